What follows belongs to an exercise in optimizing a design on an open flow for small area; a production flow would make more cautious choices. The RTL was checked by simulation tests, not by an equivalence proof against the original design. The runs stand in the order in which they began. Some may have run side by side, so a run need not build on the results above it, and the first need not be the original design. Not every run is shown, and edits may drop behaviour that the tests do not exercise. Power figures rest on the tool's default switching activity, not on a simulated workload.

### design.v
package artp_pkg;
  localparam int SLOTS_DEF = 8;
endpackage
module ack_retry_pending_table (
  input  logic        clk,
  input  logic        rst_n,
  input  logic        in_valid,
  output logic        in_ready,
  input  logic [1:0]  in_req_type,
  input  logic [31:0] in_now_ms,
  input  logic [7:0]  in_dest_addr,
  input  logic [7:0]  in_packet_kind,
  input  logic [7:0]  in_ack_seq,
  input  logic [7:0]  in_ack_source,
  output logic        out_valid,
  input  logic        out_ready,
  output logic [2:0]  out_event,
  output logic [2:0]  out_slot,
  output logic [7:0]  out_seq,
  output logic [7:0]  out_peer_addr,
  output logic [7:0]  out_kind,
  output logic [3:0]  out_retry_count,
  output logic        out_ack_needed,
  output logic [31:0] out_lost_total,
  output logic        out_last,
  input  logic        cfg_we,
  input  logic [2:0]  cfg_idx,
  input  logic [15:0] cfg_wdata
);
  localparam logic [1:0] ST_IDLE = 2'd0, ST_EVAL = 2'd1, ST_ACC = 2'd2, ST_EMIT = 2'd3;
  logic        cfg_gw;
  logic [7:0]  cfg_own, cfg_bcast, cfg_dkind;
  logic [15:0] cfg_tmo;
  logic [3:0]  cfg_limit;
  always_ff @(posedge clk) begin
    if (!rst_n) begin
      cfg_gw    <= 1'b0;
      cfg_own   <= 8'd0;
      cfg_bcast <= 8'd255;
      cfg_dkind <= 8'd0;
      cfg_tmo   <= 16'd2000;
      cfg_limit <= 4'd3;
    end else if (cfg_we) begin
      case (cfg_idx)
        3'd0: cfg_gw    <= cfg_wdata[0];
        3'd1: cfg_own   <= cfg_wdata[7:0];
        3'd2: cfg_bcast <= cfg_wdata[7:0];
        3'd3: cfg_dkind <= cfg_wdata[7:0];
        3'd4: cfg_tmo   <= cfg_wdata;
        3'd5: cfg_limit <= cfg_wdata[3:0];
        default: ;
      endcase
    end
  end
  logic [1:0]   st;
  logic [2:0]   head_slot;
  logic [7:0]   seq_r;
  logic [31:0]  loss_r;
  logic         found;       
  logic         blk;         
  logic         to_q;        
  logic [1:0]   rt;          
  logic [7:0]   v_q, m_q;
  logic [63:0]  dest_q, kind_q, seq_q;
  logic [255:0] stamp_q;
  logic [31:0]  retr_q;
  logic         ov, o_last, o_an;
  logic [2:0]   o_ev, o_slot;
  logic [7:0]   o_seq, o_peer, o_kind;
  logic [3:0]   o_retr;
  wire        e_v    = v_q[0];
  wire        e_m    = m_q[0];
  wire [7:0]  e_dest = dest_q[7:0];
  wire [7:0]  e_kind = kind_q[7:0];
  wire [7:0]  e_seq  = seq_q[7:0];
  wire [31:0] e_stmp = stamp_q[31:0];
  wire [3:0]  e_retr = retr_q[3:0];
  wire gwk    = cfg_gw && (e_kind == cfg_dkind);
  wire is_bc  = (e_dest == cfg_bcast);
  wire for_us = (in_dest_addr == cfg_own) || (in_dest_addr == cfg_bcast);
  wire r_lt   = (e_retr < cfg_limit);
  wire [31:0] age1   = in_now_ms - stamp_q[63:32];
  wire        to_nxt = (age1[31:16] != 16'd0) || (age1[15:0] > cfg_tmo);
  wire eval   = (st == ST_EVAL);
  wire wr_new = eval && (in_req_type == 2'd0) && !e_v && !found;
  wire a_hit  = eval && (in_req_type == 2'd1) && e_v && for_us && (e_seq == in_ack_seq);
  wire tk     = eval && (in_req_type == 2'd2) && e_v;
  wire t_send = tk && gwk;
  wire t_bc   = tk && !gwk && is_bc;
  wire t_to   = tk && !gwk && !is_bc && to_q;
  wire t_retx = t_to && r_lt;
  wire t_fail = t_to && !r_lt;
  wire out_free = !ov || out_ready;
  wire any_m    = |m_q;
  wire others   = |m_q[7:1];
  wire acc_fire = (st == ST_ACC) && in_valid && !ov;
  wire emit_ld  = (st == ST_EMIT) && e_m && !blk && out_free;
  wire fail_ld  = emit_ld && (rt == 2'd2) && !e_v && !gwk;
  assign in_ready = (st == ST_ACC) && !ov;
  wire        v_new    = wr_new || (e_v && !(a_hit || t_send || t_bc || t_fail));
  wire        m_new    = eval ? (wr_new || a_hit || t_send || t_to) : (e_m && !emit_ld);
  wire [31:0] stmp_new = (wr_new || t_retx) ? in_now_ms : e_stmp;
  wire [3:0]  retr_new = wr_new ? 4'd0 : (t_retx ? e_retr + 4'd1 : e_retr);
  wire [7:0]  dest_new = wr_new ? in_dest_addr   : e_dest;
  wire [7:0]  kind_new = wr_new ? in_packet_kind : e_kind;
  wire [7:0]  seq_new  = wr_new ? seq_r          : e_seq;
  always_ff @(posedge clk) begin
    v_q     <= rst_n ? {v_new, v_q[7:1]} : 8'd0;
    m_q     <= {m_new, m_q[7:1]};
    dest_q  <= {dest_new, dest_q[63:8]};
    kind_q  <= {kind_new, kind_q[63:8]};
    seq_q   <= {seq_new, seq_q[63:8]};
    stamp_q <= {stmp_new, stamp_q[255:32]};
    retr_q  <= {retr_new, retr_q[31:4]};
    to_q    <= to_nxt;
  end
  always_ff @(posedge clk) begin
    if (!rst_n) begin
      st        <= ST_IDLE;
      head_slot <= 3'd0;
      seq_r     <= 8'd0;
      loss_r    <= 32'd0;
      ov        <= 1'b0;
    end else begin
      head_slot <= head_slot + 3'd1;
      if (wr_new)  seq_r  <= seq_r + 8'd1;
      if (fail_ld) loss_r <= loss_r + 32'd1;
      case (st)
        ST_IDLE: if (in_valid && head_slot == 3'd7) st <= ST_EVAL;
        ST_EVAL: if (head_slot == 3'd7) st <= ST_ACC;
        ST_ACC:  if (acc_fire) st <= any_m ? ST_EMIT : ST_IDLE;
        default: if (emit_ld && !others) st <= ST_IDLE;
      endcase
      if (acc_fire)     ov <= !any_m;
      else if (emit_ld) ov <= 1'b1;
      else if (out_ready) ov <= 1'b0;
    end
  end
  always_ff @(posedge clk) begin
    found <= (st == ST_IDLE) ? 1'b0 : (found || wr_new);
    if (head_slot == 3'd7) blk <= 1'b0;
    else if (acc_fire)     blk <= 1'b1;
    else if (e_m && !out_free) blk <= 1'b1;
    if (acc_fire) rt <= in_req_type;
  end
  always_ff @(posedge clk) begin
    if (acc_fire) begin
      o_ev   <= (in_req_type == 2'd0) ? 3'd1 : (in_req_type == 2'd1) ? 3'd3 : 3'd7;
      o_slot <= 3'd0;
      o_seq  <= (in_req_type == 2'd1) ? in_ack_seq : 8'd0;
      o_peer <= (in_req_type == 2'd1) ? in_ack_source :
                (in_req_type == 2'd0) ? in_dest_addr : 8'd0;
      o_kind <= 8'd0;
      o_retr <= 4'd0;
      o_an   <= 1'b0;
      o_last <= 1'b1;
    end else if (emit_ld) begin
      o_ev   <= (rt == 2'd0) ? 3'd0 : (rt == 2'd1) ? 3'd2 :
                e_v ? 3'd5 : (gwk ? 3'd4 : 3'd6);
      o_slot <= head_slot;
      o_seq  <= e_seq;
      if (rt == 2'd2) o_peer <= e_dest;
      o_kind <= e_kind;
      o_retr <= e_retr;
      o_an   <= (rt == 2'd0) && !cfg_gw && !is_bc;
      o_last <= !others;
    end
  end
  assign out_valid       = ov;
  assign out_event       = o_ev;
  assign out_slot        = o_slot;
  assign out_seq         = o_seq;
  assign out_peer_addr   = o_peer;
  assign out_kind        = o_kind;
  assign out_retry_count = o_retr;
  assign out_ack_needed  = o_an;
  assign out_lost_total  = loss_r;
  assign out_last        = o_last;
endmodule
### run.sh
#!/bin/bash
# synth_recipe.tcl (not shown) runs the flow's synth.tcl, then flattens the netlist and writes it again
# the make line also repeats each setting of config.mk as NAME=value (left out here)
make -C /OpenROAD-flow-scripts/flow DESIGN_CONFIG=/design/flow/config.mk WORK_HOME=/design/flow/orfs CLKGATE_MAP_FILE= SYNTH_SCRIPT=/design/flow/synth_recipe.tcl finish
### config.mk
export PLATFORM = sky130hd
export DESIGN_NAME = ack_retry_pending_table
export DESIGN_NICKNAME = ack_retry_pending_table
export VERILOG_FILES = /design/flow/design.v
export SDC_FILE = /design/flow/constraint.sdc
export NUM_CORES = 4
export LEC_CHECK = 0
export CAP_MARGIN = 20
export CORE_MARGIN = 2
export CORE_UTILIZATION = 40
export SLEW_MARGIN = 20
### constraint.sdc
create_clock -name core_clock -period 10.0 [get_ports {clk}]
set_input_delay 2.0000 -clock core_clock [delete_from_list [all_inputs] [get_ports {clk}]]
set_output_delay 2.0000 -clock core_clock [all_outputs]
set_load 0.01 [all_outputs]
==> reports/metrics.cfg, run 1 <==
[setup_path]
cp-start-kind = input pin
required_ns = 10.47
cp.arrival_ns = 6.31
critPathCaptureType = register
crit_type = input pin to register
worstPathMaxFanout = 3

[synth]
synth_cell_types = 76
synth_edf_count = 21
synth_common_cells = 607 x dfxtp_1, 181 x nand2_1, 64 x a21oi_1, 64 x inv_1, 62 x xnor2_1
netlist.area_leader.share_pct = 63.3
synthFlopType = dfxtp_1
ys_ff_latch = 628
syn_inst = 1603
avgSynthCellArea_um2 = 12.0
yosys.cell_count.top_type = dfxtp_1
synth-async-reset-ratio_pct = 0
yosysWarnings = 1
synthDominantAreaCellType = dfxtp_1
synthesis.area_um2 = 19200
yosys-top-cells-area = dfxtp_1 63%, ha_1 3.8%, nand2_1 3.5%, edfxtp_1 3.3%, mux2_2 3.0%
synth-seq-area-share_pct = 66.6
syn_nets = 1753

[clock_network]
h-tree-depth = 2
post_cts_resized = 0
clk_latency_ns = 0.62
numCtsBuffers = 60
cts_setup_buffers = 0
cts_tree = done
clkSlewWorstSetupHoldPaths_ns = 0.07
clkSinkCount = 628
cts_buffer_depth = 3
cts_hold_buf = 0
root_buffer = clkbuf_16

[route]
drt-met1-wl_um = 19000
drtAntennaViolNets = 0
drt_pass1_iterations = 5
met3_wirelength_um = 1970
post-route-drc-count = 0
via_per_inst = 4.73
routedWlPerCell_um = 15.6
wl_um = 38300
highest_layer = met4
drt-initial-drc-count = 628
vias = 11600
route.met2.wl_um = 16500

[timing]
setup_viol = 0
rsz0062_at_grt = false
period_needed_ns = 5.84
worstMarginPinSlew_ns = 0.969
max_freq_mhz = 171
skew_ns = 0.0279
maxSlewViolCount = 0
slew_headroom_pct = 35.3
finalSetupTns_ns = 0
final_hold_viol_count = 0
period_share_pct = 58.4

[pwr]
power-per-cell-area_nw_per_um2 = 215
clkPwrFrac_pct = 46.4
power_frac_seq_pct = 50.0
p_leak_nw = 9.26
vdd_drop_max_mv = 0.146
p_switching_mw = 1.07
internal-power_mw = 4.01
swShare_pct = 21.1
combPwrFrac_pct = 3.7

[global_routing]
grt_pass1_wl_um = 61200
grt_start_max_net_pins = 100
antenna_found_initial = 0
grt_pass1_vias = 11300
groute.usage.overall_pct = 15.5
grt_overflow = 0

[final_layout]
diodes = 0
design_area_um2 = 23600
syn_to_final_growth_pct = 23.1
drive_gt1_share_pct = 10.8
layout.cells.non_filler = 2455
nets = 1938

[placement]
globalplace.congestion = 0.849
place.detailed.hpwl_um = 26700
placedCellCount = 2340
numPortBuffers = 159
place_area_um2 = 21400

[die]
die_y_um = 223
fp-row-count = 80
floorplan.initialDensity_pct = 40.4
core-area_um2 = 47500
die_x_um = 223
dieArea_um2 = 49700
ioPinCount = 160

[job]
maxCapViolations = 0

[worst_hold_path]
hold_class = register to register

[run_status]
status = timing/DRC/antenna clean

## registers in the layout, indices dropped and copies added (netlist names), 4 cells and up
register and flops:
loss_r 32, v_q 8, o_peer 8, kind_q 64
seq_r 8, m_q 8, o_retr 4, dest_q 64
cfg_own 8, cfg_tmo 16, o_kind 8, seq_q 64
cfg_dkind 8, stamp_q 256, cfg_limit 4, o_seq 8
retr_q 32, cfg_bcast 8
## power groups by stage
stage	Combinational, mW	Clock (mW)	Sequential [mW]
detailed placement	0.185	0	2.59
global placement	0.184	0	2.59
CTS	0.187	2.43	2.54
global route	0.206	2.53	2.54
floorplan	0.105	0	2.59
finish	0.187	2.36	2.54
## cell families after synthesis
kind of cell / synth area share [%]
xor+xnor: 4.25
buf+inv: 2.15
flops: 66.6
mux: 4.64
compound gates: 7.62
fa+ha+maj: 3.95
simple gates: 10.8
## critical path, stage by stage
cell and delay [ns]:
clkdlybuf4s50_1 0.46, inv_1 0.08, ha_1 0.23, fa_1 0.40
and2b_1 0.25, o2111ai_2 0.17, nand2_1 0.17, a21oi_1 0.08
nor2b_1 0.16, o21ai_0 0.09, nand2b_1 0.08, a21oi_1 0.08
xnor2_1 0.14, ha_1 0.29, nand4_1 0.16, a21oi_1 0.06
a2111oi_0 0.37, o21ai_0 0.17, a221oi_2 0.29, nand3_1 0.10
nor4_1 0.32, nand4_1 0.15
## cell type report
type	instances	area [um^2]
flip-flops and latches	628	12800
repair buffers	165	1650
clock inverters	33	395
well taps	615	769
multi-input cells	868	6020
inverters	65	244
fillers	4223	23900
clock buffers	81	1740
## routing by layer
metal  track usage (%)  up-vias
met5                 0        -
met4              4.50        0
met3              3.54       59
met2              23.6      242
met1              22.0     5534
li1                  -     5782
## stage by stage
stage,worst slack [ns],hold slack [ns],util (%),total power [mW]
2_1_floorplan,4.58,0.310,-,2.70
3_3_place_gp,3.56,0.310,45.1,2.78
3_5_place_dp,3.53,0.312,45.1,2.78
4_1_cts,4.15,0.308,49.6,5.15
5_1_grt,3.81,0.313,49.7,5.27
6_report,4.16,0.316,49.7,5.08
## path summary, 6_finish.rpt
kind / from / to / slack (ns) / cells after the start
setup / recovery: in_now_ms[0] / to_q / 4.16 / 22
setup reg to reg: stamp_q[36] / to_q / 5.79 / 20
hold reg to reg: retr_q[19] / retr_q[15] / 0.32 / 0
hold / removal: retr_q[19] / retr_q[15] / 0.32 / 0
## placed cells by master (no fill, tap or decap), types with 31 or more instances in the layout
| cell | n |
|---|---|
| clkbuf_16 | 61 |
| nor2_1 | 38 |
| ha_1 | 59 |
| and2_1 | 43 |
| a21oi_1 | 64 |
| nand2_1 | 181 |
| clkdlybuf4s50_1 | 158 |
| a21boi_0 | 33 |
| mux2_2 | 51 |
| o21ai_0 | 32 |
| xor2_1 | 31 |
| dfxtp_1 | 607 |
| inv_1 | 64 |
| xnor2_1 | 62 |
==> run 2, diff against run 1 <==
--- a/config.mk
+++ b/config.mk
@@ -9,3 +9,4 @@
 export CORE_MARGIN = 2
 export CORE_UTILIZATION = 40
+export CTS_BUF_LIST = sky130_fd_sc_hd__clkbuf_4
 export SLEW_MARGIN = 20
==> run 2 against run 1 <==
Against the previous run: synthesized cell count unchanged; clock power shrank 17%; critical path depth did not move; register-to-register slack worse by 0.05 ns; non-clock buffer count stayed put; hold slack got worse by 0.023 ns; worst setup slack better by 0.29 ns; cell count increased by 5.7%; global-route usage is 0.61 points higher; sequential power about the same; area after synthesis is the same; largest cell class unchanged.
==> reports/metrics.cfg, run 2 <==
[synth]
synthesis.area_um2 = 19200
synth_cell_types = 76
synth-seq-area-share_pct = 66.6
syn_inst = 1603
avgSynthCellArea_um2 = 12.0
netlist.area_leader.share_pct = 63.3
synth-async-reset-ratio_pct = 0
syn_nets = 1753
synthDominantAreaCellType = dfxtp_1
synth_common_cells = 607 x dfxtp_1, 181 x nand2_1, 64 x a21oi_1, 64 x inv_1, 62 x xnor2_1
yosys.cell_count.top_type = dfxtp_1
ys_ff_latch = 628
yosys-top-cells-area = dfxtp_1 63%, ha_1 3.8%, nand2_1 3.5%, edfxtp_1 3.3%, mux2_2 3.0%
synthFlopType = dfxtp_1
synth_edf_count = 21
yosysWarnings = 1

[setup_path]
critPathCaptureType = register
reg2reg_depth = 20
cp.arrival_ns = 6.32
worstPathMaxFanout = 3
crit_type = input pin to register
cp-start-kind = input pin
required_ns = 10.76

[worst_hold_path]
min_path_cells = 0
hold_class = register to register

[clock_network]
clk_latency_ns = 0.92
root_buffer = clkbuf_4
h-tree-depth = 4
clkSinkCount = 628
numCtsBuffers = 156
post_cts_resized = 0
cts_buffer_depth = 3
clkSlewWorstSetupHoldPaths_ns = 0.07
cts_hold_buf = 0
cts_setup_buffers = 0
cts_tree = done

[global_routing]
grt_start_max_net_pins = 100
antenna_found_initial = 2
groute.usage.overall_pct = 16.1
grt_pass1_wl_um = 62600
grt_pass1_vias = 12200
grt_overflow = 0

[final_layout]
drive_gt1_share_pct = 16.4
fill_cells = 4337
register_area_um2 = 12800
nets = 2034
mostFrequentLayoutCell = dfxtp_1
regMostFlops = stamp_q
layout.cells.non_filler = 2594
syn_to_final_growth_pct = 21.6
multiInputGateArea_um2 = 6020
design_area_um2 = 23300
largest_register_ffs = 256
final_cell_mix = 607 x dfxtp_1, 216 x clkbuf_4, 181 x nand2_1, 158 x clkdlybuf4s50_1

[placement]
numPortBuffers = 159
placedCellCount = 2340
globalplace.congestion = 0.849
place.detailed.hpwl_um = 26700
place_area_um2 = 21400

[pwr]
p_leak_nw = 9.28
power.total_mw = 4.69
power-per-cell-area_nw_per_um2 = 201
vdd_drop_max_mv = 0.112

[route]
via_per_inst = 4.68
drt-initial-drc-count = 552
post-route-drc-count = 0
drtAntennaViolNets = 0
wl_um = 38900
drt_pass1_iterations = 6
vias = 12100
routedWlPerCell_um = 15.0

[timing]
period_share_pct = 55.5
worstMarginPinSlew_ns = 0.971
final_hold_viol_count = 0
worst_hold_slack_ns = 0.293
skew_ns = 0.0424
period_needed_ns = 5.55
finalSetupTns_ns = 0
setup_viol = 0
slew_headroom_pct = 35.2
maxSlewViolCount = 0
max_freq_mhz = 180
rsz0062_at_grt = false

[die]
die_y_um = 223
core-area_um2 = 47500
floorplan.initialDensity_pct = 40.4
fp-row-count = 80
dieArea_um2 = 49700
die_x_um = 223
ioPinCount = 160

[job]
maxCapViolations = 0

[run_status]
status = timing/DRC/antenna clean

-- run 2: worst max-delay path, cell delays in order --
cell	delay [ns]
clkdlybuf4s50_1	0.46
inv_1	0.07
ha_1	0.23
fa_1	0.40
and2b_1	0.25
o2111ai_2	0.17
nand2_1	0.17
a21oi_1	0.08
nor2b_1	0.17
o21ai_0	0.10
nand2b_1	0.09
a21oi_1	0.08
xnor2_1	0.14
ha_1	0.29
nand4_1	0.16
a21oi_1	0.06
a2111oi_0	0.37
o21ai_0	0.17
a221oi_2	0.29
nand3_1	0.10
nor4_1	0.31
nand4_1	0.16
-- run 2: worst paths after layout --
check                           slack [ns]          from    endpoint
worst max-delay path                  4.45  in_now_ms[0]        to_q
worst min-delay path                  0.29    retr_q[28]  retr_q[24]
worst max register to register        5.74   stamp_q[32]        to_q
worst min register to register        0.29    retr_q[28]  retr_q[24]
-- run 2: final cells by class --
cell class              instances  share of cell area, %
multi-input cells             868                   25.8
clock buffers                 216                   6.95
diodes                          2                 0.0215
repair buffers                165                   7.08
clock inverters                35                  0.950
well taps                     615                   3.30
inverters                      65                   1.05
flip-flops and latches        628                   54.8
-- run 2: cell families after synthesis --
kind of cell / after synthesis / share of synthesized area, %
flops: 628 / 66.6
compound gates: 218 / 7.62
fa+ha+maj: 60 / 3.95
xor+xnor: 93 / 4.25
mux: 82 / 4.64
buf+inv: 107 / 2.15
simple gates: 415 / 10.8
-- run 2: power breakdown --
part / total, mW / internal (mW) / switching (mW)
sequential: 2.54 / 2.53 / 0.00619
clock: 1.97 / 1.02 / 0.946
combinational: 0.187 / 0.0869 / 0.0998
total: 4.69 / 3.64 / 1.05
-- run 2: routing by layer --
layer,global-route usage (%),part of all wire (%),vias up
li1,-,-,6044
met1,21.4,49,5727
met2,23.4,43,301
met3,5.16,5.4,72
met4,8.25,2.5,0
met5,0,0,-
-- run 2: per-stage QoR --
step / util [%] / setup slack, ns
finish: 49.0 / 4.45
global route: 49.0 / 4.17
CTS: 49.0 / 4.55
detailed placement: 45.1 / 3.53
global placement: 45.1 / 3.56
floorplan: - / 4.58
==> run 3, diff against run 2 <==
--- a/config.mk
+++ b/config.mk
@@ -8,5 +8,6 @@
 export CAP_MARGIN = 20
 export CORE_MARGIN = 2
-export CORE_UTILIZATION = 40
-export CTS_BUF_LIST = sky130_fd_sc_hd__clkbuf_4
+export CORE_UTILIZATION = 60
+export CTS_CLUSTER_DIAMETER = 100
+export CTS_CLUSTER_SIZE = 30
 export SLEW_MARGIN = 20
==> run 3 against run 2 <==
Against the previous run: still clean; sequential power is essentially flat; design area shrank 6.3%; combinational power fell by 2%; highest routed layer unchanged.
==> reports/metrics.cfg, run 3 <==
[die]
fp-row-count = 65
die_y_um = 183
dieArea_um2 = 33400
ioPinCount = 160
floorplan.initialDensity_pct = 60.8
die_x_um = 183
core-area_um2 = 31600

[setup_path]
r2r-end = to_q
cp_slowest_cell = clkdlybuf4s50_1
cp-start-kind = input pin
required_ns = 10.43
critical_path.cell_chain = clkdlybuf4s50_1 -> inv_1 -> ha_1 -> fa_1 -> and2b_1 -> o2111ai_2 -> nand2_1 -> a21oi_1 -> nor2b_1 -> o21ai_0 -> nand2b_1 -> a21oi_1 -> xnor2_1 -> ha_1 -> nand4_1 -> a21oi_1 -> a2111oi_0 -> o21ai_0 -> a221oi_2 -> nand3_1 -> nor4_1 -> nand4_1
cp.arrival_ns = 6.27
path_common_cell = a21oi_1
critPathCaptureType = register
reg2reg_depth = 20
worst_path_dominant_cell_family = simple AND/OR/NAND/NOR gates
crit_type = input pin to register
crit_buf_inv = 2
cp_slowest_stage_delay_ns = 0.46
ff2ff_setup_slack_ns = 5.75
rr_startpoint = stamp_q[36]
worstPathMaxFanout = 3

[synth]
synth_cell_types = 76
synthFlopType = dfxtp_1
yosys-top-cells-area = dfxtp_1 63%, ha_1 3.8%, nand2_1 3.5%, edfxtp_1 3.3%, mux2_2 3.0%
ys_ff_latch = 628
yosys.cell_count.top_type = dfxtp_1
synthesis.area_um2 = 19200
synth_common_cells = 607 x dfxtp_1, 181 x nand2_1, 64 x a21oi_1, 64 x inv_1, 62 x xnor2_1
synth_edf_count = 21
avgSynthCellArea_um2 = 12.0
synth-async-reset-ratio_pct = 0
synth-seq-area-share_pct = 66.6
yosysWarnings = 1
synthDominantAreaCellType = dfxtp_1
syn_inst = 1603
syn_nets = 1753
netlist.area_leader.share_pct = 63.3

[final_layout]
multiInputGateArea_um2 = 6010
mostFrequentLayoutCell = dfxtp_1
syn_to_final_growth_pct = 13.9
final_cell_mix = 607 x dfxtp_1, 181 x nand2_1, 158 x clkdlybuf4s50_1, 64 x inv_1, 64 x a21oi_1
largest_register_ffs = 256
layout.cells.non_filler = 2158
drive_gt1_share_pct = 6.49
design_area_um2 = 21800
fin_util_pct = 69.2
register_area_um2 = 12800
fill_cells = 2335
diodes = 0
nets = 1901
regMostFlops = stamp_q

[run_status]
status = timing/DRC/antenna clean

[route]
drt-initial-drc-count = 661
routedWlPerCell_um = 16.8
via_per_inst = 5.17
vias = 11200
post-route-drc-count = 0
wl_um = 36200
drtAntennaViolNets = 0
drt_pass1_iterations = 4

[timing]
worst_hold_slack_ns = 0.328
worstMarginPinSlew_ns = 1.09
max_freq_mhz = 171
period_share_pct = 58.4
maxSlewViolCount = 0
period_needed_ns = 5.84
setup_ws_ns = 4.16
finalSetupTns_ns = 0
skew_ns = 0.0139
setup_viol = 0
rsz0062_at_grt = false
final_hold_viol_count = 0
slew_headroom_pct = 27.4

[clock_network]
h-tree-depth = 1
cts_tree = done
cts_buffer_depth = 3
cts_hold_buf = 0
clk_latency_ns = 0.56
clkSinkCount = 628
clkSlewWorstSetupHoldPaths_ns = 0.11
cts_setup_buffers = 0
root_buffer = clkbuf_16
numCtsBuffers = 24
post_cts_resized = 0

[global_routing]
grt_start_max_net_pins = 100
grt_pass1_vias = 10900
groute.usage.overall_pct = 21.6
grt_pass1_wl_um = 57800
antenna_found_initial = 0
grt_overflow = 0

[worst_hold_path]
hp-start = stamp_q[122]
min_path_cells = 0
min_to = stamp_q[90]
hold_class = register to register

[pwr]
vdd_drop_max_mv = 0.183
power.total_mw = 3.87
power-per-cell-area_nw_per_um2 = 177
p_leak_nw = 8.51

[placement]
numPortBuffers = 159
place.detailed.hpwl_um = 26100
pre_cts_slack_ns = 3.62
globalplace.congestion = 0.870
placedCellCount = 2127
place_area_um2 = 21200

[job]
maxCapViolations = 0

[run 3: layout make-up]
type	count	share of cell area (%)
flip-flops and latches	628	58.5
inverters	65	1.12
repair buffers	164	7.53
well taps	402	2.30
clock buffers	31	3.01
multi-input cells	868	27.5
[run 3: how the worst max path moves through the flow]
stage	from	to	slack, ns	cells after the start
after floorplan	in_now_ms[0]	to_q	4.58	19
after global placement	in_now_ms[0]	to_q	3.76	22
after detailed placement	in_now_ms[0]	to_q	3.62	22
after CTS	in_now_ms[0]	to_q	4.23	22
after global routing	in_now_ms[0]	to_q	3.81	22
final	in_now_ms[0]	to_q	4.16	22
[run 3: worst register-to-register path: stages, from the launching register on]
cell and delay (ns):
dfxtp_1 0.37, inv_1 0.06, ha_1 0.34, a21o_1 0.24, a21oi_1 0.29, nand2_1 0.15
a21oi_1 0.16, nor2b_1 0.06, o21ai_0 0.15, nand2b_1 0.07, a21oi_1 0.17, xnor2_1 0.15
ha_1 0.28, nand4_1 0.18, a21oi_1 0.07, a2111oi_0 0.37, o21ai_0 0.16, a221oi_2 0.32
nand3_1 0.13, nor4_1 0.28, nand4_1 0.12
[run 3: logic make-up after synthesis]
logic type	synth area share, %
compound gates	7.62
xor+xnor	4.25
fa+ha+maj	3.95
buf+inv	2.15
flops	66.6
mux	4.64
simple gates	10.8
[run 3: layer usage]
layer	wire length, um	share of wire (%)	vias up	global-route usage [%]
met5	0	0	-	0
met3	1030	2.8	47	2.58
li1	-	-	5662	-
met1	16800	46	5295	28.9
met2	17700	49	161	38.0
met4	726	2.0	0	4.54
[run 3: power breakdown]
part | total (mW) | switching, mW | internal, mW | leakage (nW)
clock | 1.15 | 0.689 | 0.466 | 0.321
combinational | 0.183 | 0.0962 | 0.0867 | 3.11
sequential | 2.54 | 0.00688 | 2.53 | 5.08
==> run 4, diff against run 3 <==
--- a/config.mk
+++ b/config.mk
@@ -8,6 +8,7 @@
 export CAP_MARGIN = 20
 export CORE_MARGIN = 2
-export CORE_UTILIZATION = 60
-export CTS_CLUSTER_DIAMETER = 100
-export CTS_CLUSTER_SIZE = 30
+export CORE_UTILIZATION = 40
+export CTS_BUF_LIST = sky130_fd_sc_hd__clkbuf_8
+export CTS_CLUSTER_DIAMETER = 80
+export CTS_CLUSTER_SIZE = 20
 export SLEW_MARGIN = 20
==> run 4 against run 3 <==
Against the previous run: largest cell class unchanged; combinational power about the same; critical path type unchanged; largest power group unchanged; hold slack worse by 0.031 ns; area after synthesis unchanged; sequential power about the same; cell count up 11%; non-clock buffer count up 1; core utilization down 23 points; die area up 49%; first-iteration DRC count down 12%.
==> reports/metrics.cfg, run 4 <==
[die]
floorplan.initialDensity_pct = 40.4
dieArea_um2 = 49700
fp-row-count = 80
ioPinCount = 160
die_x_um = 223
core-area_um2 = 47500
die_y_um = 223

[timing]
finalSetupTns_ns = 0
skew_ns = 0.0427
period_share_pct = 57.8
worstMarginPinSlew_ns = 0.969
rsz0062_at_grt = false
max_freq_mhz = 173
period_needed_ns = 5.78
maxSlewViolCount = 0
final_hold_viol_count = 0
slew_headroom_pct = 35.3
setup_viol = 0

[clock_network]
clk_latency_ns = 0.63
cts_setup_buffers = 0
cts_buffer_depth = 3
h-tree-depth = 2
clkSlewWorstSetupHoldPaths_ns = 0.12
root_buffer = clkbuf_8
clkSinkCount = 628
numCtsBuffers = 38
cts_hold_buf = 0
cts_tree = done
post_cts_resized = 0

[pwr]
vdd_drop_max_mv = 0.120
p_leak_nw = 8.55
power-per-cell-area_nw_per_um2 = 174

[final_layout]
largest_register_ffs = 256
mostFrequentLayoutCell = dfxtp_1
final_cell_mix = 607 x dfxtp_1, 181 x nand2_1, 158 x clkdlybuf4s50_1, 70 x inv_1, 64 x a21oi_1
syn_to_final_growth_pct = 15.2
layout.cells.non_filler = 2393
regMostFlops = stamp_q
fin_util_pct = 46.5
nets = 1916
diodes = 0
drive_gt1_share_pct = 7.65

[route]
drt-initial-drc-count = 580
post-route-drc-count = 0
vias = 11400
drtAntennaViolNets = 0
via_per_inst = 4.78
drt_pass1_iterations = 6
routedWlPerCell_um = 15.7
wl_um = 37600

[synth]
syn_inst = 1603
synth-async-reset-ratio_pct = 0
synth_cell_types = 76
netlist.area_leader.share_pct = 63.3
avgSynthCellArea_um2 = 12.0
synthFlopType = dfxtp_1
synth-seq-area-share_pct = 66.6
synth_edf_count = 21
yosys-top-cells-area = dfxtp_1 63%, ha_1 3.8%, nand2_1 3.5%, edfxtp_1 3.3%, mux2_2 3.0%
yosysWarnings = 1
synthesis.area_um2 = 19200
synthDominantAreaCellType = dfxtp_1
yosys.cell_count.top_type = dfxtp_1
synth_common_cells = 607 x dfxtp_1, 181 x nand2_1, 64 x a21oi_1, 64 x inv_1, 62 x xnor2_1
ys_ff_latch = 628
syn_nets = 1753

[global_routing]
grt_overflow = 0
grt_pass1_vias = 11100
grt_pass1_wl_um = 60100
grt_start_max_net_pins = 100
groute.usage.overall_pct = 15.2
antenna_found_initial = 0

[setup_path]
critPathCaptureType = register
required_ns = 10.49
cp_slowest_stage_delay_ns = 0.53
cp.arrival_ns = 6.27
cp-start-kind = input pin
path_common_cell = a21oi_1
cp_slowest_cell = clkdlybuf4s50_1
crit_type = input pin to register
worstPathMaxFanout = 4
critical_path.cell_chain = clkdlybuf4s50_1 -> ha_1 -> a21o_1 -> a21oi_1 -> nand2_1 -> a21oi_1 -> nor2b_1 -> o21ai_0 -> nand2b_1 -> a21oi_1 -> xnor2_1 -> ha_1 -> nand4_1 -> a21oi_1 -> a2111oi_0 -> o21ai_0 -> a221oi_2 -> nand3_1 -> nor4_1 -> nand4_1

[placement]
numPortBuffers = 159
placedCellCount = 2340
place.detailed.hpwl_um = 26700
globalplace.congestion = 0.849

[worst_hold_path]
hold_class = register to register

[job]
maxCapViolations = 0

[run_status]
status = timing/DRC/antenna clean

## run 4: cell counts after synthesis
No cell type changed its count.
## run 4: layout make-up
type / instances / area [um^2]
Sequential cell: 628 / 12800
Clock buffer: 38 / 523
Timing Repair Buffer: 165 / 1650
Fill cell: 4339 / 25400
Tap cell: 615 / 769
Clock inverter: 14 / 111
Inverter: 65 / 244
Multi-Input combinational cell: 868 / 6020
## run 4: cell families after synthesis
| kind of cell | synth area share (%) |
|---|---|
| muxes | 4.64 |
| xor gates and xnor gates | 4.25 |
| adders and majority gates | 3.95 |
| AOI/OAI and AO/OA | 7.62 |
| buffers and inverters | 2.15 |
| DFF | 66.6 |
| and+or+nand+nor | 10.8 |
## run 4: critical path: cells and delay by family
family                     cells  cell delay [ns]
buffers and inverters          1             0.53
and+or+nand+nor                7             1.03
xor gates and xnor gates       1             0.14
adders and majority gates      2             0.67
AOI/OAI and AO/OA              9             1.90
## run 4: through the flow
step | worst slack (ns) | instance area [um^2] | power [mW] | hold WS, ns
2_1_floorplan | 4.58 | 19200 | 2.70 | 0.310
3_3_place_gp | 3.56 | 21400 | 2.78 | 0.310
3_5_place_dp | 3.53 | 21400 | 2.78 | 0.312
4_1_cts | 4.21 | 22100 | 3.91 | 0.308
5_1_grt | 3.88 | 22100 | 4.02 | 0.315
6_report | 4.22 | 22100 | 3.84 | 0.297
## run 4: power breakdown
part	internal, mW	switching (mW)	leakage, nW
Sequential	2.53	0.00624	5.08
Combinational	0.0869	0.0996	3.12
Clock	0.388	0.733	0.344
Total	3.00	0.839	8.55
## run 4: per-layer routing
| metal | vias to the layer above | part of all wire, % | GRT usage (%) |
|---|---|---|---|
| met5 | - | 0 | 0 |
| met1 | 5455 | 50 | 21.9 |
| met4 | 0 | 1.7 | 3.79 |
| li1 | 5684 | - | - |
| met2 | 246 | 43 | 23.2 |
| met3 | 46 | 5.4 | 3.31 |
## run 4: path summary, 6_finish.rpt
kind	startpoint	to	slack (ns)	depth (start not counted)
max	in_now_ms[4]	to_q	4.22	20
min	dest_q[14]	dest_q[6]	0.30	0
max reg2reg	stamp_q[36]	to_q	5.82	20
min reg2reg	dest_q[14]	dest_q[6]	0.30	0
==> run 5, diff against run 4 <==
--- a/design.v
+++ b/design.v
@@ -28,5 +28,6 @@
   input  logic [15:0] cfg_wdata
 );
-  localparam logic [1:0] ST_IDLE = 2'd0, ST_EVAL = 2'd1, ST_ACC = 2'd2, ST_EMIT = 2'd3;
+  localparam logic [2:0] ST_IDLE = 3'd0, ST_MP = 3'd1, ST_T1 = 3'd2, ST_RS = 3'd3,
+                        ST_ACC = 3'd4, ST_EMIT = 3'd5;
   logic        cfg_gw;
   logic [7:0]  cfg_own, cfg_bcast, cfg_dkind;
@@ -53,20 +54,34 @@
     end
   end
-  logic [1:0]   st;
-  logic [2:0]   head_slot;
+  logic [2:0]   st;
+  logic [6:0]   cyc;
   logic [7:0]   seq_r;
   logic [31:0]  loss_r;
   logic         found;       
   logic         blk;         
-  logic         to_q;        
-  logic [1:0]   rt;          
+  logic         b_q, gt_q;   
+  logic         to_hold;     
   logic [7:0]   v_q, m_q;
   logic [63:0]  dest_q, kind_q, seq_q;
+  logic [31:0]  retr_q;
   logic [255:0] stamp_q;
-  logic [31:0]  retr_q;
   logic         ov, o_last, o_an;
   logic [2:0]   o_ev, o_slot;
   logic [7:0]   o_seq, o_peer, o_kind;
   logic [3:0]   o_retr;
+  wire [2:0] head_slot = cyc[2:0];
+  wire [3:0] dig    = cyc[3:0];
+  wire [1:0] now_d  = in_now_ms[2*dig +: 2];
+  wire [1:0] tmo_d  = cyc[3] ? 2'd0 : cfg_tmo[2*cyc[2:0] +: 2];
+  wire [1:0] st_d   = stamp_q[1:0];
+  wire       b_in   = (dig != 4'd0) && b_q;
+  wire       gt_in  = (dig != 4'd0) && gt_q;
+  wire [2:0] age_d  = {1'b0, now_d} - {1'b0, st_d} - {2'd0, b_in};
+  wire       gt_out = (age_d[1:0] > tmo_d) || ((age_d[1:0] == tmo_d) && gt_in);
+  always_ff @(posedge clk) begin
+    b_q  <= age_d[2];
+    gt_q <= gt_out;
+    if (dig == 4'd15) to_hold <= gt_out;
+  end
   wire        e_v    = v_q[0];
   wire        e_m    = m_q[0];
@@ -74,5 +89,4 @@
   wire [7:0]  e_kind = kind_q[7:0];
   wire [7:0]  e_seq  = seq_q[7:0];
-  wire [31:0] e_stmp = stamp_q[31:0];
   wire [3:0]  e_retr = retr_q[3:0];
   wire gwk    = cfg_gw && (e_kind == cfg_dkind);
@@ -80,15 +94,19 @@
   wire for_us = (in_dest_addr == cfg_own) || (in_dest_addr == cfg_bcast);
   wire r_lt   = (e_retr < cfg_limit);
-  wire [31:0] age1   = in_now_ms - stamp_q[63:32];
-  wire        to_nxt = (age1[31:16] != 16'd0) || (age1[15:0] > cfg_tmo);
-  wire eval   = (st == ST_EVAL);
-  wire wr_new = eval && (in_req_type == 2'd0) && !e_v && !found;
-  wire a_hit  = eval && (in_req_type == 2'd1) && e_v && for_us && (e_seq == in_ack_seq);
-  wire tk     = eval && (in_req_type == 2'd2) && e_v;
+  wire apply  = (cyc[6:4] == head_slot + 3'd1) && !cyc[3] &&
+                (((st == ST_T1) && (cyc[6:4] != 3'd0)) ||
+                 ((st == ST_RS) && (cyc[6:4] == 3'd0) && (in_req_type == 2'd2)));
+  wire mp     = (st == ST_MP);
+  wire wr_new = mp && (in_req_type == 2'd0) && !e_v && !found;
+  wire a_hit  = mp && (in_req_type == 2'd1) && e_v && for_us && (e_seq == in_ack_seq);
+  wire tk     = apply && e_v;
   wire t_send = tk && gwk;
   wire t_bc   = tk && !gwk && is_bc;
-  wire t_to   = tk && !gwk && !is_bc && to_q;
+  wire t_to   = tk && !gwk && !is_bc && to_hold;
   wire t_retx = t_to && r_lt;
   wire t_fail = t_to && !r_lt;
+  wire q_tick = o_ev[2];
+  wire q_ack  = !o_ev[2] && o_ev[1];
+  wire q_add  = !o_ev[2] && !o_ev[1];
   wire out_free = !ov || out_ready;
   wire any_m    = |m_q;
@@ -96,13 +114,16 @@
   wire acc_fire = (st == ST_ACC) && in_valid && !ov;
   wire emit_ld  = (st == ST_EMIT) && e_m && !blk && out_free;
-  wire fail_ld  = emit_ld && (rt == 2'd2) && !e_v && !gwk;
+  wire fail_ld  = emit_ld && q_tick && !e_v && !gwk;
   assign in_ready = (st == ST_ACC) && !ov;
   wire        v_new    = wr_new || (e_v && !(a_hit || t_send || t_bc || t_fail));
-  wire        m_new    = eval ? (wr_new || a_hit || t_send || t_to) : (e_m && !emit_ld);
-  wire [31:0] stmp_new = (wr_new || t_retx) ? in_now_ms : e_stmp;
+  wire        m_new    = (mp || apply) ? (wr_new || a_hit || t_send || t_to) : (e_m && !emit_ld);
   wire [3:0]  retr_new = wr_new ? 4'd0 : (t_retx ? e_retr + 4'd1 : e_retr);
   wire [7:0]  dest_new = wr_new ? in_dest_addr   : e_dest;
   wire [7:0]  kind_new = wr_new ? in_packet_kind : e_kind;
   wire [7:0]  seq_new  = wr_new ? seq_r          : e_seq;
+  wire [7:0]  vm       = v_q & m_q;
+  wire [2:0]  rs_pos   = cyc[6:4] - head_slot;
+  wire        restamp  = (st == ST_RS) && vm[rs_pos];
+  wire [1:0]  stmp_new = restamp ? now_d : st_d;
   always_ff @(posedge clk) begin
     v_q     <= rst_n ? {v_new, v_q[7:1]} : 8'd0;
@@ -111,27 +132,34 @@
     kind_q  <= {kind_new, kind_q[63:8]};
     seq_q   <= {seq_new, seq_q[63:8]};
-    stamp_q <= {stmp_new, stamp_q[255:32]};
     retr_q  <= {retr_new, retr_q[31:4]};
-    to_q    <= to_nxt;
+    stamp_q <= {stmp_new, stamp_q[255:2]};
   end
   always_ff @(posedge clk) begin
     if (!rst_n) begin
-      st        <= ST_IDLE;
-      head_slot <= 3'd0;
-      seq_r     <= 8'd0;
-      loss_r    <= 32'd0;
-      ov        <= 1'b0;
+      st     <= ST_IDLE;
+      cyc    <= 7'd0;
+      seq_r  <= 8'd0;
+      loss_r <= 32'd0;
+      ov     <= 1'b0;
     end else begin
-      head_slot <= head_slot + 3'd1;
+      cyc <= cyc + 7'd1;
       if (wr_new)  seq_r  <= seq_r + 8'd1;
       if (fail_ld) loss_r <= loss_r + 32'd1;
       case (st)
-        ST_IDLE: if (in_valid && head_slot == 3'd7) st <= ST_EVAL;
-        ST_EVAL: if (head_slot == 3'd7) st <= ST_ACC;
+        ST_IDLE: if (in_valid) begin
+          case (in_req_type)
+            2'd0:    if (cyc == 7'd119)     st <= ST_MP;
+            2'd2:    if (cyc == 7'd127)     st <= ST_T1;
+            default: if (head_slot == 3'd7) st <= ST_MP;   
+          endcase
+        end
+        ST_MP:   if (head_slot == 3'd7) st <= (in_req_type == 2'd0) ? ST_RS : ST_ACC;
+        ST_T1:   if (cyc == 7'd127) st <= ST_RS;
+        ST_RS:   if (cyc == 7'd127) st <= ST_ACC;
         ST_ACC:  if (acc_fire) st <= any_m ? ST_EMIT : ST_IDLE;
         default: if (emit_ld && !others) st <= ST_IDLE;
       endcase
-      if (acc_fire)     ov <= !any_m;
-      else if (emit_ld) ov <= 1'b1;
+      if (acc_fire)       ov <= !any_m;
+      else if (emit_ld)   ov <= 1'b1;
       else if (out_ready) ov <= 1'b0;
     end
@@ -139,8 +167,7 @@
   always_ff @(posedge clk) begin
     found <= (st == ST_IDLE) ? 1'b0 : (found || wr_new);
-    if (head_slot == 3'd7) blk <= 1'b0;
-    else if (acc_fire)     blk <= 1'b1;
+    if (head_slot == 3'd7)     blk <= 1'b0;
+    else if (acc_fire)         blk <= 1'b1;
     else if (e_m && !out_free) blk <= 1'b1;
-    if (acc_fire) rt <= in_req_type;
   end
   always_ff @(posedge clk) begin
@@ -156,12 +183,12 @@
       o_last <= 1'b1;
     end else if (emit_ld) begin
-      o_ev   <= (rt == 2'd0) ? 3'd0 : (rt == 2'd1) ? 3'd2 :
+      o_ev   <= q_add ? 3'd0 : q_ack ? 3'd2 :
                 e_v ? 3'd5 : (gwk ? 3'd4 : 3'd6);
       o_slot <= head_slot;
       o_seq  <= e_seq;
-      if (rt == 2'd2) o_peer <= e_dest;
+      if (q_tick) o_peer <= e_dest;
       o_kind <= e_kind;
       o_retr <= e_retr;
-      o_an   <= (rt == 2'd0) && !cfg_gw && !is_bc;
+      o_an   <= q_add && !cfg_gw && !is_bc;
       o_last <= !others;
     end
--- a/config.mk
+++ b/config.mk
@@ -8,7 +8,6 @@
 export CAP_MARGIN = 20
 export CORE_MARGIN = 2
-export CORE_UTILIZATION = 40
-export CTS_BUF_LIST = sky130_fd_sc_hd__clkbuf_8
-export CTS_CLUSTER_DIAMETER = 80
-export CTS_CLUSTER_SIZE = 20
+export CORE_UTILIZATION = 60
+export CTS_CLUSTER_DIAMETER = 100
+export CTS_CLUSTER_SIZE = 30
 export SLEW_MARGIN = 20
==> run 5 against run 4 <==
Against the previous run: die area shrank 39%; first-iteration DRC count grew 11%; routed wire length shrank 15%; largest power group unchanged; still clean on timing, DRC and antenna; critical endpoint is now to_hold; non-clock buffer count grew 4.
==> reports/metrics.cfg, run 5 <==
[clock_network]
clkSinkCount = 633
clk_latency_ns = 0.59
root_buffer = clkbuf_16
cts_buffer_depth = 3
cts_tree = done
cts_setup_buffers = 0
post_cts_resized = 0
h-tree-depth = 1
cts_hold_buf = 0
clkSlewWorstSetupHoldPaths_ns = 0.11
numCtsBuffers = 25

[timing]
period_needed_ns = 4.42
period_share_pct = 44.2
slew_headroom_pct = 28.4
worstMarginPinSlew_ns = 1.07
rsz0062_at_grt = false
skew_ns = 0.0351
finalSetupTns_ns = 0
setup_viol = 0
max_freq_mhz = 226
maxSlewViolCount = 0
final_hold_viol_count = 0

[run_status]
status = timing/DRC/antenna clean

[synth]
synth-async-reset-ratio_pct = 0
synth_common_cells = 613 x dfxtp_1, 236 x nand2_1, 48 x a21oi_1, 46 x xnor2_1, 44 x clkbuf_1
synth_cell_types = 60
syn_nets = 1509
synthDominantAreaCellType = dfxtp_1
ys_ff_latch = 633
avgSynthCellArea_um2 = 12.4
synthFlopType = dfxtp_1
netlist.area_leader.share_pct = 70.4
synth-seq-area-share_pct = 73.8
synthesis.area_um2 = 17400
synth_edf_count = 20
yosys-top-cells-area = dfxtp_1 70%, nand2_1 5.1%, edfxtp_1 3.4%, xnor2_1 2.3%, mux4_2 1.8%
yosysWarnings = 1
yosys.cell_count.top_type = dfxtp_1
syn_inst = 1404

[global_routing]
grt_pass1_wl_um = 51700
grt_pass1_vias = 9707
grt_start_max_net_pins = 68
grt_overflow = 0
antenna_found_initial = 0
groute.usage.overall_pct = 21.3

[placement]
placedCellCount = 1901
place.detailed.hpwl_um = 21500
numPortBuffers = 159
globalplace.congestion = 0.830

[final_layout]
diodes = 0
multiInputGateArea_um2 = 4280
largest_register_ffs = 256
syn_to_final_growth_pct = 15.1
nets = 1649
fin_util_pct = 70.1
layout.cells.non_filler = 1936
fill_cells = 2078
drive_gt1_share_pct = 4.32
final_cell_mix = 613 x dfxtp_1, 236 x nand2_1, 158 x clkdlybuf4s50_1, 47 x a21oi_1, 46 x xnor2_1
register_area_um2 = 12900
mostFrequentLayoutCell = dfxtp_1
regMostFlops = stamp_q

[setup_path]
worstPathMaxFanout = 2
critPathCaptureType = register
cp-start-kind = input pin
r2r-end = to_hold
ff2ff_setup_slack_ns = 6.71
required_ns = 10.31
reg2reg_depth = 10
cp.arrival_ns = 4.73
rr_startpoint = cyc[0]
crit_type = input pin to register

[route]
drtAntennaViolNets = 0
via_per_inst = 5.10
drt-initial-drc-count = 646
routedWlPerCell_um = 16.5
vias = 9873
drt_pass1_iterations = 7
wl_um = 32000
post-route-drc-count = 0

[job]
maxCapViolations = 0

[die]
ioPinCount = 160
die_y_um = 174
die_x_um = 174
dieArea_um2 = 30400
floorplan.initialDensity_pct = 60.9
core-area_um2 = 28600
fp-row-count = 62

[worst_hold_path]
min_to = kind_q[10]
hold_class = register to register
hp-start = kind_q[18]
min_path_cells = 0

[pwr]
vdd_drop_max_mv = 0.214
power-per-cell-area_nw_per_um2 = 217
p_leak_nw = 7.68

## run 5: changes by cell type in the layout (fill, tap and decap cells not counted), moves of 25 or more
cell       before  now
nand2_1       181  236
and2_1         43   11
a21boi_0       33    0
ha_1           59   12
clkbuf_8       38    0
clkbuf_16       0   25
inv_1          70   19
mux2_2         51    3
## run 5: worst max path at each step
stage	startpoint	to	depth (start not counted)
global route	st[2]	in_ready	2
finish	in_now_ms[24]	to_hold	10
floorplan	in_now_ms[30]	to_hold	9
CTS	st[2]	in_ready	2
global placement	in_now_ms[16]	to_hold	10
detailed placement	in_now_ms[24]	to_hold	10
## run 5: worst max-delay path, cell delays in order
cell and delay (ns):
clkdlybuf4s50_1 0.47, mux4_2 0.50, mux4_2 0.50, inv_1 0.08
fa_1 0.15, inv_1 0.05, fa_1 0.45, ha_1 0.32
a21oi_1 0.13, a31oi_1 0.07
## run 5: final cells by class
type,instances,area share (%)
Sequential cell,633,64.1
Multi-Input combinational cell,695,21.3
Timing Repair Buffer,169,8.28
Clock buffer,33,3.27
Tap cell,384,2.39
Inverter,20,0.374
Clock inverter,2,0.249
## run 5: stage by stage
stage	hold WS [ns]	instance area, um^2	power (mW)	setup WS (ns)
after global placement	0.310	19400	3.20	5.01
final	0.291	20100	4.35	5.58
after floorplan	0.310	17400	3.05	5.63
after detailed placement	0.312	19400	3.21	5.00
after CTS	0.292	20100	4.38	5.56
after global routing	0.291	20100	4.52	5.40
## run 5: power breakdown
part | switching (mW) | internal, mW | total [mW]
combinational | 0.179 | 0.156 | 0.336
sequential | 0.0903 | 2.73 | 2.82
clock | 0.720 | 0.474 | 1.19
total | 0.989 | 3.36 | 4.35
## run 5: logic make-up after synthesis
logic type	share of synthesized area (%)
XOR/XNOR	2.91
adder cells (fa/ha/maj)	1.21
AO/OA/AOI/OAI	5.20
AND/OR/NAND/NOR	12.0
flip-flops	73.8
multiplexers	3.15
buffers and inverters	1.76
## run 5: metal layers
metal	vias up	part of all wire (%)	global-route usage, %
met2	221	46	34.6
met1	4664	47	30.5
met4	0	1.9	4.62
met3	42	4.9	3.24
met5	-	0	0
li1	4946	-	-
==> run 6, diff against run 5 <==
==> flow/run.sh (new file) <==
#!/bin/bash
# Own flow: the standard layout, with the port buffers made of the
# smallest buffer cell instead of the one buffer_ports picks by itself.
set -euo pipefail
export BUFFER_PORTS_ARGS="-buffer_cell sky130_fd_sc_hd__buf_1"
bash standard.sh > standard_flow.log 2>&1
==> standard.sh (new file) <==
#!/bin/bash
# synth_recipe.tcl (not shown) runs the flow's synth.tcl, then flattens the netlist and writes it again
# the make line also repeats each setting of config.mk as NAME=value (left out here)
make -C /OpenROAD-flow-scripts/flow DESIGN_CONFIG=/design/flow/config.mk WORK_HOME=/design/flow/orfs CLKGATE_MAP_FILE= SYNTH_SCRIPT=/design/flow/synth_recipe.tcl "${@:-finish}"
removed: run.sh
==> run 6 against run 5 <==
Against the previous run: non-clock buffer count unchanged; via count up 0.24%; sequential power about the same; core utilization down 3.4 points; area after synthesis unchanged; maximum frequency up 7.9%; combinational power down 13%; still clean on timing, DRC and antenna; largest power group unchanged; total power down 0.97%; sequential share of layout area up 3.3 points; clock skew down 0.0013 ns.
==> reports/metrics.cfg, run 6 <==
[global_routing]
antenna_found_initial = 0
grt_pass1_wl_um = 50000
groute.usage.overall_pct = 20.6
grt_pass1_vias = 9414
grt_start_max_net_pins = 68
grt_overflow = 0

[route]
routedWlPerCell_um = 16.1
via_per_inst = 5.11
post-route-drc-count = 0
drt-initial-drc-count = 662
vias = 9897
drt_pass1_iterations = 5
drtAntennaViolNets = 0
wl_um = 31200

[job]
maxCapViolations = 0

[synth]
yosysWarnings = 1
synth-seq-area-share_pct = 73.8
yosys.cell_count.top_type = dfxtp_1
synthDominantAreaCellType = dfxtp_1
netlist.area_leader.share_pct = 70.4
synth_cell_types = 60
ys_ff_latch = 633
synth_edf_count = 20
synthesis.area_um2 = 17400
synth_common_cells = 613 x dfxtp_1, 236 x nand2_1, 48 x a21oi_1, 46 x xnor2_1, 44 x clkbuf_1
yosys-top-cells-area = dfxtp_1 70%, nand2_1 5.1%, edfxtp_1 3.4%, xnor2_1 2.3%, mux4_2 1.8%
avgSynthCellArea_um2 = 12.4
syn_inst = 1404
syn_nets = 1509
synthFlopType = dfxtp_1
synth-async-reset-ratio_pct = 0

[final_layout]
multiInputGateArea_um2 = 4280
syn_to_final_growth_pct = 9.44
largest_register_ffs = 256
regMostFlops = stamp_q
register_area_um2 = 12900
mostFrequentLayoutCell = dfxtp_1
final_cell_mix = 613 x dfxtp_1, 236 x nand2_1, 158 x buf_1, 47 x a21oi_1, 46 x xnor2_1
nets = 1649
diodes = 0
drive_gt1_share_pct = 4.31
fin_util_pct = 66.7
fill_cells = 2201

[setup_path]
required_ns = 8.00
cp_slowest_cell = nor4b_1
worstPathMaxFanout = 15
cp_slowest_stage_delay_ns = 0.69
crit_type = register to output port
critical_path.cell_chain = nor4b_1 -> buf_1
critPathCaptureType = output port
cp-start-kind = register
cp.arrival_ns = 2.10

[die]
ioPinCount = 160
fp-row-count = 62
die_y_um = 174
floorplan.initialDensity_pct = 60.9
dieArea_um2 = 30400
die_x_um = 174
core-area_um2 = 28600

[clock_network]
cts_tree = done
clkSlewWorstSetupHoldPaths_ns = 0.11
h-tree-depth = 1
clkSinkCount = 633
clk_latency_ns = 0.59
cts_hold_buf = 0
numCtsBuffers = 25
cts_setup_buffers = 0
root_buffer = clkbuf_16
post_cts_resized = 0
cts_buffer_depth = 3

[timing]
max_freq_mhz = 244
rsz0062_at_grt = false
worstMarginPinSlew_ns = 1.00
setup_viol = 0
maxSlewViolCount = 0
finalSetupTns_ns = 0
period_share_pct = 41.0
skew_ns = 0.0339
final_hold_viol_count = 0
slew_headroom_pct = 33.1
period_needed_ns = 4.10

[pwr]
vdd_drop_max_mv = 0.195
p_leak_nw = 7.28
power-per-cell-area_nw_per_um2 = 226

[placement]
numPortBuffers = 159
place.detailed.hpwl_um = 21100
globalplace.congestion = 0.814

[run_status]
status = timing/DRC/antenna clean

[worst_hold_path]
hold_class = register to register

run 6: cell counts after synthesis:
Identical to the previous run, type by type.
run 6: worst paths after layout:
kind	start	end	slack [ns]	depth (start not counted)
min	kind_q[16]	kind_q[8]	0.30	0
min reg2reg	kind_q[16]	kind_q[8]	0.30	0
max	st[2]	in_ready	5.90	2
max reg2reg	cyc[0]	to_hold	6.66	10
run 6: per-stage QoR:
step,setup slack (ns),cell area (um^2),power [mW],hold WS (ns),cells
3_5_place_dp,5.31,18400,3.17,0.312,1901
6_report,5.90,19100,4.31,0.300,1937
5_1_grt,5.84,19100,4.48,0.301,1937
4_1_cts,5.93,19100,4.34,0.304,1937
2_1_floorplan,5.63,17400,3.05,0.310,1404
3_3_place_gp,5.36,18400,3.16,0.310,1901
run 6: report_power, final:
part | internal, mW | switching (mW)
registers | 2.73 | 0.0916
logic | 0.117 | 0.176
clock network | 0.476 | 0.717
run 6: layer usage:
layer	GRT usage (%)	wire, um	up-vias
met5	0	0	-
met4	7.40	1130	0
met3	2.73	1420	61
met2	31.2	13400	233
met1	30.4	15200	4651
li1	-	-	4952
run 6: area by class of cell:
type                    instances  share of cell area [%]
repair buffers                169                    3.53
multi-input cells             695                    22.4
clock buffers                  34                    3.45
inverters                      20                   0.393
well taps                     384                    2.52
flip-flops and latches        633                    67.4
clock inverters                 2                   0.262
run 6: critical path: cells and delay by family (launching register included):
family | cells | cell delay [ns]
flops | 1 | 0.63
buf+inv | 1 | 0.21
simple gates | 1 | 0.69
run 6: logic make-up after synthesis:
| group | count (synthesis) | synth area share, % |
|---|---|---|
| flops | 633 | 73.8 |
| simple gates | 441 | 12.0 |
| compound gates | 144 | 5.20 |
| buf+inv | 76 | 1.76 |
| xor+xnor | 58 | 2.91 |
| mux | 37 | 3.15 |
| fa+ha+maj | 15 | 1.21 |
==> run 7, diff against run 6 <==
--- a/config.mk
+++ b/config.mk
@@ -9,5 +9,6 @@
 export CORE_MARGIN = 2
 export CORE_UTILIZATION = 60
-export CTS_CLUSTER_DIAMETER = 100
-export CTS_CLUSTER_SIZE = 30
+export CTS_BUF_LIST = sky130_fd_sc_hd__clkbuf_8
+export CTS_CLUSTER_DIAMETER = 60
+export CTS_CLUSTER_SIZE = 16
 export SLEW_MARGIN = 20
==> run 7 against run 6 <==
Against the previous run: area after synthesis did not move; core utilization rose by 0.34 points; largest cell class unchanged; hold slack improved by 0.024 ns; critical path type unchanged.
==> reports/metrics.cfg, run 7 <==
[setup_path]
crit_type = register to output port
worstPathMaxFanout = 15
cp_slowest_cell = nor4b_1
worst_path_dominant_cell_family = simple AND/OR/NAND/NOR gates
crit_buf_inv = 1
required_ns = 8.00
cp-start-kind = register
critical_path.cell_chain = nor4b_1 -> buf_1
cp.arrival_ns = 2.15
cp_slowest_stage_delay_ns = 0.73
critPathCaptureType = output port

[synth]
synth_edf_count = 20
syn_nets = 1509
synthDominantAreaCellType = dfxtp_1
avgSynthCellArea_um2 = 12.4
synth_cell_types = 60
synth-seq-area-share_pct = 73.8
synthFlopType = dfxtp_1
netlist.area_leader.share_pct = 70.4
ys_ff_latch = 633
yosys.cell_count.top_type = dfxtp_1
yosys-top-cells-area = dfxtp_1 70%, nand2_1 5.1%, edfxtp_1 3.4%, xnor2_1 2.3%, mux4_2 1.8%
syn_inst = 1404
synth_common_cells = 613 x dfxtp_1, 236 x nand2_1, 48 x a21oi_1, 46 x xnor2_1, 44 x clkbuf_1
synthesis.area_um2 = 17400
yosysWarnings = 1
synth-async-reset-ratio_pct = 0

[final_layout]
design_area_um2 = 19200
regMostFlops = stamp_q
final_cell_mix = 613 x dfxtp_1, 236 x nand2_1, 158 x buf_1, 50 x clkbuf_8, 47 x a21oi_1
drive_gt1_share_pct = 6.14
diodes = 0
largest_register_ffs = 256
mostFrequentLayoutCell = dfxtp_1
syn_to_final_growth_pct = 10.0
nets = 1671

[pwr]
power-per-cell-area_nw_per_um2 = 226
p_leak_nw = 7.38
vdd_drop_max_mv = 0.163

[die]
dieArea_um2 = 30400
fp-row-count = 62
die_y_um = 174
core-area_um2 = 28600
ioPinCount = 160
floorplan.initialDensity_pct = 60.9
die_x_um = 174

[clock_network]
h-tree-depth = 2
post_cts_resized = 0
cts_buffer_depth = 3
clkSinkCount = 633
cts_tree = done
cts_hold_buf = 0
root_buffer = clkbuf_8
cts_setup_buffers = 0
numCtsBuffers = 47
clk_latency_ns = 0.59
clkSlewWorstSetupHoldPaths_ns = 0.09

[global_routing]
grt_overflow = 0
grt_pass1_vias = 9608
grt_pass1_wl_um = 50300
groute.usage.overall_pct = 20.8
antenna_found_initial = 0
grt_start_max_net_pins = 68

[route]
drt_pass1_iterations = 7
via_per_inst = 5.10
route.met2.wl_um = 13600
post-route-drc-count = 0
drt-initial-drc-count = 568
routedWlPerCell_um = 16.0
drt-met1-wl_um = 15200
highest_layer = met4
met3_wirelength_um = 1750
vias = 10000
wl_um = 31400
drtAntennaViolNets = 0

[timing]
setup_viol = 0
worst_hold_slack_ns = 0.323
worstMarginPinSlew_ns = 1.05
finalSetupTns_ns = 0
skew_ns = 0.0204
period_share_pct = 41.5
period_needed_ns = 4.15
maxSlewViolCount = 0
final_hold_viol_count = 0
rsz0062_at_grt = false
slew_headroom_pct = 29.9
max_freq_mhz = 241

[worst_hold_path]
hold_class = register to register

[placement]
place.detailed.hpwl_um = 21100
place_area_um2 = 18400
numPortBuffers = 159
globalplace.congestion = 0.814

[job]
maxCapViolations = 0

[run_status]
status = timing/DRC/antenna clean

[run 7: cell counts after synthesis]
Identical to the previous run, type by type.
[run 7: stage by stage]
stage	power [mW]	instances	utilization (%)	setup slack [ns]
2_1_floorplan	3.05	1404	-	5.63
3_3_place_gp	3.16	1901	64.2	5.36
3_5_place_dp	3.17	1901	64.2	5.31
4_1_cts	4.39	1965	67.0	5.93
5_1_grt	4.53	1965	67.0	5.83
6_report	4.34	1965	67.0	5.85
[run 7: worst paths after layout]
path / start / to / slack, ns / depth (start not counted)
worst min register to register: kind_q[27] / kind_q[19] / 0.32 / 0
worst max-delay path: st[2] / in_ready / 5.85 / 2
worst max register to register: cyc[0] / to_hold / 6.69 / 10
worst min-delay path: kind_q[27] / kind_q[19] / 0.32 / 0
[run 7: area by class of cell]
cell class	instances	area (um^2)
Sequential cell	633	12900
Fill cell	2184	9440
Multi-Input combinational cell	695	4280
Clock buffer	50	688
Timing Repair Buffer	169	673
Tap cell	384	480
Clock inverter	14	119
Inverter	20	75.1
[run 7: cells by family after synthesis]
family / Yosys count / share of synthesized area [%]
AOI/OAI and AO/OA: 144 / 5.20
DFF: 633 / 73.8
and+or+nand+nor: 441 / 12.0
xor gates and xnor gates: 58 / 2.91
adders and majority gates: 15 / 1.21
buffers and inverters: 76 / 1.76
muxes: 37 / 3.15
[run 7: where the power goes]
| group | leakage [nW] | internal [mW] | switching, mW | total [mW] |
|---|---|---|---|---|
| Sequential | 5.14 | 2.73 | 0.0911 | 2.82 |
| Combinational | 1.80 | 0.117 | 0.177 | 0.294 |
| Clock | 0.442 | 0.492 | 0.740 | 1.23 |
| Total | 7.38 | 3.34 | 1.01 | 4.34 |
[run 7: layer usage]
metal | global-route usage [%] | up-vias
met2 | 31.6 | 267
met4 | 7.33 | 0
met1 | 30.3 | 4703
met5 | 0 | -
li1 | - | 5001
met3 | 3.63 | 53
==> run 8, diff against run 7 <==
--- a/design.v
+++ b/design.v
@@ -66,5 +66,5 @@
   logic [31:0]  retr_q;
   logic [255:0] stamp_q;
-  logic         ov, o_last, o_an;
+  logic         ov, o_an;
   logic [2:0]   o_ev, o_slot;
   logic [7:0]   o_seq, o_peer, o_kind;
@@ -135,4 +135,10 @@
     stamp_q <= {stmp_new, stamp_q[255:2]};
   end
+  logic [8:0]  seq_t;
+  logic [32:0] loss_t;
+  assign seq_t[0]  = wr_new;
+  assign loss_t[0] = fail_ld;
+  for (genvar i = 0; i < 8; i++)  assign seq_t[i+1]  = seq_t[i] & seq_r[i];
+  for (genvar i = 0; i < 32; i++) assign loss_t[i+1] = loss_t[i] & loss_r[i];
   always_ff @(posedge clk) begin
     if (!rst_n) begin
@@ -144,8 +150,8 @@
     end else begin
       cyc <= cyc + 7'd1;
-      if (wr_new)  seq_r  <= seq_r + 8'd1;
-      if (fail_ld) loss_r <= loss_r + 32'd1;
+      seq_r  <= seq_r ^ seq_t[7:0];
+      loss_r <= loss_r ^ loss_t[31:0];
       case (st)
-        ST_IDLE: if (in_valid) begin
+        ST_IDLE: if (in_valid && !ov) begin
           case (in_req_type)
             2'd0:    if (cyc == 7'd119)     st <= ST_MP;
@@ -181,5 +187,4 @@
       o_retr <= 4'd0;
       o_an   <= 1'b0;
-      o_last <= 1'b1;
     end else if (emit_ld) begin
       o_ev   <= q_add ? 3'd0 : q_ack ? 3'd2 :
@@ -191,5 +196,4 @@
       o_retr <= e_retr;
       o_an   <= q_add && !cfg_gw && !is_bc;
-      o_last <= !others;
     end
   end
@@ -203,4 +207,4 @@
   assign out_ack_needed  = o_an;
   assign out_lost_total  = loss_r;
-  assign out_last        = o_last;
+  assign out_last        = !any_m;
 endmodule
==> run 8 against run 7 <==
Against the previous run: still clean on timing, DRC and antenna; non-clock buffer count down 5; global-route usage down 0.85 points; hold slack lost 0.0037 ns; core utilization grew 0.61 points; critical path depth rose by 35; worst setup slack lost 4.1 ns; total power down 7.7%; routed wire length fell by 5.9%; first-iteration DRC count shrank 2.1%; synthesized cell count down 7.7%; via count fell by 8.1%; area after synthesis is 1.8% lower; critical endpoint is now loss_r[31]; largest cell class unchanged; largest power group unchanged; highest routed layer is now met5.
==> reports/metrics.cfg, run 8 <==
[run_status]
status = timing/DRC/antenna clean

[final_layout]
fin_util_pct = 67.6
mostFrequentLayoutCell = dfxtp_1
syn_to_final_growth_pct = 10.4
nets = 1608
diodes = 0
largest_register_ffs = 256
layout.cells.non_filler = 1863
design_area_um2 = 18900
fill_cells = 2130
drive_gt1_share_pct = 6.26
regMostFlops = stamp_q
final_cell_mix = 612 x dfxtp_1, 199 x nand2_1, 158 x buf_1, 53 x and2_1, 49 x clkbuf_8

[timing]
worstMarginPinSlew_ns = 1.01
setup_ws_ns = 1.72
period_share_pct = 82.8
skew_ns = 0.0151
rsz0062_at_grt = false
max_freq_mhz = 121
maxSlewViolCount = 0
period_needed_ns = 8.28
finalSetupTns_ns = 0
worst_hold_slack_ns = 0.320
setup_viol = 0
final_hold_viol_count = 0
slew_headroom_pct = 32.6

[worst_hold_path]
min_to = retr_q[2]
min_path_cells = 0
hold_class = register to register
hp-start = retr_q[6]

[placement]
placedCellCount = 1796
pre_cts_slack_ns = 1.13
numPortBuffers = 159
place.detailed.hpwl_um = 19400
place_area_um2 = 18100
globalplace.congestion = 0.843

[setup_path]
cp.arrival_ns = 8.75
cp_slowest_stage_delay_ns = 0.29
worstPathMaxFanout = 6
rr_startpoint = kind_q[0]
cp_slowest_cell = nand4_1
r2r-end = loss_r[31]
cp-start-kind = input pin
reg2reg_depth = 37
ff2ff_setup_slack_ns = 2.36
crit_type = input pin to register
critPathLaunch = out_ready
crit_buf_inv = 1
path_common_cell = ha_1
worst_path_dominant_cell_family = adder cells
required_ns = 10.47
critPathCaptureType = register

[pwr]
power-per-cell-area_nw_per_um2 = 212
combPwrFrac_pct = 3.4
swShare_pct = 21.1
p_leak_nw = 7.69
power_frac_seq_pct = 65.6
internal-power_mw = 3.16
power.total_mw = 4.01
vdd_drop_max_mv = 0.171
p_switching_uw = 845
clkPwrFrac_pct = 31.0

[route]
route.met2.wl_um = 12500
vias = 9214
highest_layer = met5
drt-initial-drc-count = 556
drtAntennaViolNets = 0
via_per_inst = 4.95
drt_pass1_iterations = 5
met3_wirelength_um = 1650
routedWlPerCell_um = 15.9
wl_um = 29600
post-route-drc-count = 0
drt-met1-wl_um = 14600

[synth]
synthFlopType = dfxtp_1
syn_nets = 1437
synth-async-reset-ratio_pct = 0
yosys.cell_count.top_type = dfxtp_1
netlist.area_leader.share_pct = 71.6
synth_common_cells = 612 x dfxtp_1, 199 x nand2_1, 53 x and2_1, 48 x ha_1, 43 x xnor2_1
yosys-top-cells-area = dfxtp_1 72%, nand2_1 4.4%, edfxtp_1 3.5%, ha_1 3.5%, xnor2_1 2.2%
ys_ff_latch = 632
synthesis.area_um2 = 17100
yosysWarnings = 1
syn_inst = 1296
synthDominantAreaCellType = dfxtp_1
synth_cell_types = 59
avgSynthCellArea_um2 = 13.2
synth-seq-area-share_pct = 75.1
synth_edf_count = 20

[clock_network]
post_cts_resized = 0
clkSlewWorstSetupHoldPaths_ns = 0.10
cts_buffer_depth = 3
cts_hold_buf = 0
cts_tree = done
root_buffer = clkbuf_8
cts_setup_buffers = 0
numCtsBuffers = 47
h-tree-depth = 2
clkSinkCount = 632
clk_latency_ns = 0.58

[die]
floorplan.initialDensity_pct = 61.3
die_y_um = 173
die_x_um = 173
fp-row-count = 61
ioPinCount = 160
core-area_um2 = 27900
dieArea_um2 = 29900

[global_routing]
grt_start_max_net_pins = 107
groute.usage.overall_pct = 19.9
grt_pass1_wl_um = 47900
antenna_found_initial = 1
grt_pass1_vias = 9064
grt_overflow = 0

[job]
maxCapViolations = 0

==> run 8: cell types whose count changed in the layout (fill, tap and decap cells not counted), moves of 8 or more <==
cell      delta
and2_1      +42
nand2_1     -37
ha_1        +36
a21boi_0    +28
a21oi_1     -27
o21ai_0     -18
nand2b_1    -16
nor2_1      -16
nand4_1     -11
mux2i_1      -9
nor4_1       -8
==> run 8: power by group through the flow <==
stage | Sequential (mW) | Clock, mW | Combinational, mW
after floorplan | 2.67 | 0 | 0.0938
final | 2.63 | 1.24 | 0.138
after global placement | 2.68 | 0 | 0.135
after global routing | 2.64 | 1.39 | 0.153
after CTS | 2.63 | 1.29 | 0.138
after detailed placement | 2.69 | 0 | 0.137
==> run 8: cells by family (layout without fill, tap and decap cells) <==
group | Yosys count | in the layout | synth area share (%)
AO/OA/AOI/OAI | 106 | 106 | 4.21
XOR/XNOR | 50 | 50 | 2.56
adder cells (fa/ha/maj) | 51 | 51 | 3.86
buffers and inverters | 58 | 247 | 1.37
flip-flops | 632 | 632 | 75.1
multiplexers | 27 | 27 | 2.62
AND/OR/NAND/NOR | 372 | 372 | 10.3
==> run 8: area by class of cell <==
class | instances | area, um^2 | area share [%]
Sequential cell | 632 | 12900 | 68.0
Timing Repair Buffer | 164 | 636 | 3.36
Multi-Input combinational cell | 606 | 4040 | 21.4
Inverter | 16 | 60.1 | 0.318
Clock inverter | 18 | 159 | 0.841
Tap cell | 378 | 473 | 2.50
Clock buffer | 49 | 674 | 3.57
==> run 8: how the worst max path moves through the flow <==
| stage | end | slack [ns] | cells after the start |
|---|---|---|---|
| floorplan | loss_r[31] | 1.87 | 36 |
| global placement | loss_r[31] | 1.22 | 37 |
| detailed placement | loss_r[31] | 1.13 | 37 |
| CTS | loss_r[31] | 1.71 | 37 |
| global route | loss_r[31] | 1.42 | 37 |
| finish | loss_r[31] | 1.72 | 37 |
==> run 8: layer usage <==
| metal | up-vias | track usage, % |
|---|---|---|
| li1 | 4592 | - |
| met1 | 4296 | 29.5 |
| met2 | 261 | 29.7 |
| met3 | 63 | 4.00 |
| met4 | 2 | 6.43 |
| met5 | - | 0 |
==> run 9, diff against run 8 <==
--- a/config.mk
+++ b/config.mk
@@ -9,6 +9,6 @@
 export CORE_MARGIN = 2
 export CORE_UTILIZATION = 60
-export CTS_BUF_LIST = sky130_fd_sc_hd__clkbuf_8
+export CTS_BUF_LIST = sky130_fd_sc_hd__clkbuf_16
 export CTS_CLUSTER_DIAMETER = 60
-export CTS_CLUSTER_SIZE = 16
+export CTS_CLUSTER_SIZE = 30
 export SLEW_MARGIN = 20
==> run 9 against run 8 <==
Against the previous run: critical path depth unchanged; sequential share of layout area decreased by 1.3 points; clock power increased by 27%; flip-flop and latch count unchanged; largest cell class unchanged; critical path type unchanged; still clean on timing, DRC and antenna.
==> reports/metrics.cfg, run 9 <==
[final_layout]
nets = 1596
largest_register_ffs = 256
fill_cells = 2060
multiInputGateArea_um2 = 4040
regMostFlops = stamp_q
syn_to_final_growth_pct = 12.4
drive_gt1_share_pct = 6.04
mostFrequentLayoutCell = dfxtp_1
register_area_um2 = 12900
diodes = 0
final_cell_mix = 612 x dfxtp_1, 199 x nand2_1, 158 x buf_1, 53 x and2_1, 48 x ha_1
design_area_um2 = 19200

[die]
core-area_um2 = 27900
die_y_um = 173
fp-row-count = 61
dieArea_um2 = 29900
floorplan.initialDensity_pct = 61.3
ioPinCount = 160
die_x_um = 173

[synth]
synth_cell_types = 59
synth-async-reset-ratio_pct = 0
syn_nets = 1437
yosysWarnings = 1
synthFlopType = dfxtp_1
synth_edf_count = 20
avgSynthCellArea_um2 = 13.2
ys_ff_latch = 632
yosys-top-cells-area = dfxtp_1 72%, nand2_1 4.4%, edfxtp_1 3.5%, ha_1 3.5%, xnor2_1 2.2%
syn_inst = 1296
netlist.area_leader.share_pct = 71.6
synth-seq-area-share_pct = 75.1
yosys.cell_count.top_type = dfxtp_1
synth_common_cells = 612 x dfxtp_1, 199 x nand2_1, 53 x and2_1, 48 x ha_1, 43 x xnor2_1
synthDominantAreaCellType = dfxtp_1
synthesis.area_um2 = 17100

[clock_network]
h-tree-depth = 2
cts_setup_buffers = 0
post_cts_resized = 0
cts_tree = done
cts_hold_buf = 0
numCtsBuffers = 35
cts_buffer_depth = 3
clkSinkCount = 632
clk_latency_ns = 0.53
root_buffer = clkbuf_16
clkSlewWorstSetupHoldPaths_ns = 0.10

[timing]
skew_ns = 0.0247
period_needed_ns = 8.28
period_share_pct = 82.8
final_hold_viol_count = 0
rsz0062_at_grt = false
slew_headroom_pct = 32.0
setup_viol = 0
maxSlewViolCount = 0
worstMarginPinSlew_ns = 1.02
finalSetupTns_ns = 0
max_freq_mhz = 121
setup_ws_ns = 1.72

[route]
vias = 9162
post-route-drc-count = 0
drt_pass1_iterations = 5
drt-initial-drc-count = 647
via_per_inst = 4.95
routedWlPerCell_um = 16.1
drtAntennaViolNets = 0
wl_um = 29800

[setup_path]
crit_type = input pin to register
cp_slowest_cell = nand4_1
worstPathMaxFanout = 6
cp_slowest_stage_delay_ns = 0.29
cp-start-kind = input pin
critPathCaptureType = register
cp.arrival_ns = 8.71
path_common_cell = ha_1
required_ns = 10.44

[pwr]
power-per-cell-area_nw_per_um2 = 225
p_leak_nw = 7.82
vdd_drop_max_mv = 0.160
power.total_mw = 4.33

[placement]
globalplace.congestion = 0.843
numPortBuffers = 159
place.detailed.hpwl_um = 19400
pre_cts_slack_ns = 1.13
place_area_um2 = 18100

[run_status]
status = timing/DRC/antenna clean

[global_routing]
grt_start_max_net_pins = 107
grt_overflow = 0
groute.usage.overall_pct = 20.1
grt_pass1_vias = 9048
grt_pass1_wl_um = 48100
antenna_found_initial = 1

[job]
maxCapViolations = 0

[worst_hold_path]
hold_class = register to register

[run 9: cell counts after synthesis]
Identical to the previous run, type by type.
[run 9: kinds of logic after synthesis]
logic type | count (synthesis) | share of synthesized area, %
flip-flops | 632 | 75.1
AND/OR/NAND/NOR | 372 | 10.3
AO/OA/AOI/OAI | 106 | 4.21
buffers and inverters | 58 | 1.37
adder cells (fa/ha/maj) | 51 | 3.86
XOR/XNOR | 50 | 2.56
multiplexers | 27 | 2.62
[run 9: power by group]
group,switching (mW),internal [mW]
Combinational,0.0771,0.0612
Sequential,0.0347,2.59
Clock,0.842,0.725
Total,0.954,3.38
[run 9: routing by layer]
metal / global-route usage [%] / share of wire [%] / up-vias
met2: 30.4 / 43 / 238
met4: 6.36 / 2.5 / 2
li1: - / - / 4577
met5: 0 / 0.044 / -
met1: 29.5 / 49 / 4289
met3: 3.72 / 5.5 / 56
[run 9: worst paths after layout]
kind	slack (ns)	from	cells after the start	end
setup / recovery	1.72	out_ready	37	loss_r[31]
hold / removal	0.32	dest_q[38]	0	dest_q[30]
hold reg to reg	0.32	dest_q[38]	0	dest_q[30]
setup reg to reg	2.42	kind_q[1]	37	loss_r[31]
[run 9: layout make-up]
cell class	count	area share, %
timing repair buffer	164	3.30
sequential	632	66.8
inverter	16	0.312
tap	378	2.46
clock inverter	19	1.37
clock buffer	37	4.81
multi-input combinational	606	21.0
[run 9: per-stage QoR]
step,util (%),instances,hold WS [ns]
5_1_grt,68.9,1852,0.322
2_1_floorplan,-,1296,0.310
4_1_cts,68.9,1852,0.317
3_3_place_gp,64.7,1796,0.310
6_report,68.9,1852,0.316
3_5_place_dp,64.7,1796,0.312
[run 9: worst max-delay path: cells and delay by family]
family        cells  cell delay (ns)
simple gates      4             0.77
xor+xnor          1             0.15
fa+ha+maj        31             5.69
buf+inv           1             0.11
==> run 10, diff against run 9 <==
--- a/config.mk
+++ b/config.mk
@@ -10,5 +10,5 @@
 export CORE_UTILIZATION = 60
 export CTS_BUF_LIST = sky130_fd_sc_hd__clkbuf_16
-export CTS_CLUSTER_DIAMETER = 60
-export CTS_CLUSTER_SIZE = 30
+export CTS_CLUSTER_DIAMETER = 100
+export CTS_CLUSTER_SIZE = 25
 export SLEW_MARGIN = 20
==> run 10 against run 9 <==
Against the previous run: non-clock buffer count unchanged; critical path depth unchanged; clock skew down 0.0073 ns; via count down 0.77%; design area down 2.1%; hold slack better by 0.010 ns; sequential power about the same; area after synthesis unchanged; maximum frequency up 0.74%; clock-buffer cell count down 8; combinational power about the same; routed wire length down 0.35%; critical path type unchanged; critical endpoint unchanged; largest power group unchanged.
==> reports/metrics.cfg, run 10 <==
[synth]
netlist.area_leader.share_pct = 71.6
yosysWarnings = 1
synthDominantAreaCellType = dfxtp_1
synth_comb_area_leader = simple AND/OR/NAND/NOR gates
synthSimpleGateAreaFrac_pct = 10.3
synth-async-reset-ratio_pct = 0
synth_compound_area_share_pct = 4.21
yosys.cell_count.top_type = dfxtp_1
avgSynthCellArea_um2 = 13.2
synthFlopType = dfxtp_1
synth_cell_types = 59
synthesis.area_um2 = 17100
ys_ff_latch = 632
syn_inst = 1296
synth_xor_area_share_pct = 2.56
synth-seq-area-share_pct = 75.1
syn_nets = 1437
synthMuxAreaShare_pct = 2.62
synthAdderAreaFrac_pct = 3.86
synth_edf_count = 20
yosys-top-cells-area = dfxtp_1 72%, nand2_1 4.4%, edfxtp_1 3.5%, ha_1 3.5%, xnor2_1 2.2%
synth_common_cells = 612 x dfxtp_1, 199 x nand2_1, 53 x and2_1, 48 x ha_1, 43 x xnor2_1

[route]
drt-met1-wl_um = 14500
drtAntennaViolNets = 0
routedWlPerCell_um = 16.2
met3_wirelength_um = 1700
drt-initial-drc-count = 579
wl_um = 29700
drt_pass1_iterations = 4
via_per_inst = 4.96
highest_layer = met5
post-route-drc-count = 0
vias = 9091
route.met2.wl_um = 12700

[timing]
maxSlewViolCount = 0
worst_hold_slack_ns = 0.326
period_needed_ns = 8.22
period_share_pct = 82.2
slew_headroom_pct = 32.6
worstMarginPinSlew_ns = 1.01
max_freq_mhz = 122
setup_viol = 0
skew_ns = 0.0175
setup_ws_ns = 1.78
rsz0062_at_grt = false
final_hold_viol_count = 0
finalSetupTns_ns = 0

[setup_path]
critPathCaptureType = register
worstPathMaxFanout = 6
cp_slowest_cell = nand4_1
worst_path_dominant_cell_family = adder cells
crit_type = input pin to register
cp.arrival_ns = 8.71
required_ns = 10.49
crit_buf_inv = 1
cp_slowest_stage_delay_ns = 0.29
path_common_cell = ha_1
cp-start-kind = input pin

[pwr]
vdd_drop_max_mv = 0.200
p_leak_nw = 7.66
power-per-cell-area_nw_per_um2 = 213

[final_layout]
largest_register_ffs = 256
fin_util_pct = 67.5
nets = 1590
drive_gt1_share_pct = 4.46
mostFrequentLayoutCell = dfxtp_1
final_cell_mix = 612 x dfxtp_1, 199 x nand2_1, 158 x buf_1, 53 x and2_1, 48 x ha_1
diodes = 0
syn_to_final_growth_pct = 10.1
regMostFlops = stamp_q

[clock_network]
cts_hold_buf = 0
root_buffer = clkbuf_16
cts_setup_buffers = 0
clkSinkCount = 632
numCtsBuffers = 29
clk_latency_ns = 0.59
post_cts_resized = 0
cts_tree = done
h-tree-depth = 1
cts_buffer_depth = 3
clkSlewWorstSetupHoldPaths_ns = 0.09

[global_routing]
groute.usage.overall_pct = 19.9
grt_pass1_wl_um = 47700
grt_overflow = 0
grt_start_max_net_pins = 107
antenna_found_initial = 1
grt_pass1_vias = 8932

[die]
die_y_um = 173
fp-row-count = 61
dieArea_um2 = 29900
floorplan.initialDensity_pct = 61.3
ioPinCount = 160
core-area_um2 = 27900
die_x_um = 173

[worst_hold_path]
hold_class = register to register

[run_status]
status = timing/DRC/antenna clean

[job]
maxCapViolations = 0

[placement]
pre_cts_slack_ns = 1.13
globalplace.congestion = 0.843
place.detailed.hpwl_um = 19400
numPortBuffers = 159

run 10: layout make-up:
cell class	count	area (um^2)
Timing Repair Buffer	164	636
Multi-Input combinational cell	606	4040
Fill cell	2135	9080
Tap cell	378	473
Inverter	16	60.1
Sequential cell	632	12900
Clock inverter	9	66.3
Clock buffer	29	726
run 10: power by group:
part | switching [mW] | total, mW | internal [mW]
clock network | 0.723 | 1.25 | 0.531
registers | 0.0344 | 2.63 | 2.59
logic | 0.0765 | 0.138 | 0.0612
run 10: path summary, 6_finish.rpt:
kind | endpoint | startpoint | slack, ns | depth (start not counted)
worst max register to register | loss_r[31] | kind_q[1] | 2.40 | 37
worst min register to register | seq_q[54] | seq_q[62] | 0.33 | 0
worst max-delay path | loss_r[31] | out_ready | 1.78 | 37
worst min-delay path | seq_q[54] | seq_q[62] | 0.33 | 0
run 10: through the flow:
| step | power [mW] | instances | instance area, um^2 |
|---|---|---|---|
| finish | 4.02 | 1834 | 18900 |
| global route | 4.18 | 1834 | 18900 |
| CTS | 4.06 | 1834 | 18900 |
| detailed placement | 2.82 | 1796 | 18100 |
| global placement | 2.82 | 1796 | 18100 |
| floorplan | 2.76 | 1296 | 17100 |
run 10: cell families (layout without fill, tap and decap cells):
logic type | after synthesis | after routing
muxes | 27 | 27
and+or+nand+nor | 372 | 372
buffers and inverters | 58 | 218
DFF | 632 | 632
adders and majority gates | 51 | 51
xor gates and xnor gates | 50 | 50
AOI/OAI and AO/OA | 106 | 106
run 10: layer usage:
| layer | up-vias | track usage (%) |
|---|---|---|
| met5 | - | 0 |
| met4 | 2 | 5.69 |
| met3 | 59 | 3.56 |
| met2 | 236 | 30.3 |
| met1 | 4246 | 29.3 |
| li1 | 4548 | - |
==> run 11, diff against run 10 <==
--- a/config.mk
+++ b/config.mk
@@ -8,7 +8,7 @@
 export CAP_MARGIN = 20
 export CORE_MARGIN = 2
-export CORE_UTILIZATION = 60
-export CTS_BUF_LIST = sky130_fd_sc_hd__clkbuf_16
-export CTS_CLUSTER_DIAMETER = 100
-export CTS_CLUSTER_SIZE = 25
+export CORE_UTILIZATION = 70
+export CTS_BUF_LIST = sky130_fd_sc_hd__clkbuf_8
+export CTS_CLUSTER_DIAMETER = 50
+export CTS_CLUSTER_SIZE = 18
 export SLEW_MARGIN = 20
==> run 11 against run 10 <==
Against the previous run: still clean on timing, DRC and antenna; worst setup slack got worse by 0.060 ns; largest power group unchanged; clock skew increased by 0.019 ns; critical path depth unchanged; critical endpoint unchanged; design area decreased by 0.50%; synthesized cell count unchanged; area after synthesis unchanged.
==> reports/metrics.cfg, run 11 <==
[run_status]
status = timing/DRC/antenna clean

[synth]
netlist.area_leader.share_pct = 71.6
avgSynthCellArea_um2 = 13.2
syn_nets = 1437
synthesis.area_um2 = 17100
synthDominantAreaCellType = dfxtp_1
syn_inst = 1296
synth_common_cells = 612 x dfxtp_1, 199 x nand2_1, 53 x and2_1, 48 x ha_1, 43 x xnor2_1
ys_ff_latch = 632
synth-async-reset-ratio_pct = 0
synth-seq-area-share_pct = 75.1
yosys-top-cells-area = dfxtp_1 72%, nand2_1 4.4%, edfxtp_1 3.5%, ha_1 3.5%, xnor2_1 2.2%
synth_cell_types = 59
synthFlopType = dfxtp_1
yosys.cell_count.top_type = dfxtp_1
yosysWarnings = 1
synth_edf_count = 20

[final_layout]
regMostFlops = stamp_q
largest_register_ffs = 256
design_area_um2 = 18800
mostFrequentLayoutCell = dfxtp_1
drive_gt1_share_pct = 6.21
final_cell_mix = 612 x dfxtp_1, 199 x nand2_1, 158 x buf_1, 53 x and2_1, 48 x ha_1
syn_to_final_growth_pct = 9.56
diodes = 0
nets = 1606

[route]
vias = 9323
via_per_inst = 5.16
wl_um = 30500
post-route-drc-count = 0
drt_pass1_iterations = 7
routedWlPerCell_um = 16.9
drtAntennaViolNets = 0
drt-initial-drc-count = 675

[clock_network]
cts_hold_buf = 0
clkSlewWorstSetupHoldPaths_ns = 0.10
root_buffer = clkbuf_8
cts_tree = done
h-tree-depth = 2
clkSinkCount = 632
cts_setup_buffers = 0
numCtsBuffers = 45
clk_latency_ns = 0.58
post_cts_resized = 0
cts_buffer_depth = 3

[timing]
finalSetupTns_ns = 0
slew_headroom_pct = 31.6
period_needed_ns = 8.28
final_hold_viol_count = 0
max_freq_mhz = 121
period_share_pct = 82.8
rsz0062_at_grt = false
setup_viol = 0
worst_hold_slack_ns = 0.319
maxSlewViolCount = 0
skew_ns = 0.0360
worstMarginPinSlew_ns = 1.02

[placement]
numPortBuffers = 159
globalplace.congestion = 0.841
place_area_um2 = 18000
place.detailed.hpwl_um = 20200

[setup_path]
cp_slowest_cell = nand4_1
required_ns = 10.47
critPathCaptureType = register
path_common_cell = ha_1
cp.arrival_ns = 8.75
cp-start-kind = input pin
worstPathMaxFanout = 6
cp_slowest_stage_delay_ns = 0.32
crit_type = input pin to register

[pwr]
p_leak_nw = 7.65
power.total_mw = 3.96
vdd_drop_max_mv = 0.185
power-per-cell-area_nw_per_um2 = 211

[global_routing]
antenna_found_initial = 0
groute.usage.overall_pct = 23.6
grt_overflow = 0
grt_pass1_vias = 9162
grt_pass1_wl_um = 47700
grt_start_max_net_pins = 107

[die]
core-area_um2 = 24200
die_y_um = 160
fp-row-count = 57
floorplan.initialDensity_pct = 70.8
ioPinCount = 160
dieArea_um2 = 25700
die_x_um = 160

[job]
maxCapViolations = 0

[worst_hold_path]
hold_class = register to register

[run 11: cell counts after synthesis]
No cell type changed its count.
[run 11: path summary, 6_finish.rpt]
kind / start / end / slack (ns) / cells past startpoint
worst max-delay path: out_ready / loss_r[31] / 1.72 / 37
worst min register to register: stamp_q[86] / stamp_q[84] / 0.32 / 0
worst max register to register: kind_q[6] / loss_r[31] / 2.37 / 37
worst min-delay path: stamp_q[86] / stamp_q[84] / 0.32 / 0
[run 11: cells by family (layout without fill, tap and decap cells)]
| kind of cell | count (synthesis) | in the layout | share of synthesized area [%] |
|---|---|---|---|
| xor+xnor | 50 | 50 | 2.56 |
| fa+ha+maj | 51 | 51 | 3.86 |
| flops | 632 | 632 | 75.1 |
| buf+inv | 58 | 244 | 1.37 |
| simple gates | 372 | 372 | 10.3 |
| mux | 27 | 27 | 2.62 |
| compound gates | 106 | 106 | 4.21 |
[run 11: cell type report]
class	instances	area (um^2)
Tap cell	324	405
Sequential cell	632	12900
Inverter	16	60.1
Fill cell	1513	5420
Timing Repair Buffer	164	636
Clock buffer	46	633
Clock inverter	18	131
Multi-Input combinational cell	606	4040
[run 11: report_power, final]
group	internal, mW	total (mW)	switching (mW)
clock network	0.442	1.20	0.754
logic	0.0610	0.138	0.0771
registers	2.59	2.63	0.0341
total	3.10	3.96	0.865
[run 11: stage by stage]
| stage | instances | util [%] | setup slack (ns) |
|---|---|---|---|
| after floorplan | 1296 | - | 1.87 |
| after global placement | 1742 | 74.4 | 1.24 |
| after detailed placement | 1742 | 74.4 | 1.15 |
| after CTS | 1806 | 77.6 | 1.77 |
| after global routing | 1806 | 77.6 | 1.49 |
| final | 1806 | 77.6 | 1.72 |
[run 11: critical path, delay by kind of cell]
kind | cells | cell delay [ns]
buffers and inverters | 1 | 0.10
xor gates and xnor gates | 1 | 0.15
adders and majority gates | 31 | 5.70
and+or+nand+nor | 4 | 0.82
[run 11: per-layer routing]
| layer | part of all wire [%] | global-route usage, % |
|---|---|---|
| met5 | 0 | 0 |
| met3 | 6.6 | 4.55 |
| met4 | 2.7 | 8.35 |
| met2 | 45 | 37.1 |
| met1 | 46 | 33.2 |
==> run 12, diff against run 11 <==
--- a/design.v
+++ b/design.v
@@ -106,7 +106,7 @@
   wire t_retx = t_to && r_lt;
   wire t_fail = t_to && !r_lt;
-  wire q_tick = o_ev[2];
-  wire q_ack  = !o_ev[2] && o_ev[1];
-  wire q_add  = !o_ev[2] && !o_ev[1];
+  logic q_ack;
+  wire  q_tick = o_ev[2];
+  wire  q_add  = !o_ev[2] && !q_ack;
   wire out_free = !ov || out_ready;
   wire any_m    = |m_q;
@@ -176,4 +176,5 @@
     else if (acc_fire)         blk <= 1'b1;
     else if (e_m && !out_free) blk <= 1'b1;
+    if (acc_fire) q_ack <= (in_req_type == 2'd1);
   end
   always_ff @(posedge clk) begin
==> flow/run.sh (replaced) <==
#!/bin/bash
# Own flow: the standard layout with two changes in how it is made:
#  - the synthesis maps the logic with an area-oriented ABC script
#    (flow/area.abc); reading, flip-flop mapping, flattening and renaming are
#    the standard synthesis unchanged, so the registers are the same;
#  - the port buffers are the smallest buffer cell, not the one buffer_ports
#    picks by itself.
set -euo pipefail
here=$(pwd)
export BUFFER_PORTS_ARGS="-buffer_cell sky130_fd_sc_hd__buf_1"
export MY_ABC_SCRIPT="$here/flow/area.abc"
{ cat flow/abc_hook.tcl; cat synth_recipe.tcl; } > my_synth.tcl
sed "s#/synth_recipe.tcl#/my_synth.tcl#" standard.sh > my_standard.sh
grep -q my_synth.tcl my_standard.sh
bash my_standard.sh > standard_flow.log 2>&1
==> flow/abc_hook.tcl (new file) <==
# Makes the synthesis map its logic with the ABC script in MY_ABC_SCRIPT instead
# of the one ORFS picks; nothing else of the synthesis changes.
proc my_fix_abc {args} {
  set i [lsearch -exact $::abc_args -script]
  if { $i >= 0 } {
    set ::abc_args [lreplace $::abc_args [expr {$i + 1}] [expr {$i + 1}] $::env(MY_ABC_SCRIPT)]
  }
}
trace add variable ::abc_args write my_fix_abc
==> flow/area.abc (new file) <==
strash
&get -n
&fraig -x
&put
scorr
dc2
strash
dch -f
amap
topo
strash
dch -f
amap
--- a/config.mk
+++ b/config.mk
@@ -8,7 +8,7 @@
 export CAP_MARGIN = 20
 export CORE_MARGIN = 2
-export CORE_UTILIZATION = 70
-export CTS_BUF_LIST = sky130_fd_sc_hd__clkbuf_8
-export CTS_CLUSTER_DIAMETER = 50
-export CTS_CLUSTER_SIZE = 18
+export CORE_UTILIZATION = 60
+export CTS_BUF_LIST = sky130_fd_sc_hd__clkbuf_16
+export CTS_CLUSTER_DIAMETER = 100
+export CTS_CLUSTER_SIZE = 25
 export SLEW_MARGIN = 20
==> run 12 against run 11 <==
Against the previous run: hold slack improved by 0.0049 ns; area after synthesis shrank 2.5%; highest routed layer is now met5; total power up 14%; flip-flop and latch count grew 1; critical path depth unchanged; clock-buffer cell count fell by 17; die area grew 13%; first-iteration DRC count down 12%; via count rose by 1.7%; largest cell class unchanged; critical endpoint is now loss_r[30]; non-clock buffer count rose by 5; still clean; sequential power rose by 13%.
==> reports/metrics.cfg, run 12 <==
[timing]
setup_viol = 0
max_freq_mhz = 128
finalSetupTns_ns = 0
period_needed_ns = 7.79
final_hold_viol_count = 0
skew_ns = 0.0108
rsz0062_at_grt = false
worstMarginPinSlew_ns = 1.05
maxSlewViolCount = 0
period_share_pct = 77.9
slew_headroom_pct = 28.1

[synth]
avgSynthCellArea_um2 = 13.2
syn_nets = 1406
synth_common_cells = 612 x dfxtp_1, 104 x clkinv_1, 93 x nor2_1, 54 x o22ai_1, 48 x ha_1
synthesis.area_um2 = 16700
synth-async-reset-ratio_pct = 0
netlist.area_leader.share_pct = 73.4
yosysWarnings = 1
yosys.cell_count.top_type = dfxtp_1
ys_ff_latch = 633
yosys-top-cells-area = dfxtp_1 73%, edfxtp_1 3.8%, ha_1 3.6%, clkinv_1 2.3%, nor2_1 2.1%
synth_edf_count = 21
synthDominantAreaCellType = dfxtp_1
synthFlopType = dfxtp_1
synth-seq-area-share_pct = 77.2
syn_inst = 1265
synth_cell_types = 37

[setup_path]
critPathCaptureType = register
r2r-end = loss_r[30]
ff2ff_setup_slack_ns = 2.59
worstPathMaxFanout = 3
cp_slowest_cell = ha_1
path_common_cell = ha_1
crit_type = input pin to register
cp_slowest_stage_delay_ns = 0.26
cp.arrival_ns = 8.22
reg2reg_depth = 39
rr_startpoint = kind_q[4]
cp-start-kind = input pin
required_ns = 10.43

[clock_network]
h-tree-depth = 1
clk_latency_ns = 0.56
clkSinkCount = 633
clkSlewWorstSetupHoldPaths_ns = 0.10
cts_setup_buffers = 0
cts_tree = done
cts_hold_buf = 0
root_buffer = clkbuf_16
numCtsBuffers = 29
post_cts_resized = 0
cts_buffer_depth = 3

[job]
maxCapViolations = 0

[final_layout]
mostFrequentLayoutCell = dfxtp_1
diodes = 0
drive_gt1_share_pct = 3.05
regMostFlops = stamp_q
layout.cells.non_filler = 1854
final_cell_mix = 612 x dfxtp_1, 159 x buf_1, 103 x clkinv_1, 92 x nor2_1, 54 x o22ai_1
syn_to_final_growth_pct = 11.6
nets = 1605
largest_register_ffs = 256

[global_routing]
antenna_found_initial = 1
grt_overflow = 0
grt_start_max_net_pins = 68
grt_pass1_wl_um = 47000
groute.usage.overall_pct = 20.7
grtUsageMet1_pct = 29.1
grt_pass1_vias = 8966
met3_usage_pct = 3.75
busiest_layer = met2
use_met2_pct = 33.8

[pwr]
vdd_drop_max_mv = 0.186
p_switching_mw = 1.00
internal-power_mw = 3.51
power-per-cell-area_nw_per_um2 = 242
clkPwrFrac_pct = 27.6
power_frac_seq_pct = 66.1
combPwrFrac_pct = 6.4
p_leak_nw = 7.31
swShare_pct = 22.2

[die]
die_x_um = 171
floorplan.initialDensity_pct = 60.6
die_y_um = 171
fp-row-count = 61
dieArea_um2 = 29200
ioPinCount = 160
core-area_um2 = 27600

[route]
drt_pass1_iterations = 6
via_per_inst = 5.11
vias = 9479
post-route-drc-count = 0
wl_um = 30400
routedWlPerCell_um = 16.4
drtAntennaViolNets = 0
drt-initial-drc-count = 592

[placement]
placedCellCount = 1811
globalplace.congestion = 0.863
numPortBuffers = 159
place.detailed.hpwl_um = 20500

[worst_hold_path]
hold_class = register to register
min_to = stamp_q[35]
min_path_cells = 0
hp-start = stamp_q[37]

[run_status]
status = timing/DRC/antenna clean

## run 12: changes by cell type after synthesis, sizes merged, moves of 18 or more
cell | before | now
clkbuf | 38 | 0
clkinv | 0 | 104
nand3 | 36 | 18
o221ai | 0 | 19
nand2 | 199 | 35
a22oi | 8 | 33
a21boi | 28 | 0
xnor2 | 43 | 0
nor2 | 25 | 93
and2 | 54 | 0
o22ai | 2 | 54
nor2b | 7 | 44
## run 12: per-layer routing
layer | vias up | share of wire [%]
met2 | 232 | 45
met3 | 42 | 5.9
li1 | 4738 | -
met1 | 4465 | 48
met4 | 2 | 1.7
met5 | - | 0.053
## run 12: per-stage QoR
stage	util (%)	power, mW	worst slack (ns)	hold WS [ns]	instance area (um^2)
final	67.6	4.51	2.21	0.324	18600
after global routing	67.6	4.70	1.80	0.325	18600
after CTS	67.6	4.55	2.19	0.316	18600
after detailed placement	64.8	3.32	1.58	0.312	17800
after global placement	64.8	3.31	1.69	0.310	17800
after floorplan	-	3.19	1.52	0.310	16700
## run 12: logic make-up after synthesis
kind of cell             count (synthesis)  synth area share [%]
AND/OR/NAND/NOR                        246                  7.02
adder cells (fa/ha/maj)                 51                  3.96
flip-flops                             633                  77.2
AO/OA/AOI/OAI                          230                  9.47
buffers and inverters                  105                  2.38
## run 12: final cells by class
cell class | count | area (um^2)
Tap cell | 378 | 473
Multi-Input combinational cell | 527 | 3430
Inverter | 104 | 390
Clock inverter | 14 | 65.1
Clock buffer | 29 | 726
Timing Repair Buffer | 169 | 672
Sequential cell | 633 | 12900
Fill cell | 2110 | 8920
## run 12: worst max path at each step
stage	startpoint	to	slack, ns
finish	out_ready	loss_r[30]	2.21
global placement	out_ready	loss_r[30]	1.69
detailed placement	out_ready	loss_r[30]	1.58
floorplan	out_ready	loss_r[30]	1.52
CTS	out_ready	loss_r[30]	2.19
global route	out_ready	loss_r[31]	1.80
## run 12: worst max-delay path: cells and delay by family
family | cells | cell delay [ns]
adders and majority gates | 31 | 5.63
buffers and inverters | 1 | 0.07
and+or+nand+nor | 5 | 0.53
## run 12: power by group through the flow
stage	combinational, mW	sequential [mW]	clock (mW)
floorplan	0.185	3.00	0
global placement	0.283	3.02	0
detailed placement	0.286	3.04	0
CTS	0.288	2.99	1.28
global route	0.324	3.02	1.37
finish	0.288	2.98	1.24
==> run 13, diff against run 12 <==
--- a/config.mk
+++ b/config.mk
@@ -10,5 +10,5 @@
 export CORE_UTILIZATION = 60
 export CTS_BUF_LIST = sky130_fd_sc_hd__clkbuf_16
-export CTS_CLUSTER_DIAMETER = 100
-export CTS_CLUSTER_SIZE = 25
+export CTS_CLUSTER_DIAMETER = 80
+export CTS_CLUSTER_SIZE = 28
 export SLEW_MARGIN = 20
==> run 13 against run 12 <==
Against the previous run: still clean; core utilization fell by 0.20 points; combinational power barely moved; clock skew rose by 0.0041 ns; total power fell by 1.1%; critical path depth did not move; clock-buffer cell count fell by 2; sequential share of layout area rose by 0.20 points; hold slack got worse by 0.0028 ns; register-to-register slack barely moved; global-route usage fell by 0.29 points; critical path type unchanged; highest routed layer unchanged.
==> reports/metrics.cfg, run 13 <==
[timing]
slew_headroom_pct = 26.0
setup_ws_ns = 2.22
period_needed_ns = 7.78
worstMarginPinSlew_ns = 1.08
period_share_pct = 77.8
final_hold_viol_count = 0
setup_viol = 0
skew_ns = 0.0149
finalSetupTns_ns = 0
max_freq_mhz = 128
maxSlewViolCount = 0
rsz0062_at_grt = false

[die]
core-area_um2 = 27600
fp-row-count = 61
die_x_um = 171
ioPinCount = 160
floorplan.initialDensity_pct = 60.6
die_y_um = 171
dieArea_um2 = 29200

[placement]
placedCellCount = 1811
place.detailed.hpwl_um = 20500
pre_cts_slack_ns = 1.58
globalplace.congestion = 0.863
numPortBuffers = 159

[setup_path]
reg2reg_depth = 39
required_ns = 10.44
cp-start-kind = input pin
cp_slowest_stage_delay_ns = 0.26
cp_slowest_cell = ha_1
rr_startpoint = kind_q[4]
crit_type = input pin to register
critPathCaptureType = register
worstPathMaxFanout = 3
r2r-end = loss_r[30]
ff2ff_setup_slack_ns = 2.58
path_common_cell = ha_1
cp.arrival_ns = 8.22

[global_routing]
grt_pass1_wl_um = 46400
grt_start_max_net_pins = 68
grt_overflow = 0
groute.usage.overall_pct = 20.4
grt_pass1_vias = 8887
antenna_found_initial = 1

[final_layout]
syn_to_final_growth_pct = 11.3
diodes = 0
drive_gt1_share_pct = 2.85
final_cell_mix = 612 x dfxtp_1, 159 x buf_1, 105 x clkinv_1, 92 x nor2_1, 54 x o22ai_1
layout.cells.non_filler = 1853
regMostFlops = stamp_q
largest_register_ffs = 256
mostFrequentLayoutCell = dfxtp_1
nets = 1602

[clock_network]
cts_hold_buf = 0
cts_setup_buffers = 0
clkSinkCount = 633
clk_latency_ns = 0.57
root_buffer = clkbuf_16
numCtsBuffers = 26
post_cts_resized = 0
clkSlewWorstSetupHoldPaths_ns = 0.11
cts_tree = done
cts_buffer_depth = 3
h-tree-depth = 1

[synth]
yosys-top-cells-area = dfxtp_1 73%, edfxtp_1 3.8%, ha_1 3.6%, clkinv_1 2.3%, nor2_1 2.1%
avgSynthCellArea_um2 = 13.2
synth_common_cells = 612 x dfxtp_1, 104 x clkinv_1, 93 x nor2_1, 54 x o22ai_1, 48 x ha_1
syn_nets = 1406
synthesis.area_um2 = 16700
synthDominantAreaCellType = dfxtp_1
ys_ff_latch = 633
synth_edf_count = 21
synth_cell_types = 37
yosysWarnings = 1
synthFlopType = dfxtp_1
synth-async-reset-ratio_pct = 0
syn_inst = 1265
synth-seq-area-share_pct = 77.2
netlist.area_leader.share_pct = 73.4
yosys.cell_count.top_type = dfxtp_1

[route]
via_per_inst = 5.10
wl_um = 30100
drt-initial-drc-count = 610
drt_pass1_iterations = 5
drtAntennaViolNets = 0
post-route-drc-count = 0
vias = 9444
routedWlPerCell_um = 16.2

[worst_hold_path]
hp-start = stamp_q[37]
min_path_cells = 0
hold_class = register to register
min_to = stamp_q[35]

[pwr]
vdd_drop_max_mv = 0.243
power.total_mw = 4.47
power-per-cell-area_nw_per_um2 = 240
p_leak_nw = 7.28

[job]
maxCapViolations = 0

[run_status]
status = timing/DRC/antenna clean

## run 13: cell types whose count changed in the layout (fill, tap and decap cells not counted)
cell / before / now
inv_8: 1 / 0
inv_6: 1 / 0
clkbuf_16: 29 / 27
clkinv_1: 103 / 105
clkinv_4: 0 / 1
## run 13: worst max-delay path by stage
| stage | start | to | slack (ns) | cells after the start |
|---|---|---|---|---|
| 6_report | out_ready | loss_r[30] | 2.22 | 37 |
| 3_3_place_gp | out_ready | loss_r[30] | 1.69 | 37 |
| 4_1_cts | out_ready | loss_r[30] | 2.19 | 37 |
| 5_1_grt | out_ready | loss_r[31] | 1.81 | 38 |
| 2_1_floorplan | out_ready | loss_r[30] | 1.52 | 36 |
| 3_5_place_dp | out_ready | loss_r[30] | 1.58 | 37 |
## run 13: where the power goes
| group | leakage [nW] | internal [mW] | total (mW) | switching (mW) |
|---|---|---|---|---|
| logic | 1.70 | 0.108 | 0.287 | 0.179 |
| clock network | 0.404 | 0.493 | 1.20 | 0.706 |
| registers | 5.17 | 2.87 | 2.98 | 0.107 |
## run 13: metrics by stage
step / hold WS [ns] / utilization (%) / cell area, um^2
2_1_floorplan: 0.310 / - / 16700
4_1_cts: 0.328 / 67.4 / 18600
3_5_place_dp: 0.312 / 64.8 / 17800
6_report: 0.322 / 67.4 / 18600
5_1_grt: 0.331 / 67.4 / 18600
3_3_place_gp: 0.310 / 64.8 / 17800
## run 13: area by class of cell
type / instances / area (um^2)
inverter: 104 / 390
tap: 378 / 473
fill: 2107 / 8970
clock buffer: 27 / 676
clock inverter: 15 / 61.3
timing repair buffer: 169 / 672
multi-input combinational: 527 / 3430
sequential: 633 / 12900
## run 13: cells by family after synthesis
logic type / Yosys count / share of synthesized area [%]
flip-flops: 633 / 77.2
AND/OR/NAND/NOR: 246 / 7.02
AO/OA/AOI/OAI: 230 / 9.47
buffers and inverters: 105 / 2.38
adder cells (fa/ha/maj): 51 / 3.96
## run 13: worst max-delay path, delay by kind of cell
| family | cells | cell delay [ns] |
|---|---|---|
| fa+ha+maj | 31 | 5.65 |
| simple gates | 5 | 0.54 |
| buf+inv | 1 | 0.07 |
## run 13: per-layer routing
layer / vias to the layer above / GRT usage (%) / part of all wire, %
li1: 4746 / - / -
met1: 4436 / 28.8 / 48
met2: 223 / 33.2 / 44
met3: 37 / 3.98 / 6.4
met4: 2 / 4.05 / 1.5
met5: - / 0 / 0.053
==> run 14, diff against run 13 <==
--- a/config.mk
+++ b/config.mk
@@ -6,5 +6,5 @@
 export NUM_CORES = 4
 export LEC_CHECK = 0
-export CAP_MARGIN = 20
+export CAP_MARGIN = 0
 export CORE_MARGIN = 2
 export CORE_UTILIZATION = 60
@@ -12,3 +12,3 @@
 export CTS_CLUSTER_DIAMETER = 80
 export CTS_CLUSTER_SIZE = 28
-export SLEW_MARGIN = 20
+export SLEW_MARGIN = 0
==> run 14 against run 13 <==
Against the previous run: still clean; cell count is the same; combinational power is essentially flat; synthesized cell count is the same; non-clock buffer count is the same; worst setup slack is the same; core utilization is the same; hold slack is the same; register-to-register slack is essentially flat; sequential power is essentially flat; highest routed layer unchanged.
==> reports/metrics.cfg, run 14 <==
[run_status]
status = timing/DRC/antenna clean

[setup_path]
critPathCaptureType = register
path_common_cell = ha_1
cp_slowest_stage_delay_ns = 0.26
worst_path_dominant_cell_family = adder cells
cp.arrival_ns = 8.22
cp_slowest_cell = ha_1
required_ns = 10.44
worstPathMaxFanout = 3
cp-start-kind = input pin
crit_type = input pin to register
crit_buf_inv = 1

[synth]
synth-async-reset-ratio_pct = 0
synth_cell_types = 37
yosys-top-cells-area = dfxtp_1 73%, edfxtp_1 3.8%, ha_1 3.6%, clkinv_1 2.3%, nor2_1 2.1%
yosysWarnings = 1
synth_common_cells = 612 x dfxtp_1, 104 x clkinv_1, 93 x nor2_1, 54 x o22ai_1, 48 x ha_1
syn_nets = 1406
synth-seq-area-share_pct = 77.2
synthFlopType = dfxtp_1
yosys.cell_count.top_type = dfxtp_1
avgSynthCellArea_um2 = 13.2
netlist.area_leader.share_pct = 73.4
ys_ff_latch = 633
syn_inst = 1265
synth_edf_count = 21
synthDominantAreaCellType = dfxtp_1
synthesis.area_um2 = 16700

[route]
drt-initial-drc-count = 610
post-route-drc-count = 0
drt_pass1_iterations = 5
routedWlPerCell_um = 16.2
vias = 9444
drtAntennaViolNets = 0
wl_um = 30100
via_per_inst = 5.10

[timing]
setup_viol = 0
setup_ws_ns = 2.22
skew_ns = 0.0149
max_freq_mhz = 128
final_hold_viol_count = 0
rsz0062_at_grt = false
maxSlewViolCount = 0
worstMarginPinSlew_ns = 1.08
finalSetupTns_ns = 0
period_needed_ns = 7.78
period_share_pct = 77.8
slew_headroom_pct = 26.0

[die]
floorplan.initialDensity_pct = 60.6
fp-row-count = 61
core-area_um2 = 27600
die_y_um = 171
dieArea_um2 = 29200
die_x_um = 171
ioPinCount = 160

[clock_network]
post_cts_resized = 0
numCtsBuffers = 26
h-tree-depth = 1
cts_hold_buf = 0
cts_tree = done
cts_buffer_depth = 3
clkSinkCount = 633
clkSlewWorstSetupHoldPaths_ns = 0.11
cts_setup_buffers = 0
clk_latency_ns = 0.57
root_buffer = clkbuf_16

[final_layout]
nets = 1602
regMostFlops = stamp_q
diodes = 0
mostFrequentLayoutCell = dfxtp_1
syn_to_final_growth_pct = 11.3
largest_register_ffs = 256
drive_gt1_share_pct = 2.85
final_cell_mix = 612 x dfxtp_1, 159 x buf_1, 105 x clkinv_1, 92 x nor2_1, 54 x o22ai_1

[global_routing]
grt_pass1_wl_um = 46400
grt_overflow = 0
antenna_found_initial = 1
grt_pass1_vias = 8887
groute.usage.overall_pct = 20.4
grt_start_max_net_pins = 68

[placement]
pre_cts_slack_ns = 1.58
place.detailed.hpwl_um = 20500
numPortBuffers = 159
globalplace.congestion = 0.863

[pwr]
power-per-cell-area_nw_per_um2 = 240
vdd_drop_max_mv = 0.243
p_leak_nw = 7.28
power.total_mw = 4.47

[worst_hold_path]
hold_class = register to register

[job]
maxCapViolations = 0

-- run 14: cell counts after synthesis --
No cell type changed its count.
-- run 14: kinds of logic after synthesis --
group | Yosys count | share of synthesized area, %
AND/OR/NAND/NOR | 246 | 7.02
flip-flops | 633 | 77.2
AO/OA/AOI/OAI | 230 | 9.47
buffers and inverters | 105 | 2.38
adder cells (fa/ha/maj) | 51 | 3.96
-- run 14: metal layers --
metal / global-route usage, % / vias to the layer above / routed length [um]
li1: - / 4746 / -
met1: 28.8 / 4436 / 14400
met2: 33.2 / 223 / 13400
met3: 3.98 / 37 / 1910
met4: 4.05 / 2 / 445
met5: 0 / - / 16
-- run 14: path summary, 6_finish.rpt --
check | endpoint | cells after the start | start | slack [ns]
worst min-delay path | stamp_q[35] | 0 | stamp_q[37] | 0.32
worst max-delay path | loss_r[30] | 37 | out_ready | 2.22
worst max register to register | loss_r[30] | 39 | kind_q[4] | 2.58
worst min register to register | stamp_q[35] | 0 | stamp_q[37] | 0.32
-- run 14: final cells by class --
| class | count | area, um^2 |
|---|---|---|
| Clock buffer | 27 | 676 |
| Clock inverter | 15 | 61.3 |
| Fill cell | 2107 | 8970 |
| Inverter | 104 | 390 |
| Multi-Input combinational cell | 527 | 3430 |
| Sequential cell | 633 | 12900 |
| Tap cell | 378 | 473 |
| Timing Repair Buffer | 169 | 672 |
-- run 14: per-stage QoR --
| step | hold WS [ns] | cell area, um^2 | util, % | instances |
|---|---|---|---|---|
| floorplan | 0.310 | 16700 | - | 1265 |
| global route | 0.331 | 18600 | 67.4 | 1853 |
| global placement | 0.310 | 17800 | 64.8 | 1811 |
| CTS | 0.328 | 18600 | 67.4 | 1853 |
| detailed placement | 0.312 | 17800 | 64.8 | 1811 |
| finish | 0.322 | 18600 | 67.4 | 1853 |
-- run 14: report_power, final --
part           total, mW  switching, mW  internal (mW)
Sequential          2.98          0.107           2.87
Clock               1.20          0.706          0.493
Combinational      0.287          0.179          0.108
Total               4.47          0.992           3.47
-- run 14: worst register-to-register path: cells and delay by family (launching register included) --
kind            cells  cell delay, ns
simple gates        5            0.74
compound gates      2            0.50
fa+ha+maj          31            5.65
flops               1            0.33
buf+inv             1            0.11
==> run 15, diff against run 14 <==
--- a/config.mk
+++ b/config.mk
@@ -6,5 +6,5 @@
 export NUM_CORES = 4
 export LEC_CHECK = 0
-export CAP_MARGIN = 0
+export CAP_MARGIN = 20
 export CORE_MARGIN = 2
 export CORE_UTILIZATION = 60
@@ -12,3 +12,4 @@
 export CTS_CLUSTER_DIAMETER = 80
 export CTS_CLUSTER_SIZE = 28
-export SLEW_MARGIN = 0
+export GPL_TIMING_DRIVEN = 0
+export SLEW_MARGIN = 20
==> run 15 against run 14 <==
Against the previous run: still clean on timing, DRC and antenna; die area unchanged; synthesized cell count unchanged; critical path depth up 1; total power about the same; via count down 1.1%; hold slack better by 0.0014 ns; cell count down 0.32%; core utilization about the same; first-iteration DRC count up 12%; clock power about the same; critical path type unchanged; largest power group unchanged.
==> reports/metrics.cfg, run 15 <==
[synth]
synth_edf_count = 21
syn_inst = 1265
synth-seq-area-share_pct = 77.2
synthDominantAreaCellType = dfxtp_1
avgSynthCellArea_um2 = 13.2
synthesis.area_um2 = 16700
synth_common_cells = 612 x dfxtp_1, 104 x clkinv_1, 93 x nor2_1, 54 x o22ai_1, 48 x ha_1
synthFlopType = dfxtp_1
ys_ff_latch = 633
syn_nets = 1406
netlist.area_leader.share_pct = 73.4
synth-async-reset-ratio_pct = 0
yosys.cell_count.top_type = dfxtp_1
synth_cell_types = 37
yosys-top-cells-area = dfxtp_1 73%, edfxtp_1 3.8%, ha_1 3.6%, clkinv_1 2.3%, nor2_1 2.1%
yosysWarnings = 1

[die]
floorplan.initialDensity_pct = 60.6
die_y_um = 171
die_x_um = 171
fp-row-count = 61
ioPinCount = 160
core-area_um2 = 27600
dieArea_um2 = 29200

[setup_path]
cp_slowest_cell = nand4_1
ff2ff_setup_slack_ns = 2.47
critPathCaptureType = register
worstPathMaxFanout = 15
cp.arrival_ns = 8.79
path_common_cell = ha_1
crit_type = input pin to register
cp_slowest_stage_delay_ns = 0.34
r2r-end = loss_r[30]
required_ns = 10.45
rr_startpoint = kind_q[4]
reg2reg_depth = 39
cp-start-kind = input pin

[placement]
numPortBuffers = 159
globalplace.congestion = 0.806
place.detailed.hpwl_um = 19900
place_area_um2 = 17800

[global_routing]
antenna_found_initial = 1
grt_start_max_net_pins = 86
grt_overflow = 0
grt_pass1_wl_um = 45500
groute.usage.overall_pct = 20.0
grt_pass1_vias = 8755

[clock_network]
root_buffer = clkbuf_16
numCtsBuffers = 26
cts_hold_buf = 0
cts_buffer_depth = 3
cts_setup_buffers = 0
cts_tree = done
clk_latency_ns = 0.59
post_cts_resized = 0
clkSinkCount = 633
h-tree-depth = 1
clkSlewWorstSetupHoldPaths_ns = 0.11

[worst_hold_path]
hold_class = register to register
min_to = stamp_q[224]
hp-start = stamp_q[226]
min_path_cells = 0

[timing]
max_freq_mhz = 120
skew_ns = 0.0187
slew_headroom_pct = 29.1
period_needed_ns = 8.34
worstMarginPinSlew_ns = 1.06
final_hold_viol_count = 0
setup_viol = 0
maxSlewViolCount = 0
rsz0062_at_grt = false
finalSetupTns_ns = 0
period_share_pct = 83.4

[final_layout]
largest_register_ffs = 256
mostFrequentLayoutCell = dfxtp_1
final_cell_mix = 612 x dfxtp_1, 158 x buf_1, 102 x clkinv_1, 92 x nor2_1, 54 x o22ai_1
syn_to_final_growth_pct = 11.3
multiInputGateArea_um2 = 3430
fin_util_pct = 67.4
nets = 1599
design_area_um2 = 18600
drive_gt1_share_pct = 2.79
register_area_um2 = 12900
fill_cells = 2075
regMostFlops = stamp_q

[route]
via_per_inst = 5.06
drt-initial-drc-count = 684
post-route-drc-count = 0
wl_um = 29500
vias = 9344
drtAntennaViolNets = 0
routedWlPerCell_um = 16.0
drt_pass1_iterations = 5

[pwr]
power.total_mw = 4.46
vdd_drop_max_mv = 0.196
power-per-cell-area_nw_per_um2 = 240
p_leak_nw = 7.26

[run_status]
status = timing/DRC/antenna clean

[job]
maxCapViolations = 0

-- run 15: cell counts after synthesis --
No cell type changed its count.
-- run 15: metrics by stage --
stage,setup WS [ns],cells,hold WS (ns)
detailed placement,0.984,1808,0.312
finish,1.66,1847,0.323
CTS,1.60,1846,0.329
floorplan,1.52,1265,0.310
global placement,0.397,1802,0.310
global route,1.28,1846,0.335
-- run 15: power by group --
part	switching, mW	total [mW]	leakage [nW]	internal, mW
sequential	0.104	2.98	5.17	2.87
clock	0.720	1.20	0.392	0.481
combinational	0.180	0.288	1.70	0.108
total	1.00	4.46	7.26	3.46
-- run 15: worst max-delay path: cells and delay by family --
family        cells  cell delay [ns]
simple gates      5             0.81
fa+ha+maj        31             5.69
buf+inv           2             0.29
-- run 15: how the worst max path moves through the flow --
stage / slack [ns] / depth (start not counted) / from / end
6_report: 1.66 / 38 / out_ready / loss_r[30]
5_1_grt: 1.28 / 38 / out_ready / loss_r[30]
4_1_cts: 1.60 / 38 / out_ready / loss_r[30]
3_5_place_dp: 0.98 / 38 / out_ready / loss_r[30]
3_3_place_gp: 0.40 / 37 / out_ready / loss_r[30]
2_1_floorplan: 1.52 / 36 / out_ready / loss_r[30]
-- run 15: logic make-up (layout without fill, tap and decap cells) --
family | Yosys count | after routing | share of synthesized area [%]
flip-flops | 633 | 633 | 77.2
AND/OR/NAND/NOR | 246 | 246 | 7.02
AO/OA/AOI/OAI | 230 | 230 | 9.47
buffers and inverters | 105 | 308 | 2.38
adder cells (fa/ha/maj) | 51 | 51 | 3.96
other | 0 | 1 | 0
-- run 15: routing by layer --
layer	track usage, %	vias to the layer above	part of all wire, %
met2	31.6	206	43
met3	4.09	53	6.4
li1	-	4732	-
met4	5.20	2	2.4
met5	0	-	0.041
met1	28.3	4351	48
-- run 15: area by class of cell --
class / count / area share [%]
Antenna cell: 1 / 0.0135
Buffer: 1 / 0.0404
Clock buffer: 26 / 3.50
Clock inverter: 12 / 0.451
Inverter: 104 / 2.13
Multi-Input combinational cell: 527 / 18.5
Sequential cell: 633 / 69.3
Tap cell: 378 / 2.54
Timing Repair Buffer: 165 / 3.53
==> run 16, diff against run 15 <==
==> flow/area.abc (replaced) <==
strash
&get -n
&fraig -x
&put
scorr
dc2
strash
dch -f
amap -F 4 -A 4
topo
strash
dch -f
amap -F 4 -A 4
--- a/config.mk
+++ b/config.mk
@@ -12,4 +12,3 @@
 export CTS_CLUSTER_DIAMETER = 80
 export CTS_CLUSTER_SIZE = 28
-export GPL_TIMING_DRIVEN = 0
 export SLEW_MARGIN = 20
==> run 16 against run 15 <==
Against the previous run: still clean on timing, DRC and antenna; register-to-register slack got worse by 0.04 ns; cell count is 0.70% lower; via count rose by 0.76%; routed wire length is 0.48% lower; core utilization up 0.77 points; maximum frequency increased by 5.0%; hold slack got worse by 0.0069 ns; clock-buffer cell count stayed put; sequential share of layout area up 0.36 points; critical path depth decreased by 2; total power grew 3.6%; global-route usage increased by 0.24 points; critical path type unchanged.
==> reports/metrics.cfg, run 16 <==
[placement]
numPortBuffers = 159
placedCellCount = 1795
globalplace.congestion = 0.836
place.detailed.hpwl_um = 19600

[clock_network]
root_buffer = clkbuf_16
post_cts_resized = 0
h-tree-depth = 1
cts_hold_buf = 0
clk_latency_ns = 0.58
cts_tree = done
numCtsBuffers = 26
cts_setup_buffers = 0
cts_buffer_depth = 3
clkSinkCount = 633
clkSlewWorstSetupHoldPaths_ns = 0.10

[synth]
syn_nets = 1398
synthDominantAreaCellType = dfxtp_1
synth_common_cells = 612 x dfxtp_1, 106 x clkinv_1, 84 x nor2_1, 52 x o22ai_1, 50 x a21oi_1
yosys.cell_count.top_type = dfxtp_1
synthFlopType = dfxtp_1
avgSynthCellArea_um2 = 13.2
ys_ff_latch = 633
synth-async-reset-ratio_pct = 0
yosys-top-cells-area = dfxtp_1 74%, edfxtp_1 3.8%, ha_1 3.6%, clkinv_1 2.4%, o22ai_1 2.0%
synth_cell_types = 39
synth-seq-area-share_pct = 77.4
synthesis.area_um2 = 16600
yosysWarnings = 1
synth_edf_count = 21
netlist.area_leader.share_pct = 73.6
syn_inst = 1257

[timing]
slew_headroom_pct = 26.3
setup_viol = 0
worstMarginPinSlew_ns = 1.10
max_freq_mhz = 126
rsz0062_at_grt = false
period_share_pct = 79.4
skew_ns = 0.0301
period_needed_ns = 7.94
final_hold_viol_count = 0
maxSlewViolCount = 0
finalSetupTns_ns = 0

[die]
die_y_um = 171
fp-row-count = 60
die_x_um = 171
ioPinCount = 160
core-area_um2 = 27100
floorplan.initialDensity_pct = 61.4
dieArea_um2 = 29100

[route]
routedWlPerCell_um = 16.0
drtAntennaViolNets = 0
drt_pass1_iterations = 6
vias = 9415
via_per_inst = 5.13
post-route-drc-count = 0
wl_um = 29300
drt-initial-drc-count = 633

[job]
maxCapViolations = 0

[final_layout]
nets = 1592
final_cell_mix = 612 x dfxtp_1, 159 x buf_1, 105 x clkinv_1, 84 x nor2_1, 52 x o22ai_1
regMostFlops = stamp_q
layout.cells.non_filler = 1834
drive_gt1_share_pct = 2.60
multiInputGateArea_um2 = 3370
register_area_um2 = 12900
syn_to_final_growth_pct = 11.0
largest_register_ffs = 256
fill_cells = 1982
mostFrequentLayoutCell = dfxtp_1

[setup_path]
crit_type = input pin to register
cp_slowest_cell = ha_1
reg2reg_depth = 38
worstPathMaxFanout = 3
required_ns = 10.42
critPathCaptureType = register
cp-start-kind = input pin
cp_slowest_stage_delay_ns = 0.26
cp.arrival_ns = 8.36
path_common_cell = ha_1

[run_status]
status = timing/DRC/antenna clean

[global_routing]
grt_start_max_net_pins = 70
grt_overflow = 0
antenna_found_initial = 0
grt_pass1_vias = 8819
grt_pass1_wl_um = 46100
groute.usage.overall_pct = 20.2

[pwr]
vdd_drop_max_mv = 0.231
p_leak_nw = 7.24
power-per-cell-area_nw_per_um2 = 250

[worst_hold_path]
hold_class = register to register
min_path_cells = 0

[run 16: cell count changes in the layout (fill, tap and decap cells not counted), moves of 4 or more]
cell	change
a211oi_1	-5
o221ai_1	-7
o21ai_0	+10
nor2_1	-8
buf_4	+6
a222oi_1	+6
or2_0	-12
nand4_1	-4
a31oi_1	-5
a21oi_1	+14
o22a_1	+4
[run 16: worst max-delay path: cells and delay by family]
family / cells / cell delay, ns
adder cells (fa/ha/maj): 31 / 5.67
buffers and inverters: 1 / 0.08
AND/OR/NAND/NOR: 4 / 0.64
[run 16: metal layers]
layer | up-vias | track usage, % | wire length, um
met3 | 47 | 3.82 | 1510
met4 | 0 | 4.72 | 603
met1 | 4427 | 28.9 | 14200
met5 | - | 0 | 0
li1 | 4739 | - | -
met2 | 202 | 32.2 | 13000
[run 16: final timing paths]
kind,to,from,slack [ns]
worst max register to register,loss_r[30],kind_q[4],2.43
worst min register to register,stamp_q[9],stamp_q[11],0.32
worst min-delay path,stamp_q[9],stamp_q[11],0.32
worst max-delay path,loss_r[30],out_ready,2.06
[run 16: where the power goes]
part	switching, mW	total [mW]	internal [mW]	leakage (nW)
Clock	0.705	1.18	0.478	0.381
Sequential	0.134	3.04	2.91	5.16
Combinational	0.252	0.404	0.152	1.69
Total	1.09	4.63	3.54	7.24
[run 16: metrics by stage]
step	hold slack, ns	power [mW]	worst slack, ns	instance area (um^2)	util, %
after floorplan	0.310	3.32	1.39	16600	-
after global placement	0.310	3.48	1.52	17800	65.6
after detailed placement	0.312	3.50	1.43	17800	65.6
after CTS	0.319	4.67	2.03	18500	68.2
after global routing	0.322	4.84	1.74	18500	68.2
final	0.316	4.63	2.06	18500	68.2
[run 16: cell families after synthesis]
kind of cell | Yosys count | share of synthesized area (%)
adder cells (fa/ha/maj) | 51 | 3.97
AND/OR/NAND/NOR | 221 | 6.28
flip-flops | 633 | 77.4
buffers and inverters | 107 | 2.43
AO/OA/AOI/OAI | 245 | 9.94
[run 16: layout make-up]
type	instances	area share (%)
flip-flops and latches	633	69.7
multi-input cells	517	18.2
repair buffers	167	3.55
clock buffers	26	3.52
well taps	372	2.52
inverters	106	2.15
clock inverters	11	0.332
diodes	2	0.0271
==> run 17, diff against run 16 <==
--- a/config.mk
+++ b/config.mk
@@ -8,5 +8,5 @@
 export CAP_MARGIN = 20
 export CORE_MARGIN = 2
-export CORE_UTILIZATION = 60
+export CORE_UTILIZATION = 70
 export CTS_BUF_LIST = sky130_fd_sc_hd__clkbuf_16
 export CTS_CLUSTER_DIAMETER = 80
==> run 17 against run 16 <==
Against the previous run: still clean on timing, DRC and antenna; cell count fell by 3.0%; sequential share of layout area rose by 0.22 points; clock skew fell by 0.016 ns; synthesized cell count did not move; design area fell by 0.31%; global-route usage rose by 4.4 points; combinational power rose by 2%; first-iteration DRC count rose by 47%; critical path type unchanged; largest power group unchanged.
==> reports/metrics.cfg, run 17 <==
[run_status]
status = timing/DRC/antenna clean

[global_routing]
groute.usage.overall_pct = 24.7
grt_pass1_wl_um = 48100
antenna_found_initial = 1
grt_overflow = 0
grt_start_max_net_pins = 70
grt_pass1_vias = 9373

[timing]
skew_ns = 0.0140
slew_headroom_pct = 28.7
maxSlewViolCount = 0
worst_hold_slack_ns = 0.322
rsz0062_at_grt = false
max_freq_mhz = 125
finalSetupTns_ns = 0
period_needed_ns = 8.01
period_share_pct = 80.1
worstMarginPinSlew_ns = 1.06
setup_viol = 0
final_hold_viol_count = 0

[synth]
syn_nets = 1398
synthesis.area_um2 = 16600
yosysWarnings = 1
synthFlopType = dfxtp_1
yosys.cell_count.top_type = dfxtp_1
syn_inst = 1257
avgSynthCellArea_um2 = 13.2
netlist.area_leader.share_pct = 73.6
synthDominantAreaCellType = dfxtp_1
synth-async-reset-ratio_pct = 0
synth-seq-area-share_pct = 77.4
synth_cell_types = 39
synth_edf_count = 21
synth_common_cells = 612 x dfxtp_1, 106 x clkinv_1, 84 x nor2_1, 52 x o22ai_1, 50 x a21oi_1
ys_ff_latch = 633
yosys-top-cells-area = dfxtp_1 74%, edfxtp_1 3.8%, ha_1 3.6%, clkinv_1 2.4%, o22ai_1 2.0%

[clock_network]
clkSlewWorstSetupHoldPaths_ns = 0.11
root_buffer = clkbuf_16
clk_latency_ns = 0.57
cts_buffer_depth = 3
clkSinkCount = 633
cts_hold_buf = 0
post_cts_resized = 0
numCtsBuffers = 26
cts_setup_buffers = 0
h-tree-depth = 1
cts_tree = done

[final_layout]
diodes = 0
nets = 1592
largest_register_ffs = 256
syn_to_final_growth_pct = 10.7
drive_gt1_share_pct = 2.60
design_area_um2 = 18400
mostFrequentLayoutCell = dfxtp_1
final_cell_mix = 612 x dfxtp_1, 159 x buf_1, 105 x clkinv_1, 84 x nor2_1, 52 x o22ai_1
regMostFlops = stamp_q
layout.cells.non_filler = 1779

[pwr]
p_leak_nw = 7.24
vdd_drop_max_mv = 0.214
power.total_mw = 4.66
power-per-cell-area_nw_per_um2 = 253

[die]
dieArea_um2 = 25000
ioPinCount = 160
die_y_um = 158
fp-row-count = 56
die_x_um = 158
floorplan.initialDensity_pct = 71.1
core-area_um2 = 23400

[setup_path]
worst_path_dominant_cell_family = adder cells
cp-start-kind = input pin
path_common_cell = ha_1
cp_slowest_stage_delay_ns = 0.27
cp_num_cells = 37
critPathCaptureType = register
cp.arrival_ns = 8.46
reg2reg_depth = 39
crit_type = input pin to register
worstPathMaxFanout = 3
cp_slowest_cell = or2_0
crit_buf_inv = 1
required_ns = 10.45

[route]
via_per_inst = 5.41
post-route-drc-count = 0
drt_pass1_iterations = 5
vias = 9626
drtAntennaViolNets = 0
wl_um = 30800
drt-initial-drc-count = 933
routedWlPerCell_um = 17.3

[placement]
numPortBuffers = 159
placedCellCount = 1742
place_area_um2 = 17700
place.detailed.hpwl_um = 19900
globalplace.congestion = 0.897

[worst_hold_path]
min_path_cells = 0
hold_class = register to register

[job]
maxCapViolations = 0

-- run 17: cell type report --
| type | count | area (um^2) |
|---|---|---|
| inverters | 106 | 398 |
| clock inverters | 10 | 50.0 |
| well taps | 319 | 399 |
| repair buffers | 167 | 657 |
| fillers | 1395 | 4970 |
| clock buffers | 27 | 676 |
| multi-input cells | 517 | 3370 |
| flip-flops and latches | 633 | 12900 |
-- run 17: metal layers --
metal	up-vias	global-route usage, %	part of all wire [%]
li1	4723	-	-
met5	-	0	0
met4	0	6.95	2.9
met2	238	41.5	47
met1	4597	33.7	45
met3	68	3.53	4.8
-- run 17: cell families (layout without fill, tap and decap cells) --
family	count (synthesis)	after routing	synth area share, %
AOI/OAI and AO/OA	245	245	9.94
adders and majority gates	51	51	3.97
buffers and inverters	107	310	2.43
DFF	633	633	77.4
and+or+nand+nor	221	221	6.28
-- run 17: final timing paths --
kind / slack (ns) / start / endpoint
min reg2reg: 0.32 / stamp_q[3] / stamp_q[1]
min: 0.32 / stamp_q[3] / stamp_q[1]
max: 1.99 / out_ready / loss_r[31]
max reg2reg: 2.35 / kind_q[4] / loss_r[31]
-- run 17: power breakdown --
group	total [mW]	switching (mW)	internal [mW]
clock	1.20	0.706	0.492
combinational	0.412	0.259	0.153
sequential	3.05	0.144	2.91
-- run 17: through the flow --
stage,utilization (%),setup slack [ns]
floorplan,-,1.39
global placement,75.7,1.54
detailed placement,75.7,1.37
CTS,78.8,1.97
global route,78.8,1.70
finish,78.8,1.99
==> run 18, diff against run 17 <==
--- a/config.mk
+++ b/config.mk
@@ -8,7 +8,7 @@
 export CAP_MARGIN = 20
 export CORE_MARGIN = 2
-export CORE_UTILIZATION = 70
+export CORE_UTILIZATION = 60
 export CTS_BUF_LIST = sky130_fd_sc_hd__clkbuf_16
 export CTS_CLUSTER_DIAMETER = 80
-export CTS_CLUSTER_SIZE = 28
+export CTS_CLUSTER_SIZE = 32
 export SLEW_MARGIN = 20
==> run 18 against run 17 <==
Against the previous run: non-clock buffer count unchanged; total power is 2.1% lower; cell count is 2.9% higher; largest cell class unchanged; largest power group unchanged.
==> reports/metrics.cfg, run 18 <==
[final_layout]
final_cell_mix = 612 x dfxtp_1, 159 x buf_1, 106 x clkinv_1, 84 x nor2_1, 52 x o22ai_1
regMostFlops = stamp_q
design_area_um2 = 18400
mostFrequentLayoutCell = dfxtp_1
syn_to_final_growth_pct = 10.5
drive_gt1_share_pct = 2.40
nets = 1589
largest_register_ffs = 256

[timing]
max_freq_mhz = 126
rsz0062_at_grt = false
period_share_pct = 79.4
skew_ns = 0.0186
setup_ws_ns = 2.06
slew_headroom_pct = 27.4
final_hold_viol_count = 0
worstMarginPinSlew_ns = 1.09
finalSetupTns_ns = 0
period_needed_ns = 7.94
maxSlewViolCount = 0
setup_viol = 0

[synth]
syn_nets = 1398
yosys.cell_count.top_type = dfxtp_1
yosysWarnings = 1
synth_edf_count = 21
syn_inst = 1257
synth_cell_types = 39
yosys-top-cells-area = dfxtp_1 74%, edfxtp_1 3.8%, ha_1 3.6%, clkinv_1 2.4%, o22ai_1 2.0%
netlist.area_leader.share_pct = 73.6
synthDominantAreaCellType = dfxtp_1
synthFlopType = dfxtp_1
synthesis.area_um2 = 16600
synth_common_cells = 612 x dfxtp_1, 106 x clkinv_1, 84 x nor2_1, 52 x o22ai_1, 50 x a21oi_1
synth-async-reset-ratio_pct = 0
avgSynthCellArea_um2 = 13.2
ys_ff_latch = 633
synth-seq-area-share_pct = 77.4

[setup_path]
worstPathMaxFanout = 3
cp_slowest_cell = ha_1
path_common_cell = ha_1
required_ns = 10.43
critPathCaptureType = register
crit_type = input pin to register
cp.arrival_ns = 8.36
cp_slowest_stage_delay_ns = 0.26
cp-start-kind = input pin

[die]
die_x_um = 171
fp-row-count = 60
core-area_um2 = 27100
die_y_um = 171
dieArea_um2 = 29100
ioPinCount = 160
floorplan.initialDensity_pct = 61.4

[route]
drt-initial-drc-count = 684
drt_pass1_iterations = 5
wl_um = 29400
drtAntennaViolNets = 0
vias = 9367
via_per_inst = 5.12
routedWlPerCell_um = 16.1
post-route-drc-count = 0

[clock_network]
post_cts_resized = 0
cts_buffer_depth = 3
cts_hold_buf = 0
h-tree-depth = 1
cts_tree = done
numCtsBuffers = 23
clk_latency_ns = 0.56
cts_setup_buffers = 0
clkSlewWorstSetupHoldPaths_ns = 0.11
root_buffer = clkbuf_16
clkSinkCount = 633

[global_routing]
antenna_found_initial = 0
grt_overflow = 0
grt_pass1_wl_um = 46500
grt_start_max_net_pins = 70
grt_pass1_vias = 8804
groute.usage.overall_pct = 20.3

[placement]
pre_cts_slack_ns = 1.43
place.detailed.hpwl_um = 19600
globalplace.congestion = 0.836
numPortBuffers = 159
place_area_um2 = 17800

[pwr]
p_leak_nw = 7.19
power-per-cell-area_nw_per_um2 = 248
vdd_drop_max_mv = 0.199
power.total_mw = 4.56

[worst_hold_path]
hold_class = register to register

[run_status]
status = timing/DRC/antenna clean

[job]
maxCapViolations = 0

## run 18: cell counts after synthesis
Identical to the previous run, type by type.
## run 18: stage by stage
step	instances	util, %	hold WS [ns]
6_report	1830	67.9	0.322
3_3_place_gp	1795	65.6	0.310
3_5_place_dp	1795	65.6	0.312
2_1_floorplan	1257	-	0.310
4_1_cts	1829	67.9	0.324
5_1_grt	1829	67.9	0.331
## run 18: kinds of logic (layout without fill, tap and decap cells)
logic type               count (synthesis)  in the layout  share of synthesized area, %
buffers and inverters                  107            307                          2.43
adder cells (fa/ha/maj)                 51             51                          3.97
AO/OA/AOI/OAI                          245            245                          9.94
AND/OR/NAND/NOR                        221            221                          6.28
other                                    0              1                             0
flip-flops                             633            633                          77.4
## run 18: final cells by class
type / instances / area [um^2]
Antenna cell: 1 / 2.50
Clock buffer: 23 / 576
Clock inverter: 11 / 45.0
Fill cell: 2003 / 8700
Inverter: 106 / 398
Multi-Input combinational cell: 517 / 3370
Sequential cell: 633 / 12900
Tap cell: 372 / 465
Timing Repair Buffer: 167 / 657
## run 18: critical path: cells and delay by family
family | cells | cell delay [ns]
fa+ha+maj | 31 | 5.67
simple gates | 4 | 0.64
buf+inv | 1 | 0.08
## run 18: power by group
part           switching [mW]  internal, mW
clock network           0.692         0.424
registers               0.133          2.91
logic                   0.252         0.153
total                    1.08          3.48
## run 18: path summary, 6_finish.rpt
path / startpoint / end / slack [ns] / cells after the start
worst max-delay path: out_ready / loss_r[30] / 2.06 / 36
worst min-delay path: stamp_q[11] / stamp_q[9] / 0.32 / 0
worst max register to register: kind_q[4] / loss_r[30] / 2.42 / 38
worst min register to register: stamp_q[11] / stamp_q[9] / 0.32 / 0
## run 18: routing by layer
| metal | global-route usage, % | vias up | part of all wire [%] |
|---|---|---|---|
| met5 | 0 | - | 0 |
| met4 | 4.31 | 0 | 1.9 |
| met3 | 3.38 | 41 | 4.9 |
| met2 | 32.6 | 200 | 45 |
| met1 | 29.3 | 4403 | 48 |
| li1 | - | 4723 | - |

-- port drivers added, routing unchanged --
How much do the figures lean on ideal ports? The routed layouts below were timed once more, with nothing changed but the port constraints.
Step 1 sets driving cells, clkbuf_16 on the clock port and buf_2 on the other inputs (assumed; they add their load-dependent delay and slew).
Step 2 also shifts input and output timing later by t, the mid clock arrival at the registers, as if the neighbouring blocks saw the same clock.
Three values: ideal, step 1, step 2; two values: the first two.
run	t (ns)	slack for setup (ns)	worst setup path at the end	slew at the worst register clock pin (ns)
run 1	0.659	4.162 / 4.196 / 3.537	input to register	0.07 / 0.07
run 2	0.956	4.447 / 4.480 / 3.525	input to register	0.07 / 0.07
run 3	0.603	4.156 / 4.180 / 3.577	input to register	0.11 / 0.11
run 4	0.660	4.219 / 4.245 / 3.585	input to register	0.12 / 0.12
run 5	0.620	5.576 / 5.535 / 4.973	input to register	0.12 / 0.12
run 6	0.617	5.901 / 5.853 / 5.316	input to register	0.12 / 0.12
run 7	0.624	5.849 / 5.803 / 5.321	input to register	0.10 / 0.10
run 8	0.615	1.724 / 1.748 / 1.133	input to register	0.10 / 0.10
run 9	0.567	1.720 / 1.750 / 1.184	input to register	0.10 / 0.10
run 10	0.633	1.781 / 1.812 / 1.179	input to register	0.11 / 0.11
run 11	0.609	1.721 / 1.743 / 1.134	input to register	0.11 / 0.11
run 12	0.611	2.213 / 2.235 / 1.624	input to register	0.10 / 0.10
run 13	0.611	2.217 / 2.236 / 1.626	input to register	0.11 / 0.11
run 14	0.611	2.217 / 2.236 / 1.626	input to register	0.11 / 0.11
run 15	0.631	1.664 / 1.679 / 1.049	input to register	0.11 / 0.11
run 16	0.610	2.062 / 2.082 / 1.472	input to register	0.10 / 0.10
run 17	0.603	1.993 / 2.019 / 1.416	input to register	0.11 / 0.11
run 18	0.599	2.065 / 2.085 / 1.486	input to register	0.12 / 0.12
After both steps every run listed still meets setup and hold. The setup slack of run 2, which loses most, moves by +0.033 ns with the drivers and by -0.922 ns with both steps.
